Context: an optimization exercise on an open-source flow, tuned for small area, a short achievable clock period and few clock cycles per item. The choices shown serve that exercise and are no tape-out recipe. The RTL was checked by simulation tests, not by an equivalence proof against the original design. Runs are listed by start time; runs that overlapped did not see each other's results, and the first one shown may already differ from the original design. Some runs may be left out. An edit can pass the tests and still lose a function that they never use. Power and IR drop assume default switching activity.

--- design/flow/design.v ---
package execPkg;
    localparam int XLEN      = 64;
    localparam int REG_IDX_W = 5;
    localparam int OUT_CREDITS = 2;
    localparam int CREDIT_W    = $clog2(OUT_CREDITS + 1);
    localparam int MD_STEPS = 64;
    localparam int MD_CNT_W = $clog2(MD_STEPS);
    typedef logic [XLEN-1:0]      xlenT;
    typedef logic [REG_IDX_W-1:0] regIdxT;
endpackage
package rvIsaPkg;
    typedef enum logic [1:0] {
        SRC_A_ZERO = 2'd0,
        SRC_A_RS1  = 2'd1,
        SRC_A_PC   = 2'd2,
        SRC_A_PC4  = 2'd3
    } srcASelT;
    typedef enum logic [1:0] {
        SRC_B_RS2   = 2'd0,
        SRC_B_IMM   = 2'd1,
        SRC_B_IMM12 = 2'd2,
        SRC_B_CSR   = 2'd3
    } srcBSelT;
    typedef enum logic [3:0] {
        ALU_ADD  = 4'd0,
        ALU_SUB  = 4'd1,
        ALU_SLL  = 4'd2,
        ALU_SLT  = 4'd3,
        ALU_SLTU = 4'd4,
        ALU_XOR  = 4'd5,
        ALU_SRL  = 4'd6,
        ALU_SRA  = 4'd7,
        ALU_OR   = 4'd8,
        ALU_AND  = 4'd9
    } aluOpT;
    typedef enum logic [2:0] {
        MUL_MUL    = 3'd0,
        MUL_MULH   = 3'd1,
        MUL_MULHSU = 3'd2,
        MUL_MULHU  = 3'd3,
        MUL_DIV    = 3'd4,
        MUL_DIVU   = 3'd5,
        MUL_REM    = 3'd6,
        MUL_REMU   = 3'd7
    } mulOpT;
    typedef enum logic [2:0] {
        CSR_NONE = 3'd0,
        CSR_RW   = 3'd1,
        CSR_RS   = 3'd2,
        CSR_RC   = 3'd3,
        CSR_RWI  = 3'd4,
        CSR_RSI  = 3'd5,
        CSR_RCI  = 3'd6
    } csrOpT;
    typedef enum logic [1:0] {
        FLAG_LT  = 2'd0,
        FLAG_LTU = 2'd1,
        FLAG_EQ  = 2'd2
    } flagSelT;
endpackage
`timescale 1ns/10ps
module aluUnit (
    input  execPkg::xlenT   opA,
    input  execPkg::xlenT   opB,
    input  rvIsaPkg::aluOpT aluOp,
    output execPkg::xlenT   result,
    output execPkg::xlenT   resultWord
);
    logic [$clog2(execPkg::XLEN)-1:0] shamt;
    logic [4:0]              shamtWord;
    logic [31:0]             wordA;
    logic [31:0]             wordB;
    logic [31:0]             word;
    assign shamt     = opB[$clog2(execPkg::XLEN)-1:0];
    assign shamtWord = opB[4:0];
    assign wordA     = opA[31:0];
    assign wordB     = opB[31:0];
    always_comb begin
        case (aluOp)
            rvIsaPkg::ALU_ADD:  result = opA + opB;
            rvIsaPkg::ALU_SUB:  result = opA - opB;
            rvIsaPkg::ALU_SLL:  result = opA << shamt;
            rvIsaPkg::ALU_SLT:  result = {{(execPkg::XLEN-1){1'b0}}, $signed(opA) < $signed(opB)};
            rvIsaPkg::ALU_SLTU: result = {{(execPkg::XLEN-1){1'b0}}, opA < opB};
            rvIsaPkg::ALU_XOR:  result = opA ^ opB;
            rvIsaPkg::ALU_SRL:  result = opA >> shamt;
            rvIsaPkg::ALU_SRA:  result = execPkg::xlenT'($signed(opA) >>> shamt);
            rvIsaPkg::ALU_OR:   result = opA | opB;
            rvIsaPkg::ALU_AND:  result = opA & opB;
            default:  result = '0;
        endcase
    end
    always_comb begin
        case (aluOp)
            rvIsaPkg::ALU_ADD:  word = wordA + wordB;
            rvIsaPkg::ALU_SUB:  word = wordA - wordB;
            rvIsaPkg::ALU_SLL:  word = wordA << shamtWord;
            rvIsaPkg::ALU_SLT:  word = {31'b0, $signed(wordA) < $signed(wordB)};
            rvIsaPkg::ALU_SLTU: word = {31'b0, wordA < wordB};
            rvIsaPkg::ALU_XOR:  word = wordA ^ wordB;
            rvIsaPkg::ALU_SRL:  word = wordA >> shamtWord;
            rvIsaPkg::ALU_SRA:  word = 32'($signed(wordA) >>> shamtWord);
            rvIsaPkg::ALU_OR:   word = wordA | wordB;
            rvIsaPkg::ALU_AND:  word = wordA & wordB;
            default:  word = '0;
        endcase
    end
    assign resultWord = {{(execPkg::XLEN-32){word[31]}}, word};
endmodule
`timescale 1ns/10ps
module mulDivUnit (
    input  logic            clk,
    input  logic            rst,
    input  logic            start,
    input  logic            abort,
    input  execPkg::xlenT   opA,
    input  execPkg::xlenT   opB,
    input  rvIsaPkg::mulOpT mulOp,
    input  logic            wordOp,
    output logic            busy,
    output logic            done,
    output execPkg::xlenT   result
);
    logic signedA;
    logic signedB;
    logic negA;
    logic negB;
    execPkg::xlenT extA;
    execPkg::xlenT extB;
    logic [execPkg::MD_CNT_W-1:0] stepCnt;
    execPkg::xlenT                accQ;
    execPkg::xlenT                lowQ;
    execPkg::xlenT                magBQ;
    rvIsaPkg::mulOpT               opQ;
    logic                isDivQ;
    logic                wordQ;
    logic                negResQ;
    logic                negRemQ;
    logic                divZeroQ;
    logic [execPkg::XLEN:0]     mulSum;
    logic [execPkg::XLEN:0]     divShift;
    logic [execPkg::XLEN+1:0]   divTrial;
    logic [2*execPkg::XLEN-1:0] prod;
    execPkg::xlenT              quotient;
    execPkg::xlenT              remainder;
    execPkg::xlenT              full;
    assign signedA = (mulOp == rvIsaPkg::MUL_MULH) || (mulOp == rvIsaPkg::MUL_MULHSU) ||
                     (mulOp == rvIsaPkg::MUL_DIV) || (mulOp == rvIsaPkg::MUL_REM);
    assign signedB = (mulOp == rvIsaPkg::MUL_MULH) || (mulOp == rvIsaPkg::MUL_DIV) || (mulOp == rvIsaPkg::MUL_REM);
    assign extA = wordOp ? {{(execPkg::XLEN-32){signedA & opA[31]}}, opA[31:0]} : opA;
    assign extB = wordOp ? {{(execPkg::XLEN-32){signedB & opB[31]}}, opB[31:0]} : opB;
    assign negA = signedA & extA[execPkg::XLEN-1];
    assign negB = signedB & extB[execPkg::XLEN-1];
    assign mulSum   = {1'b0, accQ} + {1'b0, (lowQ[0] ? magBQ : '0)};
    assign divShift = {accQ, lowQ[execPkg::XLEN-1]};
    assign divTrial = {1'b0, divShift} - {2'b0, magBQ};
    always_ff @(posedge clk or posedge rst) begin
        if (rst) begin
            busy    <= 1'b0;
            done    <= 1'b0;
            stepCnt <= '0;
        end else begin
            done <= 1'b0;
            if (abort) begin
                busy <= 1'b0;
            end else if (start) begin
                busy    <= 1'b1;
                stepCnt <= '0;
            end else if (busy) begin
                stepCnt <= stepCnt + 1'b1;
                if (stepCnt == execPkg::MD_CNT_W'(execPkg::MD_STEPS - 1)) begin
                    busy <= 1'b0;
                    done <= 1'b1;
                end
            end
        end
    end
    always_ff @(posedge clk) begin
        if (start) begin
            accQ     <= '0;
            lowQ     <= negA ? -extA : extA;
            magBQ    <= negB ? -extB : extB;
            opQ      <= mulOp;
            isDivQ   <= mulOp[2];
            wordQ    <= wordOp;
            negResQ  <= negA ^ negB;
            negRemQ  <= negA;
            divZeroQ <= (extB == '0);
        end else if (busy) begin
            if (isDivQ) begin
                if (!divTrial[execPkg::XLEN+1]) begin
                    accQ <= divTrial[execPkg::XLEN-1:0];
                end else begin
                    accQ <= divShift[execPkg::XLEN-1:0];
                end
                lowQ <= {lowQ[execPkg::XLEN-2:0], ~divTrial[execPkg::XLEN+1]};
            end else begin
                accQ <= mulSum[execPkg::XLEN:1];
                lowQ <= {mulSum[0], lowQ[execPkg::XLEN-1:1]};
            end
        end
    end
    assign prod      = negResQ ? -{accQ, lowQ} : {accQ, lowQ};
    assign quotient  = divZeroQ ? '1 : (negResQ ? -lowQ : lowQ);
    assign remainder = negRemQ ? -accQ : accQ;
    always_comb begin
        case (opQ)
            rvIsaPkg::MUL_MUL:                         full = prod[execPkg::XLEN-1:0];
            rvIsaPkg::MUL_MULH, rvIsaPkg::MUL_MULHSU, rvIsaPkg::MUL_MULHU: full = prod[2*execPkg::XLEN-1:execPkg::XLEN];
            rvIsaPkg::MUL_DIV, rvIsaPkg::MUL_DIVU:               full = quotient;
            default:                         full = remainder;
        endcase
    end
    assign result = wordQ ? {{(execPkg::XLEN-32){full[31]}}, full[31:0]} : full;
endmodule
`timescale 1ns/10ps
module executeStage (
    input  logic              clk,
    input  logic              rst,
    input  logic              flush,
    input  logic              outCredit,
    input  logic              inValid,
    input  execPkg::xlenT     inPc,
    input  execPkg::xlenT     inRs1,
    input  execPkg::xlenT     inRs2,
    input  execPkg::xlenT     inImm,
    input  execPkg::xlenT     inCsrValue,
    input  rvIsaPkg::srcASelT inSrcA,
    input  rvIsaPkg::srcBSelT inSrcB,
    input  rvIsaPkg::aluOpT   inAluOp,
    input  rvIsaPkg::mulOpT   inMulOp,
    input  logic              inIsMulDiv,
    input  logic              inWordOp,
    input  logic              inIsCompare,
    input  logic              inCmpImm,
    input  rvIsaPkg::flagSelT inFlagSel,
    input  logic              inFlagInv,
    input  rvIsaPkg::csrOpT   inCsrOp,
    input  execPkg::regIdxT   inRd,
    output logic              inCredit,
    output logic              outValid,
    output execPkg::xlenT     outResult,
    output logic              outFlag,
    output logic              outCsrWrite,
    output execPkg::xlenT     outCsrWriteValue,
    output execPkg::regIdxT   outRd,
    output logic              fwdValid,
    output execPkg::regIdxT   fwdRd,
    output execPkg::xlenT     fwdData
);
    logic    holdValidQ;
    execPkg::xlenT    pcQ;
    execPkg::xlenT    rs1Q;
    execPkg::xlenT    rs2Q;
    execPkg::xlenT    immQ;
    execPkg::xlenT    csrValQ;
    rvIsaPkg::srcASelT srcAQ;
    rvIsaPkg::srcBSelT srcBQ;
    rvIsaPkg::aluOpT   aluOpQ;
    rvIsaPkg::mulOpT   mulOpQ;
    logic    isMulDivQ;
    logic    wordOpQ;
    logic    isCompareQ;
    logic    cmpImmQ;
    rvIsaPkg::flagSelT flagSelQ;
    logic    flagInvQ;
    rvIsaPkg::csrOpT   csrOpQ;
    execPkg::regIdxT  rdQ;
    logic                mdIssuedQ;
    logic                mdReadyQ;
    logic [execPkg::CREDIT_W-1:0] outCntQ;
    execPkg::xlenT pcPlus4;
    execPkg::xlenT opA;
    execPkg::xlenT opB;
    execPkg::xlenT cmpB;
    execPkg::xlenT aluResult;
    execPkg::xlenT aluWord;
    execPkg::xlenT mdResult;
    execPkg::xlenT csrWriteValue;
    execPkg::xlenT resultData;
    logic flagRaw;
    logic flag;
    logic mdStart;
    logic mdBusy;
    logic mdDone;
    logic resultReady;
    logic issue;
    logic leave;
    always_ff @(posedge clk) begin
        if (inValid) begin
            pcQ        <= inPc;
            rs1Q       <= inRs1;
            rs2Q       <= inRs2;
            immQ       <= inImm;
            csrValQ    <= inCsrValue;
            srcAQ      <= inSrcA;
            srcBQ      <= inSrcB;
            aluOpQ     <= inAluOp;
            mulOpQ     <= inMulOp;
            isMulDivQ  <= inIsMulDiv;
            wordOpQ    <= inWordOp;
            isCompareQ <= inIsCompare;
            cmpImmQ    <= inCmpImm;
            flagSelQ   <= inFlagSel;
            flagInvQ   <= inFlagInv;
            csrOpQ     <= inCsrOp;
            rdQ        <= inRd;
        end
    end
    assign pcPlus4 = pcQ + execPkg::xlenT'(4);
    always_comb begin
        case (srcAQ)
            rvIsaPkg::SRC_A_ZERO: opA = '0;
            rvIsaPkg::SRC_A_RS1:  opA = rs1Q;
            rvIsaPkg::SRC_A_PC:   opA = pcQ;
            default:    opA = pcPlus4;
        endcase
        case (srcBQ)
            rvIsaPkg::SRC_B_RS2:   opB = rs2Q;
            rvIsaPkg::SRC_B_IMM:   opB = immQ;
            rvIsaPkg::SRC_B_IMM12: opB = immQ << 12;
            default:     opB = csrValQ;
        endcase
    end
    aluUnit alu (
        .opA        (opA),
        .opB        (opB),
        .aluOp      (aluOpQ),
        .result     (aluResult),
        .resultWord (aluWord)
    );
    assign mdStart = holdValidQ & isMulDivQ & ~mdIssuedQ & ~mdBusy;
    mulDivUnit mulDiv (
        .clk    (clk),
        .rst    (rst),
        .start  (mdStart),
        .abort  (flush),
        .opA    (opA),
        .opB    (opB),
        .mulOp  (mulOpQ),
        .wordOp (wordOpQ),
        .busy   (mdBusy),
        .done   (mdDone),
        .result (mdResult)
    );
    assign cmpB = cmpImmQ ? immQ : rs2Q;
    always_comb begin
        case (flagSelQ)
            rvIsaPkg::FLAG_LT:  flagRaw = $signed(rs1Q) < $signed(cmpB);
            rvIsaPkg::FLAG_LTU: flagRaw = rs1Q < cmpB;
            rvIsaPkg::FLAG_EQ:  flagRaw = rs1Q == cmpB;
            default:  flagRaw = 1'b0;
        endcase
    end
    assign flag = flagRaw ^ flagInvQ;
    always_comb begin
        case (csrOpQ)
            rvIsaPkg::CSR_RW:  csrWriteValue = rs1Q;
            rvIsaPkg::CSR_RS:  csrWriteValue = csrValQ | rs1Q;
            rvIsaPkg::CSR_RC:  csrWriteValue = csrValQ & ~rs1Q;
            rvIsaPkg::CSR_RWI: csrWriteValue = immQ;
            rvIsaPkg::CSR_RSI: csrWriteValue = csrValQ | immQ;
            rvIsaPkg::CSR_RCI: csrWriteValue = csrValQ & ~immQ;
            default: csrWriteValue = '0;
        endcase
    end
    always_comb begin
        if (isCompareQ) begin
            resultData = {{(execPkg::XLEN-1){1'b0}}, flag};
        end else if (isMulDivQ) begin
            resultData = mdResult;
        end else if (wordOpQ) begin
            resultData = aluWord;
        end else begin
            resultData = aluResult;
        end
    end
    assign resultReady = holdValidQ & (~isMulDivQ | mdReadyQ | mdDone);
    assign issue       = resultReady & (outCntQ != '0) & ~flush;
    assign leave       = issue | (flush & holdValidQ);
    assign fwdValid = resultReady & (rdQ != '0);
    assign fwdRd    = rdQ;
    assign fwdData  = resultData;
    always_ff @(posedge clk or posedge rst) begin
        if (rst) begin
            holdValidQ <= 1'b0;
            mdIssuedQ  <= 1'b0;
            mdReadyQ   <= 1'b0;
            outCntQ    <= execPkg::CREDIT_W'(execPkg::OUT_CREDITS);
            outValid   <= 1'b0;
            inCredit   <= 1'b0;
        end else begin
            if (mdStart) begin
                mdIssuedQ <= 1'b1;
            end
            if (mdDone) begin
                mdReadyQ <= 1'b1;
            end
            if (leave) begin
                holdValidQ <= 1'b0;
                mdIssuedQ  <= 1'b0;
                mdReadyQ   <= 1'b0;
            end
            if (inValid) begin
                holdValidQ <= 1'b1;
                mdIssuedQ  <= 1'b0;
                mdReadyQ   <= 1'b0;
            end
            outCntQ  <= outCntQ - execPkg::CREDIT_W'(issue) + execPkg::CREDIT_W'(outCredit);
            outValid <= issue;
            inCredit <= leave;
        end
    end
    always_ff @(posedge clk) begin
        if (issue) begin
            outResult        <= resultData;
            outFlag          <= flag;
            outCsrWrite      <= (csrOpQ != rvIsaPkg::CSR_NONE);
            outCsrWriteValue <= csrWriteValue;
            outRd            <= rdQ;
        end
    end
endmodule
--- design/flow/constraint.sdc ---
create_clock -name core_clock -period 12.0 [get_ports {clk}]
set_input_delay 2.4000 -clock core_clock [delete_from_list [all_inputs] [get_ports {clk}]]
set_output_delay 2.4000 -clock core_clock [all_outputs]
set_load 0.01 [all_outputs]
--- design/flow/run.sh ---
#!/bin/bash
# synth_recipe.tcl (not shown) runs the flow's synth.tcl, then flattens the netlist and writes it again
# the make line also repeats each setting of config.mk as NAME=value (left out here)
make -C /OpenROAD-flow-scripts/flow DESIGN_CONFIG=/design/flow/config.mk WORK_HOME=/design/flow/orfs CLKGATE_MAP_FILE= SYNTH_SCRIPT=/design/flow/synth_recipe.tcl finish
--- design/flow/config.mk ---
export PLATFORM = sky130hd
export DESIGN_NAME = executeStage
export DESIGN_NICKNAME = executeStage
export VERILOG_FILES = /design/flow/design.v
export SDC_FILE = /design/flow/constraint.sdc
export NUM_CORES = 4
export LEC_CHECK = 0
export CAP_MARGIN = 20
export CORE_MARGIN = 2
export CORE_UTILIZATION = 20
export PLACE_DENSITY = 0.35
export SETUP_SLACK_MARGIN = 0.2
export SLEW_MARGIN = 20
==> metrics.cfg, run 1 <==
[yosys]
ys_top_cells_by_area=edfxtp_1 (26%), ha_1 (7.0%), a21oi_1 (5.3%), mux2i_1 (4.8%), o21ai_0 (4.8%)
syn_inst=8910
syn_area_mm2=0.07245
synth-edff-count=616
syn_area_per_cell_um2=8.132
synth_cell_types=115
yosys_warnings=3
ys_seq_elements=695
netlist.area_leader.share_pct=25.53
synth_seq_area_share_pct=27.82
mappedNetlistNets=9673
synth-main-ff-cell=edfxtp_1
post-synth-top-area-cell=edfxtp_1
synth_async_sr_flop_share_pct=2.158

[floorplanning]
dieArea_mm2=0.3671
placementRows=221
core_mm2=0.3614
fp.dieH_um=605.9
start_util_pct=20.05
io_pins=558
dieWidth_um=605.9

[clock_tree]
clk_path_buf_depth=4
h-tree-depth=3
clk_pin_slew_worst_paths_ns=0.06
cts_inserted_buffers=97
clock_sinks=695
cts_resized=0
clk_latency_ns=0.87
cts-root-buf=clkbuf_16
hold_buffers=0
cts_setup_buffers=0
cts_tree=built

[worst_setup_path]
start_kind=flop
cp.arrival_ns=9.09
crit_path_end_kind=primary output
path_buf_inv=4
crit_top_cell=nor4_1
crit_chain=nand4_1 -> buf_4 -> nor4_1 -> nor3_1 -> buf_4 -> inv_1 -> ha_1 -> nor4_1 -> nand2_1 -> a311oi_1 -> nor4_1 -> o31a_1 -> o31ai_1 -> a21oi_1 -> o31ai_1 -> and4_1 -> o21a_1 -> a211oi_1 -> a32oi_1 -> clkdlybuf4s50_1
cp.required_ns=9.60
path_max_fanout=10
cpMaxStageDelayCell=a32oi_1
max_stage_delay_ns=0.99
critPathKind=flop to primary output
cp_top_family=compound AO/OA/AOI/OAI gates

[routing]
viasPerCell=5.730
drt-pass1-iter-count=9
wire_per_inst_um=39.02
remaining_drc_errors=0
vias=81140
drtAntennaViolNets=0
wl_um=552500
drtIter0Drc=10910

[global_route]
antenna_found_initial=74
grt_usage_pct=28.95
grt_pass1_wl_um=727100
grt_pass1_vias=76980
grt_max_degree=132
grt-ovfl-total=0

[final_layout]
nets=10020
fin_util_pct=24.34
drive_gt1_share_pct=8.725
fillers=39410
final_common_cell=nand2_1
area_delta_synth_final_pct=21.38
layout_common_cells=nand2_1 (790), a21oi_1 (760), nor2_1 (718), o21ai_0 (678), edfxtp_1 (616)

[timing]
min_period_over_period_pct=95.72
fmax_mhz=87.06
rsz0062_at_grt=yes
drv_slew=0
relSlewSlack_pct=5.371
worst_slew_pin_slew_ns=1.419
finalCriticalPeriod_ns=11.49
finClkSkew_ns=0.07946
finalHoldViolCount=0
setup_viol_count_final=0
setup_slack_ns=0.5139
tns_ns=0
holdWs_ns=0.4804

[placement]
io_buffers=557
place_ws_ns=1.318
dp_hpwl_um=449300
globalplace.congestion=1.040

[worst_hold_path]
hold_class=flop to flop

[pwr]
ir_drop_mv=0.1121
p_leak_nw=32.84
p_per_area_mw_per_mm2=187.0

[status]
status=timing/DRC/antenna clean

[job]
maxCapViolCount=0

==> synth_stat cells, types with 64 or more instances <==
cell type / number
nor2_1: 730
or3_1: 87
o211ai_1: 111
nand4_1: 135
a31oi_1: 125
nand2b_1: 84
a21o_1: 229
xnor2_1: 237
nor3_1: 209
clkbuf_1: 546
nor4_1: 103
o21ai_0: 694
mux2i_1: 350
o21bai_1: 75
o31ai_1: 95
o221ai_1: 88
nand3_1: 201
a21oi_1: 764
xor2_1: 163
ha_1: 408
mux2_2: 77
a221oi_1: 128
inv_1: 364
edfxtp_1: 616
dfxtp_1: 64
a211oi_1: 121
nand2_1: 794
buf_1: 74
==> path summary, 6_finish.rpt <==
check | from | endpoint | slack, ns | cells after the start
worst min-delay path | mulDiv.stepCnt[4]$_DFFE_PP0P_ | mulDiv.stepCnt[4]$_DFFE_PP0P_ | 0.48 | 1
worst max-delay path | pcQ[4]$_DFFE_PP_ | fwdData[40] | 0.51 | 20
min in group asynchronous | rst | outValid$_DFF_PP0_ | 2.00 | 2
max in group asynchronous | rst | mulDiv.stepCnt[2]$_DFFE_PP0P_ | 9.58 | 2
worst max register to register | srcAQ[0]$_DFFE_PP_ | outResult[38]$_DFFE_PP_ | 3.96 | 18
worst min register to register | mulDiv.stepCnt[4]$_DFFE_PP0P_ | mulDiv.stepCnt[4]$_DFFE_PP0P_ | 0.48 | 1
==> state kept, by name, summed over array words and instances, names as in the netlist, 2 cells and up <==
| register | cells |
|---|---|
| csrValQ | 64 |
| srcBQ | 2 |
| mulDiv.stepCnt | 6 |
| flagSelQ | 2 |
| outCsrWriteValue | 64 |
| outRd | 5 |
| mulDiv.accQ | 64 |
| rs1Q | 64 |
| mulDiv.magBQ | 64 |
| mulDiv.lowQ | 64 |
| rs2Q | 64 |
| aluOpQ | 4 |
| immQ | 64 |
| csrOpQ | 3 |
| mulDiv.opQ | 2 |
| outCntQ | 2 |
| outResult | 64 |
| srcAQ | 2 |
| rdQ | 5 |
| pcQ | 64 |
| mulOpQ | 3 |
==> kinds of logic after synthesis <==
family	Yosys count	synth area share (%)
DFF	695	27.82
muxes	477	7.586
AOI/OAI and AO/OA	3157	29.03
xor gates and xnor gates	400	4.835
adders and majority gates	412	7.156
and+or+nand+nor	2713	18.00
buffers and inverters	1056	5.569
==> where the power goes <==
| group | internal [mW] | switching (mW) |
|---|---|---|
| logic | 2.95 | 6.74 |
| registers | 3.10 | 0.641 |
| clock network | 1.76 | 1.26 |
| total | 7.80 | 8.64 |
==> metrics by stage <==
| stage | instances | instance area, µm² | total power, mW |
|---|---|---|---|
| 6_report | 14160 | 87950 | 16.44 |
| 5_1_grt | 14130 | 87880 | 17.01 |
| 4_1_cts | 14120 | 87830 | 16.21 |
| 3_5_place_dp | 13950 | 84690 | 13.11 |
| 3_3_place_gp | 13950 | 84620 | 13.17 |
| 2_1_floorplan | 8910 | 72450 | 8.609 |
==> area by class of cell <==
type                            count  area, µm²  share of cell area (%)
Inverter                          390       1475                   1.677
Antenna cell                       36      90.09                  0.1024
Timing Repair Buffer              916       8414                   9.567
Clock inverter                     56      609.3                  0.6928
Clock buffer                      114       2532                   2.879
Tap cell                         4794       5998                   6.820
Sequential cell                   695      20160                   22.92
Multi-Input combinational cell   7159      48670                   55.34
==> per-layer routing <==
layer  wire length (µm)  part of all wire [%]  global-route usage, %
met1             236100                    43                  38.10
met2             231100                    42                  42.95
met3              48420                   8.8                  7.132
met4              36600                   6.6                  16.31
met5                234                 0.042                      0
Testbench counts, summed over its fixed seeds: cycles 22,600, instrs 3,200.
==> run 2: changes to the inputs <==
==> design/flow/design.v (replaced) <==
package execPkg;
    localparam int XLEN      = 64;
    localparam int REG_IDX_W = 5;
    localparam int OUT_CREDITS = 2;
    localparam int CREDIT_W    = $clog2(OUT_CREDITS + 1);
    localparam int MD_STEPS = 64;
    localparam int MD_CNT_W = $clog2(MD_STEPS);
    typedef logic [XLEN-1:0]      xlenT;
    typedef logic [REG_IDX_W-1:0] regIdxT;
endpackage
package rvIsaPkg;
    typedef enum logic [1:0] {
        SRC_A_ZERO = 2'd0,
        SRC_A_RS1  = 2'd1,
        SRC_A_PC   = 2'd2,
        SRC_A_PC4  = 2'd3
    } srcASelT;
    typedef enum logic [1:0] {
        SRC_B_RS2   = 2'd0,
        SRC_B_IMM   = 2'd1,
        SRC_B_IMM12 = 2'd2,
        SRC_B_CSR   = 2'd3
    } srcBSelT;
    typedef enum logic [3:0] {
        ALU_ADD  = 4'd0,
        ALU_SUB  = 4'd1,
        ALU_SLL  = 4'd2,
        ALU_SLT  = 4'd3,
        ALU_SLTU = 4'd4,
        ALU_XOR  = 4'd5,
        ALU_SRL  = 4'd6,
        ALU_SRA  = 4'd7,
        ALU_OR   = 4'd8,
        ALU_AND  = 4'd9
    } aluOpT;
    typedef enum logic [2:0] {
        MUL_MUL    = 3'd0,
        MUL_MULH   = 3'd1,
        MUL_MULHSU = 3'd2,
        MUL_MULHU  = 3'd3,
        MUL_DIV    = 3'd4,
        MUL_DIVU   = 3'd5,
        MUL_REM    = 3'd6,
        MUL_REMU   = 3'd7
    } mulOpT;
    typedef enum logic [2:0] {
        CSR_NONE = 3'd0,
        CSR_RW   = 3'd1,
        CSR_RS   = 3'd2,
        CSR_RC   = 3'd3,
        CSR_RWI  = 3'd4,
        CSR_RSI  = 3'd5,
        CSR_RCI  = 3'd6
    } csrOpT;
    typedef enum logic [1:0] {
        FLAG_LT  = 2'd0,
        FLAG_LTU = 2'd1,
        FLAG_EQ  = 2'd2
    } flagSelT;
endpackage
`timescale 1ns/10ps
module aluUnit (
    input  logic [63:0] a,
    input  logic [63:0] b,
    input  logic        sub,     
    input  logic        sx,      
    input  logic        cin,     
    input  logic        left,    
    input  logic        arith,   
    input  logic [6:0]  sel,     
    input  logic        flag,
    input  logic        word,
    output logic [63:0] res,
    output logic [63:0] sum,
    output logic        ge
);
    logic [65:0] s;
    logic [5:0]  sh;
    logic        fill;
    logic [63:0] sin;
    logic [63:0] sr;
    logic [63:0] shres;
    logic [63:0] r;
    logic [64:0] xa;
    logic [64:0] xb;
    assign xa = {sx & a[63], a};
    assign xb = {sx ? b[63] : sub, b};
    always_comb begin
        logic [65:0] g;
        logic [65:0] p;
        g = {xa & xb, sub | cin};
        p = {xa ^ xb, 1'b0};
        for (int w = 1; w < 66; w = w * 2) begin
            for (int i = 0; i < 66; i++) begin
                if ((i / w) % 2 == 1) begin
                    g[i] = g[i] | (p[i] & g[(i / w) * w - 1]);
                    p[i] = p[i] & p[(i / w) * w - 1];
                end
            end
        end
        s = {(xa ^ xb) ^ g[64:0], 1'b0};
    end
    assign sum = s[64:1];
    assign ge  = ~s[65];
    assign sh   = {~word & b[5], b[4:0]};
    assign fill = arith & a[63];
    always_comb begin
        for (int i = 0; i < 64; i++) sin[i] = left ? a[63-i] : a[i];
    end
    assign sr = 64'($signed({fill, sin}) >>> sh);
    always_comb begin
        for (int i = 0; i < 64; i++) shres[i] = left ? sr[63-i] : sr[i];
    end
    assign r = ({64{sel[0]}} & sum) |
               ({64{sel[1]}} & shres) |
               ({64{sel[2]}} & {63'b0, s[65]}) |
               ({64{sel[3]}} & (a ^ b)) |
               ({64{sel[4]}} & (a | b)) |
               ({64{sel[5]}} & (a & b)) |
               ({64{sel[6]}} & {63'b0, flag});
    assign res = r;
endmodule
`timescale 1ns/10ps
module mulDivUnit (
    input  logic [63:0] s,
    input  logic [63:0] c,
    input  logic [63:0] m,
    input  logic [3:0]  q,
    input  logic        cy,
    output logic [63:0] sN,
    output logic [63:0] cN,
    output logic [63:0] sL,      
    output logic [63:0] cL,
    output logic [3:0]  digit,
    output logic        cyN
);
    logic [67:0] p0, p1, p2, p3;
    logic [67:0] s1, c1, s2, c2, s3, c3, s4, c4;
    logic [67:0] sa, ca;
    logic [4:0]  low;
    assign p0 = q[0] ? {4'b0, m}       : '0;
    assign p1 = q[1] ? {3'b0, m, 1'b0} : '0;
    assign p2 = q[2] ? {2'b0, m, 2'b0} : '0;
    assign p3 = q[3] ? {1'b0, m, 3'b0} : '0;
    assign sa = {4'b0, s};
    assign ca = {4'b0, c};
    assign s1 = sa ^ ca ^ p0;
    assign c1 = {((sa & ca) | (sa & p0) | (ca & p0)), 1'b0};
    assign s2 = p1 ^ p2 ^ p3;
    assign c2 = {((p1 & p2) | (p1 & p3) | (p2 & p3)), 1'b0};
    assign s3 = s1 ^ c1 ^ s2;
    assign c3 = {((s1 & c1) | (s1 & s2) | (c1 & s2)), 1'b0};
    assign s4 = s3 ^ c3 ^ c2;
    assign c4 = {((s3 & c3) | (s3 & c2) | (c3 & c2)), 1'b0};
    assign low   = {1'b0, s4[3:0]} + {1'b0, c4[3:0]} + {4'b0, cy};
    assign digit = low[3:0];
    assign cyN   = low[4];
    assign sN    = s4[67:4];
    assign sL    = s4[63:0];
    assign cL    = c4[63:0];
    assign cN    = c4[67:4];
endmodule
`timescale 1ns/10ps
module executeStage (
    input  logic        clk,
    input  logic        rst,
    input  logic        flush,
    input  logic        outCredit,
    input  logic        inValid,
    input  logic [63:0] inPc,
    input  logic [63:0] inRs1,
    input  logic [63:0] inRs2,
    input  logic [63:0] inImm,
    input  logic [63:0] inCsrValue,
    input  logic [1:0]  inSrcA,
    input  logic [1:0]  inSrcB,
    input  logic [3:0]  inAluOp,
    input  logic [2:0]  inMulOp,
    input  logic        inIsMulDiv,
    input  logic        inWordOp,
    input  logic        inIsCompare,
    input  logic        inCmpImm,
    input  logic [1:0]  inFlagSel,
    input  logic        inFlagInv,
    input  logic [2:0]  inCsrOp,
    input  logic [4:0]  inRd,
    output logic        inCredit,
    output logic        outValid,
    output logic [63:0] outResult,
    output logic        outFlag,
    output logic        outCsrWrite,
    output logic [63:0] outCsrWriteValue,
    output logic [4:0]  outRd,
    output logic        fwdValid,
    output logic [4:0]  fwdRd,
    output logic [63:0] fwdData
);
    localparam int S_IDLE   = 0;
    localparam int S_SETUP  = 1;    
    localparam int S_MUL    = 2;    
    localparam int S_MULFIN = 3;    
    localparam int S_CPA    = 4;    
    localparam int S_NEGP   = 5;    
    localparam int D_NEGX   = 6;    
    localparam int D_NEGD   = 7;    
    localparam int D_ALIGN  = 8;    
    localparam int D_IT     = 9;    
    localparam int D_FIN    = 10;   
    localparam int NST      = 11;
    localparam int R_SUM  = 0;
    localparam int R_SH   = 1;
    localparam int R_LT   = 2;
    localparam int R_XOR  = 3;
    localparam int R_OR   = 4;
    localparam int R_AND  = 5;
    localparam int R_FLAG = 6;
    localparam int NR     = 7;
    logic [63:0] rA;         
    logic [63:0] rB;         
    logic [63:0] rR1;        
    logic [63:0] rCB;        
    logic          irV;
    logic [2:0]    iMulOp;
    logic          iIsMD;
    logic          iWord;
    logic          iFlag;
    logic          iCsrW;
    logic [4:0]    iRd;
    logic          aSub;
    logic          aSx;
    logic          aLeft;
    logic          aArith;
    logic [NR-1:0] aSel;
    logic [NST-1:0] mSt;
    logic [6:0]     mCnt;
    logic           mCy;
    logic           dNegX;
    logic           dNegD;
    logic           dZero;
    logic        hV;
    logic        hRdy;
    logic [63:0] hRes;
    logic        hFlag;
    logic        hCsrW;
    logic [63:0] hCsrV;
    logic [4:0]  hRd;
    logic [1:0]  outCnt;
    logic        owe;
    logic [63:0] selA;
    logic [63:0] selB;
    logic [63:0] extA;
    logic [63:0] extB;
    logic        sgnA;
    logic        sgnB;
    logic [63:0] csrX;
    logic [63:0] newCsr;
    logic [NR-1:0] inSel;
    logic          inSub;
    logic          inDiv;
    logic [63:0] pcPlus4;
    always_comb begin
        logic [61:0] p;
        p = {inPc[62:2], 1'b1};
        for (int w = 1; w < 62; w = w * 2) begin
            for (int i = 0; i < 62; i++) begin
                if ((i / w) % 2 == 1) p[i] = p[i] & p[(i / w) * w - 1];
            end
        end
        pcPlus4 = {inPc[63:2] ^ p, inPc[1:0]};
    end
    always_comb begin
        case (inSrcA)
            2'd0:    selA = '0;
            2'd1:    selA = inRs1;
            2'd2:    selA = inPc;
            default: selA = pcPlus4;
        endcase
        case (inSrcB)
            2'd0:    selB = inRs2;
            2'd1:    selB = inImm;
            2'd2:    selB = {inImm[51:0], 12'b0};
            default: selB = inCsrValue;
        endcase
    end
    assign sgnA = inIsMulDiv ? (inMulOp == 3'd1 || inMulOp == 3'd2 || inMulOp == 3'd4 || inMulOp == 3'd6)
                             : (inAluOp == 4'd3 || inAluOp == 4'd7);
    assign sgnB = inIsMulDiv ? (inMulOp == 3'd1 || inMulOp == 3'd4 || inMulOp == 3'd6)
                             : (inAluOp == 4'd3);
    assign extA = inWordOp ? {{32{sgnA & selA[31]}}, selA[31:0]} : selA;
    assign extB = inWordOp ? {{32{sgnB & selB[31]}}, selB[31:0]} : selB;
    assign csrX = inCsrOp[2] ? inImm : inRs1;
    always_comb begin
        case (inCsrOp)
            3'd2, 3'd5: newCsr = inCsrValue | csrX;
            3'd3, 3'd6: newCsr = inCsrValue & ~csrX;
            default:    newCsr = csrX;
        endcase
    end
    assign inSub = ~inIsMulDiv & ~inIsCompare & (inAluOp == 4'd1 || inAluOp == 4'd3 || inAluOp == 4'd4);
    assign inDiv = inIsMulDiv & inMulOp[2];
    logic [63:0] cmpB;
    logic        ltu;
    logic        lts;
    logic        eq;
    logic        flagRaw;
    logic        flag;
    assign cmpB = inCmpImm ? inImm : inRs2;
    always_comb begin
        logic [63:0] l;
        logic [63:0] e;
        l = ~inRs1 & cmpB;
        e = ~(inRs1 ^ cmpB);
        for (int w = 1; w < 64; w = w * 2) begin
            for (int i = 0; i < 64; i = i + 2 * w) begin
                l[i] = l[i + w] | (e[i + w] & l[i]);
                e[i] = e[i + w] & e[i];
            end
        end
        ltu = l[0];
        eq  = e[0];
    end
    assign lts = (inRs1[63] ^ cmpB[63]) ? inRs1[63] : ltu;
    always_comb begin
        case (inFlagSel)
            2'd0:    flagRaw = lts;
            2'd1:    flagRaw = ltu;
            default: flagRaw = eq;
        endcase
    end
    assign flag = flagRaw ^ inFlagInv;
    always_comb begin
        inSel = '0;
        if (inIsCompare) begin
            inSel[R_FLAG] = 1'b1;
        end else begin
            case (inAluOp)
                4'd0, 4'd1:       inSel[R_SUM] = 1'b1;
                4'd2, 4'd6, 4'd7: inSel[R_SH]  = 1'b1;
                4'd3, 4'd4:       inSel[R_LT]  = 1'b1;
                4'd5:             inSel[R_XOR] = 1'b1;
                4'd8:             inSel[R_OR]  = 1'b1;
                default:          inSel[R_AND] = 1'b1;
            endcase
        end
    end
    logic [63:0] aluRes;
    logic [63:0] aluSum;
    logic        aluGe;
    aluUnit alu (
        .a     (rA),
        .b     (rB),
        .sub   (aSub),
        .sx    (aSx),
        .cin   (mCy & mSt[S_CPA]),
        .left  (aLeft),
        .arith (aArith),
        .sel   (aSel),
        .flag  (iFlag),
        .word  (iWord),
        .res   (aluRes),
        .sum   (aluSum),
        .ge    (aluGe)
    );
    logic [63:0] csaS;
    logic [63:0] csaC;
    logic [63:0] csaSL;
    logic [63:0] csaCL;
    logic [3:0]  csaDigit;
    logic        csaCy;
    mulDivUnit csa (
        .s     (rA),
        .c     (rB),
        .m     (rCB),
        .q     (rR1[3:0]),
        .cy    (mCy),
        .sN    (csaS),
        .cN    (csaC),
        .sL    (csaSL),
        .cL    (csaCL),
        .digit (csaDigit),
        .cyN   (csaCy)
    );
    logic [63:0] incSrc;
    logic [63:0] incIn;
    logic [63:0] incOut;
    logic        incInv;
    logic        incCin;
    logic        divNeg;
    logic        divRem;
    assign divRem = iMulOp[1];
    assign divNeg = divRem ? dNegX : (dZero | (dNegX ^ dNegD));
    always_comb begin
        if (mSt[D_NEGD]) begin
            incSrc = rB;
        end else if (mSt[D_FIN] && !divRem) begin
            incSrc = rR1;
        end else begin
            incSrc = rA;
        end
        incInv = 1'b0;
        incCin = 1'b0;
        if (mSt[D_NEGX]) begin
            incInv = 1'b1; incCin = 1'b1;
        end else if (mSt[D_NEGD]) begin
            incInv = ~iMulOp[2]; incCin = 1'b1;
        end else if (mSt[S_NEGP]) begin
            incInv = 1'b1; incCin = mCy;
        end else if (mSt[D_FIN]) begin
            incInv = divNeg; incCin = divNeg & ~(dZero & ~divRem);
        end
    end
    assign incIn = incSrc ^ {64{incInv}};
    always_comb begin
        logic [63:0] p;
        p = {incIn[62:0], incCin};
        for (int w = 1; w < 64; w = w * 2) begin
            for (int i = 0; i < 64; i++) begin
                if ((i / w) % 2 == 1) p[i] = p[i] & p[(i / w) * w - 1];
            end
        end
        incOut = incIn ^ p;
    end
    logic [63:0] smear;
    logic        al4;
    logic        al1;
    always_comb begin
        smear = rA;
        smear = smear | (smear >> 1);
        smear = smear | (smear >> 2);
        smear = smear | (smear >> 4);
        smear = smear | (smear >> 8);
        smear = smear | (smear >> 16);
        smear = smear | (smear >> 32);
    end
    logic [63:0] dvs;
    assign dvs = ~rB;
    assign al4 = (dvs[63:60] == 4'd0) && (((dvs << 4) & ~smear) == '0);
    assign al1 = ~dvs[63] && (((dvs << 1) & ~smear) == '0);
    logic [63:0] mdRes;
    assign mdRes = incOut;
    logic hFree;
    logic xGo;           
    logic xAlu;
    logic mStart;
    logic mDone;         
    logic irLoad;        
    logic issue;
    logic [NST-1:0] mStN;
    logic [6:0]     mCntN;
    logic           mCyN;
    logic           dNegXN;
    logic           dNegDN;
    logic           dZeroN;
    logic           setupMul;
    logic           lMul;
    logic           mulSwap;
    logic           divStep;
    logic           aSubM;
    logic           aSubMW;
    logic           aSelSumMW;
    logic        wA, wB, wR1, wCB;
    logic [63:0] nA, nB, nR1, nCB;
    assign hFree  = ~hV | outValid;
    assign xGo    = irV & mSt[S_IDLE] & hFree;
    assign xAlu   = xGo & ~iIsMD;
    assign mStart = xGo & iIsMD;
    assign issue  = hV & hRdy & ~outValid & ((outCnt != 2'd0) | outCredit) & ~flush;
    assign lMul = (iMulOp == 3'd0);
    always_comb begin
        logic [15:0] da;
        logic [15:0] db;
        for (int i = 0; i < 16; i++) begin
            da[i] = |rA[4*i +: 4];
            db[i] = |rB[4*i +: 4];
        end
        for (int i = 14; i >= 0; i--) begin
            da[i] = da[i] | da[i + 1];
            db[i] = db[i] | db[i + 1];
        end
        mulSwap = |(db & ~da);
    end
    always_comb begin
        mStN   = mSt;
        mCntN  = mCnt;
        mCyN   = 1'b0;
        dNegXN = dNegX;
        dNegDN = dNegD;
        dZeroN = dZero;
        mDone  = 1'b0;
        setupMul = 1'b0;
        divStep  = 1'b0;
        aSubMW    = 1'b0;
        aSubM     = 1'b0;
        aSelSumMW = 1'b0;
        wA = 1'b0; wB = 1'b0; wR1 = 1'b0; wCB = 1'b0;
        nA = 'x; nB = 'x; nR1 = 'x; nCB = 'x;
        if (mStart) begin
            dNegXN = (iMulOp == 3'd1 || iMulOp == 3'd2 || iMulOp == 3'd4 || iMulOp == 3'd6) && rA[63];
            dNegDN = iMulOp[2] ? (~iMulOp[0] & ~rB[63]) : ((iMulOp == 3'd1) & rB[63]);
            dZeroN = 1'b0;
            mCntN  = '0;
            mStN   = '0;
            if (iMulOp[2]) begin
                wR1 = 1'b1; nR1 = '0;
            end
            if (dNegXN)                  mStN[D_NEGX] = 1'b1;
            else if (dNegDN)             mStN[D_NEGD] = 1'b1;
            else if (iMulOp[2])          mStN[D_ALIGN] = 1'b1;
            else                         setupMul     = 1'b1;
        end
        if (mSt[S_SETUP]) setupMul = 1'b1;
        if (setupMul) begin
            wA = 1'b1; nA = '0;
            wB = 1'b1; nB = '0;
            wCB = 1'b1; nCB = (lMul & mulSwap) ? rB : rA;
            wR1 = 1'b1; nR1 = (lMul & mulSwap) ? rA : rB;
            mCntN = 7'd16;
            mStN  = '0;
            mStN[S_MUL] = 1'b1;
        end
        if (mSt[S_MUL] && lMul) begin
            wA = 1'b1; nA = csaSL;
            wB = 1'b1; nB = csaCL;
            wCB = 1'b1; nCB = {rCB[59:0], 4'b0};
            wR1 = 1'b1; nR1 = {4'b0, rR1[63:4]};
            if (rR1[63:4] == '0) begin
                mStN = '0; mStN[S_CPA] = 1'b1;
                aSubMW = 1'b1; aSubM = 1'b0; aSelSumMW = 1'b1;
            end
        end
        if (mSt[S_MUL] && !lMul) begin
            wA = 1'b1; nA = csaS;
            wB = 1'b1; nB = csaC;
            wR1 = 1'b1; nR1 = {csaDigit, rR1[63:4]};
            mCyN  = csaCy;
            mCntN = mCnt - 7'd1;
            if (mCnt == 7'd1) begin
                mStN = '0; mStN[S_CPA] = 1'b1;
                aSubMW = 1'b1; aSubM = 1'b0; aSelSumMW = 1'b1;
            end
        end
        if (mSt[S_CPA]) begin
            if (dNegX ^ dNegD) begin
                wA = 1'b1; nA = aluSum;
                mCyN = (rR1 == '0);    
                mStN = '0; mStN[S_NEGP] = 1'b1;
            end else begin
                mDone = 1'b1;
            end
        end
        if (mSt[S_NEGP]) begin
            mDone = 1'b1;
        end
        if (mSt[D_NEGX]) begin
            wA = 1'b1; nA = incOut;
            mStN = '0;
            if (dNegD)          mStN[D_NEGD]  = 1'b1;
            else if (iMulOp[2]) mStN[D_ALIGN] = 1'b1;
            else                mStN[S_SETUP] = 1'b1;
        end
        if (mSt[D_NEGD]) begin
            wB = 1'b1; nB = incOut ^ {64{iMulOp[2]}};
            mStN = '0;
            if (iMulOp[2]) mStN[D_ALIGN] = 1'b1;
            else           mStN[S_SETUP] = 1'b1;
        end
        if (mSt[D_ALIGN] || mSt[D_IT]) begin
            divStep = mSt[D_IT] | (~al4 & ~al1);
            wA = 1'b1; nA = (divStep & aluGe) ? aluSum : incOut;
            wR1 = 1'b1; nR1 = {rR1[62:0], divStep & aluGe};
            wB = 1'b1;
            if (divStep)  nB = {1'b1, rB[63:1]};
            else if (al4) nB = {rB[59:0], 4'hf};
            else          nB = {rB[62:0], 1'b1};
            if (divStep) begin
                mCntN = mCnt - 7'd1;
                mStN = '0;
                if (mCnt == 7'd0) mStN[D_FIN] = 1'b1;
                else              mStN[D_IT]  = 1'b1;
            end else begin
                mCntN = mCnt + (al4 ? 7'd4 : 7'd1);
            end
            if (mSt[D_ALIGN] && rB == '1) begin
                dZeroN = 1'b1;
                mStN = '0; mStN[D_FIN] = 1'b1;
            end
        end
        if (mSt[D_FIN]) begin
            mDone = 1'b1;
        end
        if (mStN[D_ALIGN] && !mSt[D_ALIGN]) begin
            aSubMW = 1'b1; aSubM = 1'b1;
        end
        if (mDone || flush) begin
            mStN = '0;
            mStN[S_IDLE] = 1'b1;
        end
    end
    logic hSelMd;
    logic [63:0] hResR;
    logic [63:0] hResN;
    assign hSelMd = mSt[S_NEGP] | mSt[D_FIN];
    assign hResR  = hSelMd ? mdRes : aluRes;
    assign hResN  = iWord ? {{32{hResR[31]}}, hResR[31:0]} : hResR;
    logic irVN;
    logic hVN;
    logic hRdyN;
    logic [4:0] hRdN;
    logic nextMD;
    logic hWriteSoon;
    logic safe;
    logic give;
    assign irLoad = ~irV | xAlu | mDone;
    always_comb begin
        if (inValid)                 irVN = 1'b1;
        else if (flush)              irVN = 1'b0;
        else if (xAlu || mDone)      irVN = 1'b0;
        else                         irVN = irV;
        if (flush)                   hVN = 1'b0;
        else if (xGo)                hVN = 1'b1;
        else if (outValid)           hVN = 1'b0;
        else                         hVN = hV;
        if (xGo)                     hRdyN = ~iIsMD;
        else if (mDone)              hRdyN = 1'b1;
        else                         hRdyN = hRdy;
    end
    assign hRdN = xGo ? iRd : hRd;
    assign nextMD = inValid ? inIsMulDiv : iIsMD;
    assign hWriteSoon = mStN[D_FIN] | mStN[S_NEGP] |
                        (mStN[S_CPA] & ~(dNegXN ^ dNegDN));
    assign safe = ~irVN |
                  (~nextMD & (~hVN | issue)) |
                  (~inValid & hWriteSoon);
    assign give = (owe | inValid) & safe;
    always_ff @(posedge clk or posedge rst) begin
        if (rst) begin
            irV      <= 1'b0;
            hV       <= 1'b0;
            hRdy     <= 1'b0;
            mSt      <= NST'(1);
            mCy      <= 1'b0;
            outValid <= 1'b0;
            fwdValid <= 1'b0;
            outCnt   <= 2'd2;
            inCredit <= 1'b0;
            owe      <= 1'b0;
        end else begin
            irV      <= irVN;
            hV       <= hVN;
            hRdy     <= hRdyN;
            mSt      <= mStN;
            mCy      <= mCyN;
            outValid <= issue;
            fwdValid <= hVN & hRdyN & ~issue & (hRdN != 5'd0);
            outCnt   <= outCnt - {1'b0, issue} + {1'b0, outCredit};
            inCredit <= give;
            owe      <= (owe | inValid) & ~give;
        end
    end
    always_ff @(posedge clk) begin
        mCnt   <= mCntN;
        dNegX  <= dNegXN;
        dNegD  <= dNegDN;
        dZero  <= dZeroN;
        if (irLoad) begin
            rA       <= extA;
            rB       <= extB ^ {64{inSub | inDiv}};
            rR1      <= newCsr;
            iMulOp   <= inMulOp;
            iIsMD    <= inIsMulDiv;
            iWord    <= inWordOp;
            iFlag    <= flag;
            iCsrW    <= (inCsrOp != 3'd0);
            iRd      <= inRd;
            aSub     <= inSub;
            aSx      <= (inAluOp == 4'd3);
            aLeft    <= (inAluOp == 4'd2);
            aArith   <= (inAluOp == 4'd7);
            aSel     <= inSel;
        end else begin
            if (wA)  rA  <= nA;
            if (wB)  rB  <= nB;
            if (wR1) rR1 <= nR1;
            if (wCB) rCB <= nCB;
            if (aSubMW) begin
                aSub <= aSubM;
                aSx  <= 1'b0;
            end
            if (aSelSumMW) begin
                aSel <= NR'(1) << R_SUM;
            end
        end
        if (xGo) begin
            hFlag <= iFlag;
            hCsrW <= iCsrW;
            hCsrV <= rR1;
            hRd   <= iRd;
        end
        if (xAlu || mDone) hRes <= hResN;
    end
    assign fwdRd            = hRd;
    assign fwdData          = hRes;
    assign outResult        = hRes;
    assign outFlag          = hFlag;
    assign outCsrWrite      = hCsrW;
    assign outCsrWriteValue = hCsrV;
    assign outRd            = hRd;
endmodule
==> design/flow/flow/run.sh (new file) <==
#!/bin/bash
set -uo pipefail
MARGIN=7
sed -e "s/SETUP_SLACK_MARGIN=[0-9.]*/SETUP_SLACK_MARGIN=${MARGIN}/" standard.sh > standard_margin.sh
grep -q "SETUP_SLACK_MARGIN=${MARGIN}" standard_margin.sh || exit 1
bash standard_margin.sh > flow_make.log 2>&1
status=$?
exit $status
==> design/flow/standard.sh (new file) <==
#!/bin/bash
# synth_recipe.tcl (not shown) runs the flow's synth.tcl, then flattens the netlist and writes it again
# the make line also repeats each setting of config.mk as NAME=value (left out here)
make -C /OpenROAD-flow-scripts/flow DESIGN_CONFIG=/design/flow/config.mk WORK_HOME=/design/flow/orfs CLKGATE_MAP_FILE= SYNTH_SCRIPT=/design/flow/synth_recipe.tcl "${@:-finish}"
--- a/design/flow/config.mk
+++ b/design/flow/config.mk
@@ -7,7 +7,7 @@
 export LEC_CHECK = 0
 export CAP_MARGIN = 20
 export CORE_MARGIN = 2
-export CORE_UTILIZATION = 20
-export PLACE_DENSITY = 0.35
-export SETUP_SLACK_MARGIN = 0.2
+export CORE_UTILIZATION = 40
+export PLACE_DENSITY = 0.55
+export SETUP_SLACK_MARGIN = 5
 export SLEW_MARGIN = 20
removed: design/flow/run.sh
==> run 2 against run 1 <==
Compared with the run above: still clean on timing, DRC and antenna; first-iteration DRC count grew 10%; non-clock buffer count grew 120; sequential share of layout area shrank 5.3 points; global-route usage grew 19 points; synthesized cell count shrank 20%; setup slack gained 6.1 ns; fmax grew 110%; critical path type is now flop to flop; largest cell class unchanged; highest routed layer unchanged.
==> metrics.cfg, run 2 <==
[status]
status=timing/DRC/antenna clean

[yosys]
mappedNetlistNets=7960
netlist.area_leader.share_pct=20.94
ys_top_cells_by_area=edfxtp_1 (21%), fa_1 (8.7%), mux4_2 (5.1%), nand2_1 (4.9%), mux2i_1 (4.7%)
synth-edff-count=416
synth.most_common_cell=nand2_1
synth_cell_types=102
ys_seq_elements=444
synth_seq_area_share_pct=22.05
synthTopCellsByCount=nand2_1 (775), clkbuf_1 (535), a21oi_1 (467)
synth_async_sr_flop_share_pct=4.505
syn_inst=7132
yosys_warnings=2
syn_area_per_cell_um2=8.366
post-synth-top-area-cell=edfxtp_1
syn_area_mm2=0.05967
synth-main-ff-cell=edfxtp_1

[worst_hold_path]
hold-path-cell-count=0
min_to=hCsrW$_DFFE_PP_
hp-start=iCsrW$_DFFE_PN_
hold_class=flop to flop

[timing]
setup_viol_count_final=0
min_period_over_period_pct=44.56
fmax_mhz=187.0
drv_slew=0
relSlewSlack_pct=11.46
finClkSkew_ns=0.02903
rsz0062_at_grt=yes
worst_slew_pin_slew_ns=1.314
finalCriticalPeriod_ns=5.347
tns_ns=0
finalHoldViolCount=0
holdWs_ns=0.4297

[placement]
globalplace.congestion=1.108
io_buffers=557
dp_hpwl_um=280800

[global_route]
antenna_found_initial=30
grt_max_degree=118
grt-ovfl-total=0
grt_usage_pct=47.49
grt_pass1_wl_um=508200
grt_pass1_vias=61570

[worst_setup_path]
crit_chain=nor4_1 -> nand3_1 -> nand3b_1 -> o2111ai_1 -> a41o_4 -> buf_8 -> buf_12 -> mux2i_1 -> a221oi_1 -> nor3_1
path_max_fanout=53
crit_path_end_kind=flop
cp.required_ns=12.56
r2r-start=rB[62]$_DFFE_PP_
rrSetupSlack_ns=6.65
r2r_cells=10
start_kind=flop
critPathKind=flop to flop
max_stage_delay_ns=0.91
r2r-end=rR1[21]$_DFFE_PP_
cpMaxStageDelayCell=o2111ai_1
cp_top_family=compound AO/OA/AOI/OAI gates
path_buf_inv=2
cp.arrival_ns=5.90

[clock_tree]
cts_inserted_buffers=57
clock_sinks=444
clk_pin_slew_worst_paths_ns=0.07
hold_buffers=0
cts_tree=built
clk_path_buf_depth=3
cts-root-buf=clkbuf_16
h-tree-depth=2
clk_latency_ns=0.72

[final_layout]
final_common_cell=nand2_1
area_delta_synth_final_pct=25.22
drive_gt1_share_pct=17.15
nets=8360
layout_common_cells=nand2_1 (760), clkdlybuf4s50_1 (527), edfxtp_1 (416), a21oi_1 (414), nor2_1 (413)

[job]
maxCapViolCount=0

[routing]
vias=67050
remaining_drc_errors=0
drtAntennaViolNets=0
drtIter0Drc=12050
viasPerCell=7.042
drt-pass1-iter-count=8
wire_per_inst_um=39.65
wl_um=377600

[floorplanning]
start_util_pct=40.36
fp.dieH_um=390.2
dieWidth_um=390.2
core_mm2=0.1478
io_pins=558
placementRows=141
dieArea_mm2=0.1523

==> run 2: cell type report <==
| cell class | count | area [µm²] |
|---|---|---|
| tap | 1930 | 2415 |
| inverter | 441 | 1802 |
| multi-input combinational | 5552 | 44800 |
| antenna | 11 | 27.53 |
| fill | 14140 | 73120 |
| timing repair buffer | 1036 | 10360 |
| clock buffer | 61 | 1473 |
| sequential | 444 | 13160 |
| clock inverter | 46 | 680.7 |
==> run 2: metrics by stage <==
step,instances,cell area [µm²],util (%),setup slack [ns]
2_1_floorplan,7132,60250,-,6.948
3_3_place_gp,9124,66770,45.16,4.680
3_5_place_dp,9127,66810,45.19,4.653
4_1_cts,9429,72570,49.09,6.728
5_1_grt,9514,74700,50.53,6.672
6_report,9521,74720,50.54,6.653
==> run 2: cells by family (layout without fill, tap and decap cells) <==
group	count (synthesis)	count (layout)	synth area share [%]
other cells	0	11	0
flops	444	444	22.05
mux	529	529	11.96
xor+xnor	334	334	4.938
compound gates	1954	1955	21.62
simple gates	2254	2257	18.50
buf+inv	1140	1584	7.670
fa+ha+maj	477	477	13.26
==> run 2: repair_timing <==
item                                    in CTS  in global routing
cloned                                      17                  4
setup buffers                              178                 62
endpoints found under the setup margin     287                242
pin swaps                                  106                 95
gates resized for setup                    369                271
==> run 2: how the worst max path moves through the flow <==
stage	start	slack (ns)	to	depth (start not counted)
6_report	rB[62]$_DFFE_PP_	6.65	rR1[21]$_DFFE_PP_	10
5_1_grt	rA[39]$_DFFE_PP_	6.67	rA[8]$_DFFE_PP_	22
4_1_cts	mSt[4]$_DFF_PP0_	6.73	rA[54]$_DFFE_PP_	25
3_5_place_dp	inCmpImm	4.65	iFlag$_DFFE_PN_	16
3_3_place_gp	inCmpImm	4.68	iFlag$_DFFE_PN_	16
2_1_floorplan	mSt[10]$_DFF_PP0_	6.95	rA[0]$_DFFE_PP_	12
==> run 2: layer usage <==
metal | global-route usage, % | wire (µm)
met1 | 61.95 | 142800
met2 | 61.34 | 142000
met3 | 25.48 | 65800
met4 | 26.32 | 26080
met5 | 1.180 | 816
Testbench counts for the RTL of run 2, summed over its fixed seeds: cycles 8,906, instrs 3,200.
Power of run 2 is not shown: the default activity estimate is doubtful for this run.
==> run 3: changes to the inputs <==
--- a/design/flow/design.v
+++ b/design/flow/design.v
@@ -206,7 +206,8 @@
     localparam int D_ALIGN  = 8;    
     localparam int D_IT     = 9;    
     localparam int D_FIN    = 10;   
-    localparam int NST      = 11;
+    localparam int S_SHR    = 11;   
+    localparam int NST      = 12;
     localparam int R_SUM  = 0;
     localparam int R_SH   = 1;
     localparam int R_LT   = 2;
@@ -233,6 +234,7 @@
     logic [NR-1:0] aSel;
     logic [NST-1:0] mSt;
     logic [6:0]     mCnt;
+    logic [15:0]    mT;         
     logic           mCy;
     logic           dNegX;
     logic           dNegD;
@@ -356,7 +358,7 @@
         .arith (aArith),
         .sel   (aSel),
         .flag  (iFlag),
-        .word  (iWord),
+        .word  (iWord & ~mSt[S_SHR]),
         .res   (aluRes),
         .sum   (aluSum),
         .ge    (aluGe)
@@ -454,6 +456,9 @@
     logic           setupMul;
     logic           lMul;
     logic           mulSwap;
+    logic [15:0]    qTherm;
+    logic [15:0]    mTN;
+    logic           aShMW;
     logic           divStep;
     logic           aSubM;
     logic           aSubMW;
@@ -473,11 +478,12 @@
             da[i] = |rA[4*i +: 4];
             db[i] = |rB[4*i +: 4];
         end
-        for (int i = 14; i >= 0; i--) begin
-            da[i] = da[i] | da[i + 1];
-            db[i] = db[i] | db[i + 1];
+        for (int w = 1; w < 16; w = w * 2) begin
+            da = da | (da >> w);
+            db = db | (db >> w);
         end
         mulSwap = |(db & ~da);
+        qTherm  = mulSwap ? da : db;
     end
     always_comb begin
         mStN   = mSt;
@@ -492,6 +498,8 @@
         aSubMW    = 1'b0;
         aSubM     = 1'b0;
         aSelSumMW = 1'b0;
+        aShMW     = 1'b0;
+        mTN       = mT;
         wA = 1'b0; wB = 1'b0; wR1 = 1'b0; wCB = 1'b0;
         nA = 'x; nB = 'x; nR1 = 'x; nCB = 'x;
         if (mStart) begin
@@ -512,9 +520,10 @@
         if (setupMul) begin
             wA = 1'b1; nA = '0;
             wB = 1'b1; nB = '0;
-            wCB = 1'b1; nCB = (lMul & mulSwap) ? rB : rA;
-            wR1 = 1'b1; nR1 = (lMul & mulSwap) ? rA : rB;
-            mCntN = 7'd16;
+            wCB = 1'b1; nCB = mulSwap ? rB : rA;
+            wR1 = 1'b1; nR1 = mulSwap ? rA : rB;
+            mTN   = (dNegXN ^ dNegDN) ? 16'hffff : qTherm;
+            mCntN = '0;
             mStN  = '0;
             mStN[S_MUL] = 1'b1;
         end
@@ -533,8 +542,9 @@
             wB = 1'b1; nB = csaC;
             wR1 = 1'b1; nR1 = {csaDigit, rR1[63:4]};
             mCyN  = csaCy;
-            mCntN = mCnt - 7'd1;
-            if (mCnt == 7'd1) begin
+            mCntN = mCnt + 7'd1;
+            mTN   = {1'b0, mT[15:1]};
+            if (!mT[1]) begin
                 mStN = '0; mStN[S_CPA] = 1'b1;
                 aSubMW = 1'b1; aSubM = 1'b0; aSelSumMW = 1'b1;
             end
@@ -544,10 +554,18 @@
                 wA = 1'b1; nA = aluSum;
                 mCyN = (rR1 == '0);    
                 mStN = '0; mStN[S_NEGP] = 1'b1;
+            end else if (!lMul && !mCnt[4]) begin
+                wA = 1'b1; nA = aluSum;
+                wB = 1'b1; nB = {58'b0, 4'(5'd16 - mCnt[4:0]), 2'b0};
+                mStN = '0; mStN[S_SHR] = 1'b1;
+                aShMW = 1'b1;
             end else begin
                 mDone = 1'b1;
             end
         end
+        if (mSt[S_SHR]) begin
+            mDone = 1'b1;
+        end
         if (mSt[S_NEGP]) begin
             mDone = 1'b1;
         end
@@ -626,8 +644,8 @@
     end
     assign hRdN = xGo ? iRd : hRd;
     assign nextMD = inValid ? inIsMulDiv : iIsMD;
-    assign hWriteSoon = mStN[D_FIN] | mStN[S_NEGP] |
-                        (mStN[S_CPA] & ~(dNegXN ^ dNegDN));
+    assign hWriteSoon = mStN[D_FIN] | mStN[S_NEGP] | mStN[S_SHR] |
+                        (mStN[S_CPA] & ~(dNegXN ^ dNegDN) & (lMul | mCntN[4]));
     assign safe = ~irVN |
                   (~nextMD & (~hVN | issue)) |
                   (~inValid & hWriteSoon);
@@ -659,6 +677,7 @@
     end
     always_ff @(posedge clk) begin
         mCnt   <= mCntN;
+        mT     <= mTN;
         dNegX  <= dNegXN;
         dNegD  <= dNegDN;
         dZero  <= dZeroN;
@@ -689,6 +708,11 @@
             if (aSelSumMW) begin
                 aSel <= NR'(1) << R_SUM;
             end
+            if (aShMW) begin
+                aSel   <= NR'(1) << R_SH;
+                aLeft  <= 1'b0;
+                aArith <= 1'b0;
+            end
         end
         if (xGo) begin
             hFlag <= iFlag;
--- a/design/flow/config.mk
+++ b/design/flow/config.mk
@@ -5,9 +5,9 @@
 export SDC_FILE = /design/flow/constraint.sdc
 export NUM_CORES = 4
 export LEC_CHECK = 0
-export CAP_MARGIN = 20
+export CAP_MARGIN = 40
 export CORE_MARGIN = 2
 export CORE_UTILIZATION = 40
 export PLACE_DENSITY = 0.55
 export SETUP_SLACK_MARGIN = 5
-export SLEW_MARGIN = 20
+export SLEW_MARGIN = 40
==> run 3 against run 2 <==
Compared with the run above: worst hold slack improved by 0.013 ns; count of clock-buffer cells in the layout grew 4; critical path depth grew 12; setup slack worse by 0.48 ns; non-clock buffer count rose by 18; synthesized cell count up 1.8%; wire length up 1.9%; synthesized area is 2.3% higher; global-route usage down 0.44 points; flip-flop and latch count up 16; die area grew 2.3%; largest cell class unchanged.
==> metrics.cfg, run 3 <==
[status]
status=timing/DRC/antenna clean

[timing]
tns_ns=0
min_period_over_period_pct=48.58
finalHoldViolCount=0
fmax_mhz=171.6
finalCriticalPeriod_ns=5.829
relSlewSlack_pct=29.49
finClkSkew_ns=0.03221
worst_slew_pin_slew_ns=1.047
rsz0062_at_grt=yes
setup_viol_count_final=0
drv_slew=0

[routing]
viasPerCell=6.930
drtAntennaViolNets=0
wire_per_inst_um=39.39
drt-pass1-iter-count=9
wl_um=384700
vias=67680
drtIter0Drc=11750
remaining_drc_errors=0

[yosys]
synth-main-ff-cell=edfxtp_1
yosys_warnings=2
synthAdderAreaFrac_pct=13.06
synth.most_common_cell=nand2_1
mappedNetlistNets=8091
synthMuxAreaShare_pct=11.94
syn_area_per_cell_um2=8.409
syn_area_mm2=0.06104
synth_compound_area_share_pct=21.24
ys_top_cells_by_area=edfxtp_1 (21%), fa_1 (8.5%), mux2i_1 (5.0%), mux4_2 (4.8%), nand2_1 (4.7%)
synthTopCellsByCount=nand2_1 (771), o21ai_0 (531), a21oi_1 (501)
post-synth-top-area-cell=edfxtp_1
synth_comb_area_leader=compound AO/OA/AOI/OAI gates
netlist.area_leader.share_pct=21.10
ys_seq_elements=460
synth_xor_area_share_pct=5.229
syn_inst=7259
synth_cell_types=118
synth-edff-count=429
synth_seq_area_share_pct=22.30
yosys.area_share.simple_pct=18.35
synth_async_sr_flop_share_pct=4.565

[global_route]
grt_max_degree=123
grt_pass1_vias=62390
antenna_found_initial=25
grt_pass1_wl_um=517500
grt_usage_pct=47.05
grt-ovfl-total=0

[clock_tree]
clk_latency_ns=0.73
clk_path_buf_depth=3
clk_pin_slew_worst_paths_ns=0.07
clock_sinks=460
cts_inserted_buffers=59
cts_tree=built
cts-root-buf=clkbuf_16
hold_buffers=0
h-tree-depth=2

[floorplanning]
core_mm2=0.1517
dieWidth_um=394.7
placementRows=143
io_pins=558
fp.dieH_um=394.7
start_util_pct=40.23
dieArea_mm2=0.1557

[worst_hold_path]
hold_class=flop to flop

[placement]
dp_hpwl_um=284600
dpl.cell_count=9364
post_dp_cell_area_mm2=0.06855
globalplace.congestion=1.075
io_buffers=557

[final_layout]
final_area_mm2=0.07564
nets=8505
layout.cells.non_filler=9766
area_delta_synth_final_pct=23.92
layout_common_cells=nand2_1 (756), clkdlybuf4s50_1 (531), o21ai_0 (482), a21oi_1 (468), inv_1 (432)
fillers=14630
final_common_cell=nand2_1
drive_gt1_share_pct=16.30

[worst_setup_path]
critPathKind=flop to flop
path_max_fanout=6
cp.required_ns=12.49
start_kind=flop
cp.arrival_ns=6.32
crit_path_end_kind=flop

[job]
maxCapViolCount=0

-- run 3: cell types whose count changed in the layout (fill, tap and decap cells not counted), sizes merged, moves of 31 or more --
| cell | delta |
|---|---|
| a211oi | -31 |
| a21oi | +37 |
| a221oi | +39 |
| a22oi | -32 |
| a31oi | -57 |
| inv | +39 |
| nand3 | +44 |
| nor2 | -35 |
| o21ai | +133 |
| xnor2 | +32 |
-- run 3: path summary, 6_finish.rpt --
kind / slack [ns] / endpoint / startpoint / cells after the start
min in group asynchronous: 2.04 / fwdValid$_DFF_PP0_ / rst / 2
min reg2reg: 0.44 / hCsrW$_DFFE_PP_ / iCsrW$_DFFE_PN_ / 0
min: 0.44 / hCsrW$_DFFE_PP_ / iCsrW$_DFFE_PN_ / 0
max reg2reg: 6.17 / rA[34]$_DFFE_PP_ / rA[4]$_DFFE_PP_ / 22
max: 6.17 / rA[34]$_DFFE_PP_ / rA[4]$_DFFE_PP_ / 22
max in group asynchronous: 9.52 / mSt[2]$_DFF_PP0_ / rst / 2
-- run 3: what timing repair did --
item                                    CTS  global route
cloned                                   21            11
resized for setup                       333           128
pin swaps                                75            43
endpoints found under the setup margin  372           219
setup buffers                           176            61
-- run 3: worst max-delay path, stage by stage, from the launching register on --
cell and delay [ns]:
edfxtp_1 0.47, inv_1 0.17, ha_1 0.38, o211ai_1 0.15, a21o_4 0.23, a311o_2 0.49, a2111oi_4 0.30, buf_4 0.20
o211ai_1 0.20, a21oi_4 0.37, o2111ai_4 0.15, a211oi_2 0.27, o21a_1 0.19, nor2_2 0.05, fa_2 0.46, xnor2_4 0.18
a31oi_4 0.22, buf_6 0.14, a21oi_4 0.13, buf_12 0.20, buf_16 0.15, a22o_1 0.18, o32a_1 0.28
-- run 3: per-layer routing --
| metal | vias to the layer above | GRT usage [%] | wire, µm |
|---|---|---|---|
| met1 | 33220 | 60.98 | 144000 |
| met3 | 1119 | 22.15 | 63550 |
| li1 | 27380 | - | - |
| met5 | - | 0 | 209 |
| met4 | 18 | 25.82 | 27880 |
| met2 | 5946 | 63.82 | 149100 |
-- run 3: kinds of logic after synthesis --
group | after synthesis
simple gates | 2261
compound gates | 1989
buf+inv | 1156
mux | 550
fa+ha+maj | 481
flops | 460
xor+xnor | 362
-- run 3: per-stage QoR --
stage	worst slack, ns	utilization (%)	hold slack, ns
after CTS	6.357	48.91	0.4369
final	6.171	49.85	0.4430
after global routing	6.111	49.84	0.4382
after global placement	4.400	45.03	0.4262
after detailed placement	4.305	45.18	0.4172
after floorplan	6.506	-	0.4003
-- run 3: layout make-up --
cell class	count	area, µm²	area share [%]
diodes	13	32.53	0.04301
clock buffers	65	1509	1.995
clock inverters	46	570.5	0.7543
inverters	451	1742	2.303
multi-input cells	5646	45040	59.54
flip-flops and latches	460	13620	18.00
well taps	2030	2540	3.358
repair buffers	1054	10580	13.98
repair inverters	1	11.26	0.01489
Testbench counts for the RTL of run 3, summed over its fixed seeds: cycles 8,557, instrs 3,200.
Power of run 3 is not shown: the default activity estimate is doubtful for this run.
==> run 4: changes to the inputs <==
==> design/flow/run.sh (new file) <==
#!/bin/bash
# synth_recipe.tcl (not shown) runs the flow's synth.tcl, then flattens the netlist and writes it again
# the make line also repeats each setting of config.mk as NAME=value (left out here)
make -C /OpenROAD-flow-scripts/flow DESIGN_CONFIG=/design/flow/config.mk WORK_HOME=/design/flow/orfs CLKGATE_MAP_FILE= SYNTH_SCRIPT=/design/flow/synth_recipe.tcl finish
removed: design/flow/flow/run.sh
removed: design/flow/standard.sh
==> run 4 against run 3 <==
Compared with the run above: still clean on timing, DRC and antenna; fmax shrank 17%; wire length shrank 2.2%; die area is the same; synthesized cell count is the same; register-to-register slack lost 1.2 ns; setup slack lost 1.2 ns; critical path type unchanged; highest routed layer unchanged.
==> metrics.cfg, run 4 <==
[worst_hold_path]
hold-path-cell-count=0
hold_class=flop to flop
min_to=hCsrW$_DFFE_PP_
hp-start=iCsrW$_DFFE_PN_

[timing]
rsz0062_at_grt=no
fmax_mhz=143.1
finClkSkew_ns=0.02896
tns_ns=0
worst_slew_pin_slew_ns=1.094
finalHoldViolCount=0
finalCriticalPeriod_ns=6.989
setup_viol_count_final=0
setup_slack_ns=5.011
relSlewSlack_pct=26.08
min_period_over_period_pct=58.24
drv_slew=0

[global_route]
grt_pass1_vias=60920
antenna_found_initial=32
grt-ovfl-total=0
grt_pass1_wl_um=509500
grt_max_degree=122
grt_usage_pct=46.41

[worst_setup_path]
start_kind=flop
rrSetupSlack_ns=5.01
cp.required_ns=12.47
critPathKind=flop to flop
r2r-start=rB[11]$_DFFE_PP_
crit_path_end_kind=flop
cp.arrival_ns=7.45
r2r_cells=21
r2r-end=rA[28]$_DFFE_PP_
path_max_fanout=22

[yosys]
synth-edff-count=429
synth_async_sr_flop_share_pct=4.565
syn_area_mm2=0.06104
mappedNetlistNets=8091
yosys_warnings=2
netlist.area_leader.share_pct=21.10
syn_area_per_cell_um2=8.409
synth_cell_types=118
syn_inst=7259
synthTopCellsByCount=nand2_1 (771), o21ai_0 (531), a21oi_1 (501)
synth_seq_area_share_pct=22.30
synth.most_common_cell=nand2_1
post-synth-top-area-cell=edfxtp_1
synth-main-ff-cell=edfxtp_1
ys_top_cells_by_area=edfxtp_1 (21%), fa_1 (8.5%), mux2i_1 (5.0%), mux4_2 (4.8%), nand2_1 (4.7%)
ys_seq_elements=460

[floorplanning]
placementRows=143
start_util_pct=40.23
core_mm2=0.1517
io_pins=558
dieArea_mm2=0.1557
fp.dieH_um=394.7
dieWidth_um=394.7

[clock_tree]
cts_tree=built
h-tree-depth=2
cts_inserted_buffers=59
cts-root-buf=clkbuf_16
clk_latency_ns=0.74
clock_sinks=460
hold_buffers=0
clk_path_buf_depth=3
clk_pin_slew_worst_paths_ns=0.06

[status]
status=timing/DRC/antenna clean

[routing]
viasPerCell=6.928
remaining_drc_errors=0
drtAntennaViolNets=0
wire_per_inst_um=39.38
drtIter0Drc=11010
vias=66200
wl_um=376300
drt-pass1-iter-count=7

[placement]
dp_hpwl_um=292500
post_dp_cell_area_mm2=0.06822
io_buffers=557
globalplace.congestion=1.091
place_ws_ns=3.627

[job]
maxCapViolCount=0

[final_layout]
nets=8281
fillers=15140
drive_gt1_share_pct=10.60
area_delta_synth_final_pct=16.20
layout_common_cells=nand2_1 (762), clkdlybuf4s50_1 (551), o21ai_0 (516), a21oi_1 (497), inv_1 (436)
final_common_cell=nand2_1
final_area_mm2=0.07093

run 4: per-stage QoR:
stage / hold WS (ns) / utilization, % / std cells
4_1_cts: 0.4555 / 46.34 / 9486
3_3_place_gp: 0.4364 / 44.73 / 9350
2_1_floorplan: 0.4003 / - / 7259
6_report: 0.4779 / 46.75 / 9555
3_5_place_dp: 0.4393 / 44.96 / 9366
5_1_grt: 0.4734 / 46.72 / 9535
run 4: worst max path at each step:
stage / from / to / cells past startpoint
after floorplan: mSt[0]$_DFF_PP1_ / rCB[0]$_SDFFCE_PP0P_ / 9
after global placement: rB[11]$_DFFE_PP_ / rA[28]$_DFFE_PP_ / 20
after detailed placement: rB[11]$_DFFE_PP_ / rA[12]$_DFFE_PP_ / 20
after CTS: rB[13]$_DFFE_PP_ / rA[28]$_DFFE_PP_ / 20
after global routing: rB[11]$_DFFE_PP_ / rA[28]$_DFFE_PP_ / 21
final: rB[11]$_DFFE_PP_ / rA[28]$_DFFE_PP_ / 21
run 4: timing repair:
item | in CTS | in global routing
setup buffers | 8 | 33
pin swaps | 1 | 3
gates cloned | 0 | 0
resized for setup | 8 | 4
endpoints found under the setup margin | 64 | 54
run 4: critical path, cell delays in order, from the launching register on:
cell	delay (ns)
edfxtp_1	0.47
inv_1	0.20
ha_1	0.47
and3_1	0.28
nand4_1	0.20
a311o_1	0.51
a2111oi_4	0.40
buf_4	0.22
o211ai_1	0.28
a21oi_4	0.38
o2111ai_1	0.28
a211oi_1	0.36
o21a_1	0.17
nor2_1	0.05
fa_1	0.52
xnor2_2	0.36
a31oi_4	0.12
nand2_4	0.30
o21ai_2	0.27
buf_6	0.29
a2111oi_0	0.45
nor2_1	0.09
run 4: area by class of cell:
type                    count  area [µm²]  share of cell area, %
clock inverters            50       484.2                 0.6826
diodes                     25       62.56                0.08820
repair buffers            834        7795                  10.99
flip-flops and latches    460       13620                  19.20
well taps                2030        2540                  3.581
inverters                 451        1699                  2.395
multi-input cells        5643       43240                  60.95
clock buffers              62        1498                  2.111
run 4: cell families (layout without fill, tap and decap cells):
group | count (synthesis) | after routing | share of synthesized area (%)
AND/OR/NAND/NOR | 2261 | 2261 | 18.35
other | 0 | 25 | 0
multiplexers | 550 | 550 | 11.94
buffers and inverters | 1156 | 1397 | 7.889
AO/OA/AOI/OAI | 1989 | 1989 | 21.24
flip-flops | 460 | 460 | 22.30
XOR/XNOR | 362 | 362 | 5.229
adder cells (fa/ha/maj) | 481 | 481 | 13.06
run 4: routing by layer:
metal | routed length, µm | track usage, %
met5 | 159 | 0
met1 | 144800 | 61.31
met4 | 24790 | 23.90
met3 | 58080 | 19.49
met2 | 148400 | 64.07
Power of run 4 is not shown: the default activity estimate is doubtful for this run.
==> run 5: changes to the inputs <==
==> design/flow/flow/run.sh (new file) <==
#!/bin/bash
set -uo pipefail
MARGIN=6.5
sed -e "s/SETUP_SLACK_MARGIN=[0-9.]*/SETUP_SLACK_MARGIN=${MARGIN}/" standard.sh > standard_margin.sh
grep -q "SETUP_SLACK_MARGIN=${MARGIN}" standard_margin.sh || exit 1
bash standard_margin.sh > flow_make.log 2>&1
status=$?
exit $status
==> design/flow/standard.sh (new file) <==
#!/bin/bash
# synth_recipe.tcl (not shown) runs the flow's synth.tcl, then flattens the netlist and writes it again
# the make line also repeats each setting of config.mk as NAME=value (left out here)
make -C /OpenROAD-flow-scripts/flow DESIGN_CONFIG=/design/flow/config.mk WORK_HOME=/design/flow/orfs CLKGATE_MAP_FILE= SYNTH_SCRIPT=/design/flow/synth_recipe.tcl "${@:-finish}"
removed: design/flow/run.sh
==> run 5 against run 4 <==
Compared with the run above: critical path depth rose by 4; worst hold slack got worse by 0.060 ns; first-iteration DRC count rose by 7.3%; setup slack improved by 0.99 ns; die area did not move; flip-flop and latch count did not move; via count rose by 0.95%; largest cell class unchanged.
==> metrics.cfg, run 5 <==
[global_route]
grt_pass1_vias=61670
antenna_found_initial=27
grt_pass1_wl_um=511300
grt_max_degree=119
grt-ovfl-total=0
grt_usage_pct=46.49

[yosys]
yosys.area_share.simple_pct=18.35
synthAdderAreaFrac_pct=13.06
syn_area_mm2=0.06104
yosys_warnings=2
synthTopCellsByCount=nand2_1 (771), o21ai_0 (531), a21oi_1 (501)
synthMuxAreaShare_pct=11.94
synth_cell_types=118
synth_seq_area_share_pct=22.30
mappedNetlistNets=8091
syn_inst=7259
syn_area_per_cell_um2=8.409
post-synth-top-area-cell=edfxtp_1
synth_xor_area_share_pct=5.229
synth-edff-count=429
ys_seq_elements=460
ys_top_cells_by_area=edfxtp_1 (21%), fa_1 (8.5%), mux2i_1 (5.0%), mux4_2 (4.8%), nand2_1 (4.7%)
synth_compound_area_share_pct=21.24
synth-main-ff-cell=edfxtp_1
synth_async_sr_flop_share_pct=4.565
synth.most_common_cell=nand2_1
netlist.area_leader.share_pct=21.10
synth_comb_area_leader=compound AO/OA/AOI/OAI gates

[routing]
viasPerCell=6.908
wire_per_inst_um=39.12
remaining_drc_errors=0
drtAntennaViolNets=0
vias=66830
drt-pass1-iter-count=8
wl_um=378500
drtIter0Drc=11810

[clock_tree]
clk_pin_slew_worst_paths_ns=0.07
clk_path_buf_depth=3
clock_sinks=460
clk_latency_ns=0.74
h-tree-depth=2
hold_buffers=0
cts_inserted_buffers=60
cts-root-buf=clkbuf_16
cts_tree=built

[final_layout]
final_common_cell=nand2_1
layout_common_cells=nand2_1 (756), clkdlybuf4s50_1 (551), o21ai_0 (513), a21oi_1 (486), inv_1 (433)
area_delta_synth_final_pct=20.69
drive_gt1_share_pct=13.88
fillers=14840
nets=8417

[job]
maxCapViolCount=0

[worst_hold_path]
hp-start=iCsrW$_DFFE_PN_
hold_class=flop to flop
hold-path-cell-count=0

[floorplanning]
fp.dieH_um=394.7
start_util_pct=40.23
dieArea_mm2=0.1557
placementRows=143
io_pins=558
dieWidth_um=394.7
core_mm2=0.1517

[timing]
finClkSkew_ns=0.03566
tns_ns=0
min_period_over_period_pct=49.98
setup_slack_ns=6.002
drv_slew=0
finalHoldViolCount=0
finalCriticalPeriod_ns=5.998
relSlewSlack_pct=32.02
rsz0062_at_grt=yes
setup_viol_count_final=0
fmax_mhz=166.7
worst_slew_pin_slew_ns=1.011

[worst_setup_path]
path_max_fanout=5
crit_end=rA[22]$_DFFE_PP_
crit_path_end_kind=flop
r2r_cells=25
critPathLaunch=rB[0]$_DFFE_PP_
rrSetupSlack_ns=6.00
critPathKind=flop to flop
r2r-end=rA[22]$_DFFE_PP_
cp.required_ns=12.57
cp.arrival_ns=6.57
start_kind=flop
r2r-start=rB[0]$_DFFE_PP_

[status]
status=timing/DRC/antenna clean

[placement]
io_buffers=557
dp_hpwl_um=286700
place_ws_ns=4.369
globalplace.congestion=1.073

run 5: changes by cell type in the layout (fill, tap and decap cells not counted), moves of 8 or more:
cell      before  now
buf_4        243  323
a21oi_2        3   12
nor4_2         7   15
a221oi_2      10   41
buf_12         9   25
a221oi_1     212  181
nor4_1        70   59
a21oi_1      497  486
xnor2_1      248  236
buf_8          1   10
xnor2_2       15   25
buf_6         10   26
diode_2       25   12
run 5: how the worst min path moves through the flow:
stage / to
5_1_grt: hCsrW$_DFFE_PP_
3_5_place_dp: hCsrW$_DFFE_PP_
2_1_floorplan: hCsrW$_DFFE_PP_
3_3_place_gp: hCsrW$_DFFE_PP_
6_report: hCsrW$_DFFE_PP_
4_1_cts: hCsrW$_DFFE_PP_
run 5: cells by family (layout without fill, tap and decap cells):
| group | count (synthesis) | in the layout |
|---|---|---|
| simple gates | 2261 | 2261 |
| buf+inv | 1156 | 1528 |
| other cells | 0 | 12 |
| xor+xnor | 362 | 362 |
| fa+ha+maj | 481 | 481 |
| compound gates | 1989 | 1990 |
| flops | 460 | 460 |
| mux | 550 | 550 |
run 5: stage by stage:
stage / utilization (%) / instance area [µm²] / hold slack, ns / std cells
floorplan: - / 61160 / 0.4003 / 7259
global placement: 44.73 / 67860 / 0.4080 / 9340
detailed placement: 45.02 / 68310 / 0.4045 / 9351
CTS: 47.74 / 72430 / 0.4184 / 9591
global route: 48.54 / 73650 / 0.4226 / 9665
finish: 48.56 / 73680 / 0.4178 / 9674
run 5: per-layer routing:
layer | track usage (%) | vias up | wire [µm]
li1 | - | 27170 | -
met5 | 0.4310 | - | 341
met4 | 22.75 | 34 | 24280
met1 | 61.33 | 32920 | 144400
met2 | 63.43 | 5716 | 147100
met3 | 21.36 | 982 | 62340
run 5: area by class of cell:
cell class | instances | area [µm²] | share of cell area (%)
antenna | 12 | 30.03 | 0.04076
clock buffer | 71 | 1594 | 2.164
clock inverter | 38 | 456.7 | 0.6199
inverter | 451 | 1707 | 2.316
multi-input combinational | 5644 | 44230 | 60.03
sequential | 460 | 13620 | 18.49
tap | 2030 | 2540 | 3.447
timing repair buffer | 968 | 9499 | 12.89
run 5: worst max-delay path, stage by stage (launching register included):
cell        delay [ns]
edfxtp_1          0.41
buf_12            0.13
clkinvlp_4        0.09
fa_2              0.46
nand2b_4          0.17
a21o_1            0.18
a311o_2           0.53
a2111oi_4         0.32
buf_4             0.21
o211ai_1          0.23
a21oi_4           0.30
o2111ai_4         0.17
a211oi_2          0.23
o21a_1            0.17
nor2_2            0.05
fa_2              0.49
xnor2_4           0.19
a31oi_4           0.31
buf_6             0.15
buf_6             0.11
nand2_8           0.08
o21ai_4           0.26
buf_12            0.26
buf_6             0.13
a21oi_2           0.04
a21oi_1           0.13
run 5: repair_timing:
item | 4_1_cts | 5_1_grt
pin swaps | 38 | 52
setup endpoints to repair | 286 | 138
setup buffers | 120 | 61
resized for setup | 167 | 97
cloned | 11 | 4
Power of run 5 is not shown: the default activity estimate is doubtful for this run.

port drivers added, routing unchanged:
Ports are ideal in the flow. The routed layouts listed here were re-timed in OpenROAD.
Step 1 (the two cells are an assumption about what drives the block):
set clk [get_ports {clk}]
set_driving_cell -lib_cell sky130_fd_sc_hd__clkbuf_16 $clk
set_driving_cell -lib_cell sky130_fd_sc_hd__buf_2 [delete_from_list [all_inputs] $clk]
Step 2 adds t to the input delays and takes it off the output delays; t is the mean of the earliest and latest rising clock arrival at the registers after step 1. Input paths then give back, and output paths get back, about the clock's delay inside the block.
Three values: no drivers, after step 1, after step 2; two values: the first two.
run | t (ns) | setup slack, ns | slew at the worst register clock pin (ns)
run 1 | 0.934 | 0.514 / 0.407 / 1.341 | 0.06 / 0.06
run 2 | 0.802 | 6.653 / 6.653 / 6.122 | 0.08 / 0.08
run 3 | 0.806 | 6.171 / 6.171 / 5.526 | 0.08 / 0.08
run 4 | 0.801 | 5.011 / 5.011 / 4.953 | 0.08 / 0.08
run 5 | 0.795 | 6.002 / 6.002 / 5.287 | 0.07 / 0.07
After both steps every run listed still meets setup and hold. The setup slack of run 5, which loses most, moves by 0.000 ns with the drivers and by -0.715 ns with both steps.
